From an optimization exercise on the open Yosys and OpenROAD flow, aimed at small area; shortcuts taken in it are not production practice. At most, simulation tests tie the RTL to the original design; equivalence was not proved. Order is by start time. A run may have started before the one above it ended, and the first run may already hold edits. The series may have gaps, and a smaller design here may also do less where the tests do not look. The RTL of run 12 was laid out without a check of its function. Power figures rest on the tool's default switching activity, not on a simulated workload.

[flow/run.sh]
#!/bin/bash
# synth_recipe.tcl (not shown) runs the flow's synth.tcl, then flattens the netlist and writes it again
# the make line also repeats each setting of config.mk as NAME=value (left out here)
make -C /OpenROAD-flow-scripts/flow DESIGN_CONFIG=/design/flow/config.mk WORK_HOME=/design/flow/orfs CLKGATE_MAP_FILE= SYNTH_SCRIPT=/design/flow/synth_recipe.tcl finish
[flow/config.mk]
export PLATFORM = sky130hd
export DESIGN_NAME = acw_gate
export DESIGN_NICKNAME = acw_gate
export VERILOG_FILES = /design/flow/design.v
export SDC_FILE = /design/flow/constraint.sdc
export NUM_CORES = 4
export LEC_CHECK = 0
export CAP_MARGIN = 20
export CORE_MARGIN = 2
export CORE_UTILIZATION = 40
export SETUP_SLACK_MARGIN = 0.2
export SLEW_MARGIN = 20
[flow/constraint.sdc]
create_clock -name core_clock -period 6.0 [get_ports {clk}]
set_input_delay 1.2000 -clock core_clock [delete_from_list [all_inputs] [get_ports {clk}]]
set_output_delay 1.2000 -clock core_clock [all_outputs]
set_load 0.01 [all_outputs]
[flow/design.v]
package acw_bus_pkg;
	typedef enum logic [2:0] {
		PutFullData    = 3'h0,
		PutPartialData = 3'h1,
		Get            = 3'h4
	} tl_opcode_a_e;
	typedef enum logic [2:0] {
		AccessAck     = 3'h0,
		AccessAckData = 3'h1
	} tl_opcode_d_e;
	typedef struct packed {
		logic         a_valid;
		tl_opcode_a_e a_opcode;
		logic [31:0]  a_address;
		logic [31:0]  a_data;
		logic [7:0]   a_source;
		logic [1:0]   a_size;
		logic [3:0]   a_mask;
		logic         d_ready;
	} tl_h2d_t;
	typedef struct packed {
		logic         d_valid;
		tl_opcode_d_e d_opcode;
		logic [31:0]  d_data;
		logic [7:0]   d_source;
		logic         d_error;
		logic         a_ready;
	} tl_d2h_t;
endpackage
package acw_prot_pkg;
	typedef enum logic [1:0] {
		MODE_OFF = 2'd0,
		MODE_TOR = 2'd1
	} region_mode_e;
	typedef struct packed {
		logic [2:0]   rsvd;
		region_mode_e mode;
		logic         x;
		logic         w;
		logic         r;
	} region_cfg_t;
	typedef logic [31:0] cfg_word_u;
	typedef struct packed {
		logic [31:0] addr;
		logic [2:0]  opcode;
	} deny_rec_t;
	typedef enum logic [1:0] {
		IDLE        = 2'd0,
		BLOCK_START = 2'd1,
		BLOCK_IDLE  = 2'd2,
		BLOCK_ERR   = 2'd3
	} gate_state_e;
endpackage
module acw_region_regs (
	input  logic clk,
	input  logic rst,
	input  logic wr_en_i,
	input  logic [3:0] wr_idx_i,
	input  logic [31:0] wr_data_i,
	input  logic [3:0] rd_idx_i,
	output logic [31:0] rd_data_o,
	output logic [2-1:0][31:0] cfg_o,
	output logic [8-1:0][29:0] addr_o
);
	logic [2-1:0][31:0] cfg_q;
	logic [8-1:0][29:0] addr_q;
	always_ff @(posedge clk, negedge rst) begin
		if (!rst) begin
			cfg_q <= '0;
			addr_q <= '0;
		end else if (wr_en_i) begin
			for (int i = 0; i < 2; i++) begin
				if (wr_idx_i == 4'(i))
					cfg_q[i] <= wr_data_i;
			end
			for (int i = 0; i < 8; i++) begin
				if (wr_idx_i == 4'(i + 2))
					addr_q[i] <= wr_data_i[29:0];
			end
		end
	end
	always_comb begin
		rd_data_o = '0;
		for (int i = 0; i < 2; i++) begin
			if (rd_idx_i == 4'(i))
				rd_data_o = cfg_q[i];
		end
		for (int i = 0; i < 8; i++) begin
			if (rd_idx_i == 4'(i + 2))
				rd_data_o = {2'b00, addr_q[i]};
		end
	end
	assign cfg_o = cfg_q;
	assign addr_o = addr_q;
endmodule
module acw_region_check (
	input  logic [2-1:0][31:0] cfg_i,
	input  logic [8-1:0][29:0] addr_i,
	input  logic [31:0] req_addr_i,
	input  acw_bus_pkg::tl_opcode_a_e req_opcode_i,
	output logic allow_o
);
	logic [8-1:0][7:0] region;
	logic [8-1:0][29:0] lower;
	logic [8-1:0] match;
	acw_prot_pkg::region_cfg_t sel;
	logic hit;
	always_comb begin
		for (int w = 0; w < 2; w++) begin
			for (int b = 0; b < (8 / 2); b++)
				region[w * (8 / 2) + b] = cfg_i[w][b * 8 +: 8];
		end
	end
	assign lower = {addr_i[8-2:0], 30'b0};
	always_comb begin
		for (int i = 0; i < 8; i++) begin
			match[i] = (acw_prot_pkg::region_mode_e'(region[i][4:3]) == acw_prot_pkg::MODE_TOR) && (req_addr_i[31:2] >= lower[i]) &&
				(req_addr_i[31:2] < addr_i[i]);
		end
	end
	always_comb begin
		sel = '0;
		hit = 1'b0;
		for (int i = 8 - 1; i >= 0; i--) begin
			if (match[i]) begin
				sel = region[i];
				hit = 1'b1;
			end
		end
		case (req_opcode_i)
			acw_bus_pkg::Get: allow_o = hit && sel.r;
			acw_bus_pkg::PutFullData, acw_bus_pkg::PutPartialData: allow_o = hit && sel.w;
			default: allow_o = 1'b0;
		endcase
	end
endmodule
module acw_host_gate (
	input  logic clk,
	input  logic rst,
	input  acw_bus_pkg::tl_h2d_t host_req_i,
	output acw_bus_pkg::tl_d2h_t host_rsp_o,
	output acw_bus_pkg::tl_h2d_t dev_req_o,
	input  acw_bus_pkg::tl_d2h_t dev_rsp_i,
	input  logic allow_i,
	input  logic go_idle_i,
	output logic deny_o,
	output acw_prot_pkg::deny_rec_t deny_rec_o,
	output acw_prot_pkg::gate_state_e state_o
);
	acw_prot_pkg::gate_state_e state_q;
	acw_prot_pkg::gate_state_e state_d;
	acw_prot_pkg::deny_rec_t rec_q;
	logic [7:0] src_q;
	logic deny_q;
	logic denied;
	acw_bus_pkg::tl_d2h_t err_rsp;
	assign denied = (state_q == acw_prot_pkg::IDLE) && host_req_i.a_valid && !allow_i;
	always_comb begin
		err_rsp = '0;
		err_rsp.d_valid = 1'b1;
		err_rsp.d_opcode = (rec_q.opcode == acw_bus_pkg::Get) ? acw_bus_pkg::AccessAckData : acw_bus_pkg::AccessAck;
		err_rsp.d_source = src_q;
		err_rsp.d_error = 1'b1;
	end
	always_comb begin
		state_d = state_q;
		dev_req_o = host_req_i;
		host_rsp_o = dev_rsp_i;
		case (state_q)
			acw_prot_pkg::IDLE: begin
				dev_req_o.a_valid = host_req_i.a_valid && allow_i;
				host_rsp_o.a_ready = dev_rsp_i.a_ready && allow_i;
				if (denied)
					state_d = acw_prot_pkg::BLOCK_START;
			end
			acw_prot_pkg::BLOCK_START: begin
				dev_req_o.a_valid = 1'b0;
				dev_req_o.d_ready = 1'b0;
				host_rsp_o = err_rsp;
				if (go_idle_i)
					state_d = host_req_i.d_ready ? acw_prot_pkg::IDLE : acw_prot_pkg::BLOCK_IDLE;
				else if (host_req_i.d_ready)
					state_d = acw_prot_pkg::BLOCK_ERR;
			end
			acw_prot_pkg::BLOCK_IDLE: begin
				dev_req_o.a_valid = 1'b0;
				dev_req_o.d_ready = 1'b0;
				host_rsp_o = err_rsp;
				if (host_req_i.d_ready)
					state_d = acw_prot_pkg::IDLE;
			end
			default: begin
				dev_req_o.a_valid = 1'b0;
				host_rsp_o.a_ready = 1'b0;
				if (go_idle_i)
					state_d = acw_prot_pkg::IDLE;
			end
		endcase
	end
	always_ff @(posedge clk, negedge rst) begin
		if (!rst) begin
			state_q <= acw_prot_pkg::IDLE;
			rec_q <= '0;
			src_q <= '0;
			deny_q <= 1'b0;
		end else begin
			state_q <= state_d;
			deny_q <= denied;
			if (denied) begin
				rec_q.addr <= host_req_i.a_address;
				rec_q.opcode <= host_req_i.a_opcode;
				src_q <= host_req_i.a_source;
			end
		end
	end
	assign deny_o = deny_q;
	assign deny_rec_o = rec_q;
	assign state_o = state_q;
endmodule
module acw_csr_port (
	input  logic clk,
	input  logic rst,
	input  acw_bus_pkg::tl_h2d_t cpu_req_i,
	output acw_bus_pkg::tl_d2h_t cpu_rsp_o,
	input  logic deny_i,
	input  acw_prot_pkg::deny_rec_t deny_rec_i,
	input  acw_prot_pkg::gate_state_e state_i,
	output logic go_idle_o,
	output logic reg_wr_en_o,
	output logic [3:0] reg_wr_idx_o,
	output logic [31:0] reg_wr_data_o,
	output logic [3:0] reg_rd_idx_o,
	input  logic [31:0] reg_rd_data_i,
	output logic irq_o
);
	acw_bus_pkg::tl_d2h_t rsp_q;
	logic accept;
	logic [7:0] ofs;
	logic is_put, is_get, in_map, is_rd, is_wr, ok, wr_ok;
	logic [31:0] rdata;
	logic intr_state_q, intr_en_q;
	assign accept = cpu_req_i.a_valid && !rsp_q.d_valid;
	assign ofs = cpu_req_i.a_address[9:2];
	assign is_put = (cpu_req_i.a_opcode == acw_bus_pkg::PutFullData) || (cpu_req_i.a_opcode == acw_bus_pkg::PutPartialData);
	assign is_get = cpu_req_i.a_opcode == acw_bus_pkg::Get;
	assign in_map = ofs < (7 + 2 + 8);
	assign is_rd = in_map && (ofs != 0) && (ofs != 6);
	assign is_wr = in_map && ((ofs == 0) || (ofs >= 4));
	assign ok = (cpu_req_i.a_size == 2'd2) && (&cpu_req_i.a_mask) &&
		(cpu_req_i.a_address[31:10] == 22'h0) &&
		((is_put && is_wr) || (is_get && is_rd));
	assign wr_ok = accept && ok && is_put;
	assign reg_rd_idx_o = 4'(ofs - 7);
	assign reg_wr_idx_o = reg_rd_idx_o;
	assign reg_wr_data_o = cpu_req_i.a_data;
	assign reg_wr_en_o = wr_ok && (ofs >= 7);
	assign go_idle_o = wr_ok && (ofs == 0);
	always_comb begin
		case (ofs)
			1: rdata = deny_rec_i.addr;
			2: rdata = {29'b0, deny_rec_i.opcode};
			3: rdata = {30'b0, state_i};
			4: rdata = {31'b0, intr_state_q};
			5: rdata = {31'b0, intr_en_q};
			default: rdata = reg_rd_data_i;
		endcase
	end
	always_ff @(posedge clk, negedge rst) begin
		if (!rst) begin
			rsp_q <= '0;
		end else if (accept) begin
			rsp_q.d_valid <= 1'b1;
			rsp_q.d_opcode <= (is_get || !ok) ? acw_bus_pkg::AccessAckData : acw_bus_pkg::AccessAck;
			rsp_q.d_data <= (ok && is_get) ? rdata : '0;
			rsp_q.d_source <= cpu_req_i.a_source;
			rsp_q.d_error <= !ok;
		end else if (cpu_req_i.d_ready) begin
			rsp_q.d_valid <= 1'b0;
		end
	end
	always_ff @(posedge clk, negedge rst) begin
		if (!rst) begin
			intr_state_q <= 1'b0;
			intr_en_q <= 1'b0;
		end else begin
			if (deny_i || (wr_ok && (ofs == 6) && cpu_req_i.a_data[0]))
				intr_state_q <= 1'b1;
			else if (wr_ok && (ofs == 4))
				intr_state_q <= 1'b0;
			if (wr_ok && (ofs == 5))
				intr_en_q <= cpu_req_i.a_data[0];
		end
	end
	always_comb begin
		cpu_rsp_o = rsp_q;
		cpu_rsp_o.a_ready = !rsp_q.d_valid;
	end
	assign irq_o = intr_state_q & intr_en_q;
endmodule
module acw_top (
	input  logic clk,
	input  logic rst,
	input  acw_bus_pkg::tl_h2d_t host_req_i,
	output acw_bus_pkg::tl_d2h_t host_rsp_o,
	output acw_bus_pkg::tl_h2d_t dev_req_o,
	input  acw_bus_pkg::tl_d2h_t dev_rsp_i,
	input  acw_bus_pkg::tl_h2d_t cpu_req_i,
	output acw_bus_pkg::tl_d2h_t cpu_rsp_o,
	output logic irq_o
);
	logic [2-1:0][31:0] cfg;
	logic [8-1:0][29:0] region_addr;
	logic reg_wr_en;
	logic [3:0] reg_wr_idx;
	logic [31:0] reg_wr_data;
	logic [3:0] reg_rd_idx;
	logic [31:0] reg_rd_data;
	logic allow;
	logic go_idle;
	logic deny;
	acw_prot_pkg::deny_rec_t deny_rec;
	acw_prot_pkg::gate_state_e gate_state;
	acw_csr_port u_csr_port (
		.clk(clk), .rst(rst), .cpu_req_i(cpu_req_i), .cpu_rsp_o(cpu_rsp_o),
		.deny_i(deny), .deny_rec_i(deny_rec), .state_i(gate_state), .go_idle_o(go_idle),
		.reg_wr_en_o(reg_wr_en), .reg_wr_idx_o(reg_wr_idx), .reg_wr_data_o(reg_wr_data),
		.reg_rd_idx_o(reg_rd_idx), .reg_rd_data_i(reg_rd_data), .irq_o(irq_o)
	);
	acw_region_regs u_region_regs (
		.clk(clk), .rst(rst), .wr_en_i(reg_wr_en), .wr_idx_i(reg_wr_idx),
		.wr_data_i(reg_wr_data), .rd_idx_i(reg_rd_idx), .rd_data_o(reg_rd_data),
		.cfg_o(cfg), .addr_o(region_addr)
	);
	acw_region_check u_region_check (
		.cfg_i(cfg), .addr_i(region_addr), .req_addr_i(host_req_i.a_address),
		.req_opcode_i(host_req_i.a_opcode), .allow_o(allow)
	);
	acw_host_gate u_host_gate (
		.clk(clk), .rst(rst), .host_req_i(host_req_i), .host_rsp_o(host_rsp_o),
		.dev_req_o(dev_req_o), .dev_rsp_i(dev_rsp_i), .allow_i(allow), .go_idle_i(go_idle),
		.deny_o(deny), .deny_rec_o(deny_rec), .state_o(gate_state)
	);
endmodule
module acw_gate (
	input  logic        clk,
	input  logic        rst_n,
	input  logic        host_a_valid,
	input  logic [2:0]  host_a_opcode,
	input  logic [31:0] host_a_address,
	input  logic [31:0] host_a_data,
	input  logic [7:0]  host_a_source,
	input  logic [1:0]  host_a_size,
	input  logic [3:0]  host_a_mask,
	input  logic        host_d_ready,
	output logic        host_d_valid,
	output logic [2:0]  host_d_opcode,
	output logic [31:0] host_d_data,
	output logic [7:0]  host_d_source,
	output logic        host_d_error,
	output logic        host_a_ready,
	output logic        dev_a_valid,
	output logic [2:0]  dev_a_opcode,
	output logic [31:0] dev_a_address,
	output logic [31:0] dev_a_data,
	output logic [7:0]  dev_a_source,
	output logic [1:0]  dev_a_size,
	output logic [3:0]  dev_a_mask,
	output logic        dev_d_ready,
	input  logic        dev_d_valid,
	input  logic [2:0]  dev_d_opcode,
	input  logic [31:0] dev_d_data,
	input  logic [7:0]  dev_d_source,
	input  logic        dev_d_error,
	input  logic        dev_a_ready,
	input  logic        cpu_a_valid,
	input  logic [2:0]  cpu_a_opcode,
	input  logic [31:0] cpu_a_address,
	input  logic [31:0] cpu_a_data,
	input  logic [7:0]  cpu_a_source,
	input  logic [1:0]  cpu_a_size,
	input  logic [3:0]  cpu_a_mask,
	input  logic        cpu_d_ready,
	output logic        cpu_d_valid,
	output logic [2:0]  cpu_d_opcode,
	output logic [31:0] cpu_d_data,
	output logic [7:0]  cpu_d_source,
	output logic        cpu_d_error,
	output logic        cpu_a_ready,
	output logic        irq
);
	acw_bus_pkg::tl_h2d_t host_req, dev_req, cpu_req;
	acw_bus_pkg::tl_d2h_t host_rsp, dev_rsp, cpu_rsp;
	assign host_req = {host_a_valid, acw_bus_pkg::tl_opcode_a_e'(host_a_opcode), host_a_address, host_a_data,
		host_a_source, host_a_size, host_a_mask, host_d_ready};
	assign cpu_req = {cpu_a_valid, acw_bus_pkg::tl_opcode_a_e'(cpu_a_opcode), cpu_a_address, cpu_a_data,
		cpu_a_source, cpu_a_size, cpu_a_mask, cpu_d_ready};
	assign dev_rsp = {dev_d_valid, acw_bus_pkg::tl_opcode_d_e'(dev_d_opcode), dev_d_data, dev_d_source,
		dev_d_error, dev_a_ready};
	assign {host_d_valid, host_d_opcode, host_d_data, host_d_source, host_d_error,
		host_a_ready} = host_rsp;
	assign {cpu_d_valid, cpu_d_opcode, cpu_d_data, cpu_d_source, cpu_d_error,
		cpu_a_ready} = cpu_rsp;
	assign {dev_a_valid, dev_a_opcode, dev_a_address, dev_a_data, dev_a_source, dev_a_size,
		dev_a_mask, dev_d_ready} = dev_req;
	acw_top u_top (
		.clk(clk), .rst(rst_n), .host_req_i(host_req), .host_rsp_o(host_rsp),
		.dev_req_o(dev_req), .dev_rsp_i(dev_rsp), .cpu_req_i(cpu_req), .cpu_rsp_o(cpu_rsp),
		.irq_o(irq)
	);
endmodule
==> results of run 1 <==
==> Yosys cell counts (4+ instances only) <==
master / number / area share [%]
o211ai_1: 9 / 0.27
o21ai_0: 272 / 5.4
nor2_1: 69 / 1.0
clkbuf_1: 141 / 2.1
nor4_1: 11 / 0.27
o311ai_1: 40 / 1.4
o21a_1: 10 / 0.30
o21ai_1: 9 / 0.18
buf_2: 20 / 0.40
a21boi_0: 6 / 0.18
or3_1: 5 / 0.12
ha_1: 242 / 12
nand2b_1: 8 / 0.20
buf_4: 89 / 2.7
and3_1: 11 / 0.27
a21oi_1: 118 / 2.3
o221ai_1: 7 / 0.24
and4_1: 18 / 0.63
nor3_1: 22 / 0.44
or4_1: 5 / 0.15
nand3_1: 39 / 0.77
mux2i_1: 5 / 0.20
a211oi_1: 10 / 0.30
a21o_1: 26 / 0.77
nand2_1: 358 / 5.3
a22oi_1: 32 / 0.95
a22o_1: 6 / 0.21
nor2b_1: 43 / 1.1
o22ai_1: 12 / 0.30
or2_2: 4 / 0.099
dfrtp_1: 395 / 39
nand4_1: 78 / 1.9
inv_1: 251 / 3.7
a221oi_1: 38 / 1.3
a31oi_1: 54 / 1.3
a222oi_1: 47 / 1.9
buf_1: 10 / 0.15
a221o_1: 4 / 0.16
mux2_2: 170 / 7.6
==> worst register-to-register path: stages (launching register included) <==
cell      delay (ps)
dfrtp_1          380
inv_1             50
ha_1             290
buf_4            110
nand3_1           60
nor2_1           150
and4_1           330
nand4_1          110
buf_4            180
o31a_1           260
buf_4            150
buf_4            140
a41oi_4          190
buf_4            550
buf_4            650
o21ai_0          220
a31oi_1          170
o311ai_1         120
==> flip-flops by register name, summed over array words and instances (netlist names) <==
| name | count |
|---|---|
| u_top.u_csr_port.intr_en_q | 1 |
| u_top.u_csr_port.intr_state_q | 1 |
| u_top.u_csr_port.rsp_q | 43 |
| u_top.u_host_gate.deny_q | 1 |
| u_top.u_host_gate.rec_q | 35 |
| u_top.u_host_gate.src_q | 8 |
| u_top.u_host_gate.state_q | 2 |
| u_top.u_region_regs.addr_q | 240 |
| u_top.u_region_regs.cfg_q | 64 |
==> layer usage <==
layer  share of wire [%]  track usage, %
met5               0.010               0
met4                 3.6            11.0
met3                 9.2            5.39
met2                  45            47.1
met1                  42            40.0
==> power by group through the flow <==
stage | Sequential [µW] | Combinational [µW] | Clock [µW]
CTS | 3010 | 1880 | 2790
global placement | 3050 | 1810 | 0
floorplan | 3010 | 992 | 0
global route | 3040 | 2070 | 2900
finish | 3020 | 1890 | 2750
detailed placement | 3060 | 1860 | 0
==> per-stage QoR <==
step           setup slack, ps  power, µW  hold WS [ps]
6_report                   278       7660           458
5_1_grt                    203       8020           468
4_1_cts                    202       7680           463
3_5_place_dp              -678       4920           445
3_3_place_gp              -696       4850           450
2_1_floorplan              935       4000           408
==> cell families (layout without fill, tap and decap cells) <==
| kind of cell | after synthesis | after routing |
|---|---|---|
| DFF | 395 | 395 |
| muxes | 175 | 175 |
| adders and majority gates | 242 | 242 |
| buffers and inverters | 512 | 859 |
| and+or+nand+nor | 692 | 692 |
| AOI/OAI and AO/OA | 734 | 734 |
| other | 1 | 5 |
| xor gates and xnor gates | 1 | 1 |
==> worst max path at each step <==
stage,start,end,slack (ps),cells past startpoint
after floorplan,host_a_address[30],host_a_ready,930,12
after global placement,host_a_address[6],host_a_ready,-700,13
after detailed placement,host_a_address[5],host_a_ready,-680,13
after CTS,host_a_address[12],host_a_ready,200,15
after global routing,host_a_address[30],dev_a_valid,200,15
final,host_a_address[28],dev_a_valid,280,15
==> cell type report <==
cell class	count	area, µm²
Fill cell	5743	30900
Antenna cell	3	7.51
Inverter	251	942
Multi-Input combinational cell	1846	13600
Tap cell	846	1060
Clock inverter	9	123
Sequential cell	395	9880
Clock buffer	67	1300
Timing Repair Buffer	532	4940
==> what timing repair did <==
action / CTS / global route
setup buffers: 18 / 6
resized for setup: 86 / 63
endpoints found under the hold margin: 0 / 0
pin swaps: 27 / 24
hold buffers: 0 / 0
setup endpoints to repair: 2 / 2
==> results.toml, run 1 <==
[setup_path]
worstPathArrival_ps = 4520
reg2reg_slack_ps = 1740
crit_slowest_cell = "and4bb_2"
path_class = "input port to output pin"
cp-end-kind = "output pin"
max_stage_delay_ps = 440
r2r_start = "u_top.u_region_regs.addr_q[23]"
path_cells = "dlygate4sd2_1, buf_6, ha_1, nand4_1, and4bb_2, o221ai_2, a21oi_2, nor3_2, and4b_2, buf_6, mux2i_2, o32a_4, a21oi_4, nor3_2, buf_2"
reg2reg_to = "u_top.u_host_gate.rec_q[15]"
path_buf_inv = 4
r2r_cells = 17
path_delay_family = "simple AND/OR/NAND/NOR gates"
required_ps = 4800
start_kind = "input port"
worstPathMaxFanout = 6

[yosys]
ys_types = 77
synthMuxAreaShare_pct = 7.80
synth_flop_cell = "dfrtp_1"
synth_area_per_cell_um2 = 9.16
synth_comb_area_leader = "compound AO/OA/AOI/OAI gates"
synth-xor-area-share_pct = 0.0348
yosysSeqAreaShare_pct = 39.2
synth-async-reset-ratio_pct = 100
synth_edf_count = 0
synth_compound_area_share_pct = 18.8
ys_ff_latch = 395
synthCells = 2752
synthAdderAreaFrac_pct = 12.0
synthSimpleGateAreaFrac_pct = 13.1
synth_area_um2 = 25200
yosysWarnings = 4

[grt]
grt_overflow_total = 0
grt_pass1_vias = 22700
track_usage_pct = 29.5
grt_pass1_wl_um = 143000
grt_start_max_net_pins = 124
antenna_found_initial = 6

[min_path]
hold_path_depth = 1
min_path_type = "flip-flop to flip-flop"
whs_endpoint = "u_top.u_csr_port.intr_state_q"
min-delay-start = "u_top.u_host_gate.deny_q"

[power_and_ir_drop]
combinationalPowerShare_pct = 24.7
p_switching_uw = 2300
pwr-share-clk_pct = 35.9
power_density_nw_per_um2 = 240
ir_worst_vdd_uv = 191
leakage_uw = 0.0146
p_int_uw = 5360
sw_frac_of_total_pct = 30.0
seq_power_share_pct = 39.4

[sta]
hold_viol_final = 0
finalCriticalPeriod_ps = 5720
fin_skew_ps = 12.0
tightestPinTransition_ps = 1090
fmax_ghz = 0.175
rsz0062_at_grt = "no"
setup_violations = 0
slew_headroom_pct = 27.3
drv_slew = 0
setup_tns_ps = 0
finalCritPeriodShare_pct = 95.4

[floorplan]
num_rows = 92
core_um2 = 62700
ios = 390
start_util_pct = 40.2
die_h_um = 255
die_x_um = 255
dieArea_um2 = 65000

[finish]
post-route-util_pct = 50.8
finish.instance_area_um2 = 31900
area_delta_synth_final_pct = 26.5
drive_above_1_share_pct = 18.2
fin_nets = 3526
final_common_cell = "dfrtp_1"
fin_cells = 3949
layout_common_cells = "dfrtp_1, nand2_1, clkdlybuf4s50_1"

[clock_network]
cts_max_level = 2
cts_sinks = 395
cts_tree = "built"
cts_buffers = 44
insertion_delay_ps = 590
clk_pin_slew_ps = 60
clockBufferDepth = 3
cts_root_buf = "clkbuf_16"

[routing]
drt-total-wl_um = 98000
drt_iter0_markers = 2575
ant_nets = 0
wire_per_inst_um = 24.8
drc = 0
dr_total_vias = 23500
vias_per_cell = 5.96
drt-pass1-iter-count = 8

[run_status]
status = "complete, no violations"

[placed_design]
place_area_um2 = 29700
gp_congestion = 0.954
dp_hpwl_um = 70900
dp.cells = 3846
portBuffers = 309

[job]
max-cap-violations = 0
==> inputs of run 2 (changes only) <==
==> flow/design.v (replaced) <==
module acw_gate (
	input  logic        clk,
	input  logic        rst_n,
	input  logic        host_a_valid,
	input  logic [2:0]  host_a_opcode,
	input  logic [31:0] host_a_address,
	input  logic [31:0] host_a_data,
	input  logic [7:0]  host_a_source,
	input  logic [1:0]  host_a_size,
	input  logic [3:0]  host_a_mask,
	input  logic        host_d_ready,
	output logic        host_d_valid,
	output logic [2:0]  host_d_opcode,
	output logic [31:0] host_d_data,
	output logic [7:0]  host_d_source,
	output logic        host_d_error,
	output logic        host_a_ready,
	output logic        dev_a_valid,
	output logic [2:0]  dev_a_opcode,
	output logic [31:0] dev_a_address,
	output logic [31:0] dev_a_data,
	output logic [7:0]  dev_a_source,
	output logic [1:0]  dev_a_size,
	output logic [3:0]  dev_a_mask,
	output logic        dev_d_ready,
	input  logic        dev_d_valid,
	input  logic [2:0]  dev_d_opcode,
	input  logic [31:0] dev_d_data,
	input  logic [7:0]  dev_d_source,
	input  logic        dev_d_error,
	input  logic        dev_a_ready,
	input  logic        cpu_a_valid,
	input  logic [2:0]  cpu_a_opcode,
	input  logic [31:0] cpu_a_address,
	input  logic [31:0] cpu_a_data,
	input  logic [7:0]  cpu_a_source,
	input  logic [1:0]  cpu_a_size,
	input  logic [3:0]  cpu_a_mask,
	input  logic        cpu_d_ready,
	output logic        cpu_d_valid,
	output logic [2:0]  cpu_d_opcode,
	output logic [31:0] cpu_d_data,
	output logic [7:0]  cpu_d_source,
	output logic        cpu_d_error,
	output logic        cpu_a_ready,
	output logic        irq
);
	logic        rsp_valid_q;
	logic        rsp_op_q;
	logic [31:0] rsp_data_q;
	logic [7:0]  rsp_src_q;
	logic        rsp_err_q;
	logic [7:0] ofs;
	logic accept, is_put, is_get, in_map, is_rd, is_wr, ok, wr_ok;
	assign accept = cpu_a_valid && !rsp_valid_q;
	assign ofs = cpu_a_address[9:2];
	assign is_put = (cpu_a_opcode == 3'd0) || (cpu_a_opcode == 3'd1);
	assign is_get = cpu_a_opcode == 3'd4;
	assign in_map = ofs < 8'd17;
	assign is_rd = in_map && (ofs != 8'd0) && (ofs != 8'd6);
	assign is_wr = in_map && ((ofs == 8'd0) || (ofs >= 8'd4));
	assign ok = (cpu_a_size == 2'd2) && (&cpu_a_mask) && (cpu_a_address[31:10] == 22'd0) &&
		((is_put && is_wr) || (is_get && is_rd));
	assign wr_ok = accept && ok && is_put;
	logic [31:0] cfg_q [0:1];
	logic [29:0] bnd_q [0:7];
	logic [9:0]  tv_q;
	logic [9:0]  we;
	always_comb begin
		for (int k = 0; k < 10; k++)
			we[k] = wr_ok && (ofs == 8'(k + 7));
	end
	always_ff @(posedge clk) begin
		for (int k = 0; k < 2; k++)
			if (we[k]) cfg_q[k] <= cpu_a_data;
		for (int k = 0; k < 8; k++)
			if (we[k + 2]) bnd_q[k] <= cpu_a_data[29:0];
	end
	always_ff @(posedge clk, negedge rst_n) begin
		if (!rst_n) tv_q <= '0;
		else tv_q <= tv_q | we;
	end
	logic [29:0] ra;
	logic [7:0] lt;
	logic [7:0] tor, pr, pw;
	logic [7:0] match;
	logic allow;
	assign ra = host_a_address[31:2];
	function automatic logic less(input logic [29:0] a, input logic [29:0] b);
		logic c;
		c = 1'b0;
		for (int i = 0; i < 30; i++)
			c = (!a[i] && b[i]) || ((!a[i] || b[i]) && c);
		less = c;
	endfunction
	always_comb begin
		for (int i = 0; i < 8; i++) begin
			lt[i] = tv_q[i + 2] && less(ra, bnd_q[i]);
			tor[i] = tv_q[i / 4] && (cfg_q[i / 4][(i % 4) * 8 + 3 +: 2] == 2'd1);
			pr[i] = cfg_q[i / 4][(i % 4) * 8];
			pw[i] = cfg_q[i / 4][(i % 4) * 8 + 1];
		end
		match[0] = tor[0] && lt[0];
		for (int i = 1; i < 8; i++)
			match[i] = tor[i] && lt[i] && !lt[i - 1];
	end
	logic hit, sr, sw;
	always_comb begin
		hit = 1'b0;
		sr = 1'b0;
		sw = 1'b0;
		for (int i = 7; i >= 0; i--) begin
			if (match[i]) begin
				hit = 1'b1;
				sr = pr[i];
				sw = pw[i];
			end
		end
		case (host_a_opcode)
			3'd4: allow = hit && sr;
			3'd0, 3'd1: allow = hit && sw;
			default: allow = 1'b0;
		endcase
	end
	logic [1:0]  st_q;
	logic        deny_q;
	logic        rec_v_q;
	logic [31:0] rec_addr_q;
	logic [2:0]  rec_op_q;
	logic [7:0]  rec_src_q;
	logic        idle, pend, denied, go_idle;
	assign idle = st_q == 2'd0;
	assign pend = st_q == 2'd1 || st_q == 2'd2;
	assign denied = idle && host_a_valid && !allow;
	assign go_idle = wr_ok && (ofs == 8'd0);
	always_ff @(posedge clk, negedge rst_n) begin
		if (!rst_n) begin
			st_q <= 2'd0;
			deny_q <= 1'b0;
			rec_v_q <= 1'b0;
		end else begin
			deny_q <= denied;
			if (denied) rec_v_q <= 1'b1;
			case (st_q)
				2'd0: if (denied) st_q <= 2'd1;
				2'd1: begin
					if (go_idle) st_q <= host_d_ready ? 2'd0 : 2'd2;
					else if (host_d_ready) st_q <= 2'd3;
				end
				2'd2: if (host_d_ready) st_q <= 2'd0;
				default: if (go_idle) st_q <= 2'd0;
			endcase
		end
	end
	always_ff @(posedge clk) begin
		if (denied) begin
			rec_addr_q <= host_a_address;
			rec_op_q <= host_a_opcode;
			rec_src_q <= host_a_source;
		end
	end
	assign dev_a_valid = idle && host_a_valid && allow;
	assign dev_a_opcode = host_a_opcode;
	assign dev_a_address = host_a_address;
	assign dev_a_data = host_a_data;
	assign dev_a_source = host_a_source;
	assign dev_a_size = host_a_size;
	assign dev_a_mask = host_a_mask;
	assign dev_d_ready = host_d_ready && !pend;
	assign host_d_valid = pend || dev_d_valid;
	assign host_d_opcode = pend ? {2'b00, rec_op_q == 3'd4} : dev_d_opcode;
	assign host_d_data = pend ? 32'd0 : dev_d_data;
	assign host_d_source = pend ? rec_src_q : dev_d_source;
	assign host_d_error = pend || dev_d_error;
	assign host_a_ready = idle && dev_a_ready && allow;
	logic intr_state_q, intr_en_q;
	logic [31:0] rdata;
	always_comb begin
		rdata = '0;
		case (ofs)
			8'd1: rdata = rec_v_q ? rec_addr_q : 32'd0;
			8'd2: rdata = {29'd0, rec_v_q ? rec_op_q : 3'd0};
			8'd3: rdata = {30'd0, st_q};
			8'd4: rdata = {31'd0, intr_state_q};
			8'd5: rdata = {31'd0, intr_en_q};
			8'd7: rdata = tv_q[0] ? cfg_q[0] : 32'd0;
			8'd8: rdata = tv_q[1] ? cfg_q[1] : 32'd0;
			default: begin
				for (int k = 0; k < 8; k++)
					if (ofs == 8'(k + 9)) rdata = tv_q[k + 2] ? {2'b00, bnd_q[k]} : 32'd0;
			end
		endcase
	end
	always_ff @(posedge clk, negedge rst_n) begin
		if (!rst_n) begin
			rsp_valid_q <= 1'b0;
			rsp_op_q <= 1'b0;
			rsp_data_q <= '0;
			rsp_src_q <= '0;
			rsp_err_q <= 1'b0;
		end else if (accept) begin
			rsp_valid_q <= 1'b1;
			rsp_op_q <= is_get || !ok;
			rsp_data_q <= (ok && is_get) ? rdata : 32'd0;
			rsp_src_q <= cpu_a_source;
			rsp_err_q <= !ok;
		end else if (cpu_d_ready) begin
			rsp_valid_q <= 1'b0;
		end
	end
	always_ff @(posedge clk, negedge rst_n) begin
		if (!rst_n) begin
			intr_state_q <= 1'b0;
			intr_en_q <= 1'b0;
		end else begin
			if (deny_q || (wr_ok && (ofs == 8'd6) && cpu_a_data[0]))
				intr_state_q <= 1'b1;
			else if (wr_ok && (ofs == 8'd4))
				intr_state_q <= 1'b0;
			if (wr_ok && (ofs == 8'd5))
				intr_en_q <= cpu_a_data[0];
		end
	end
	assign cpu_d_valid = rsp_valid_q;
	assign cpu_d_opcode = {2'b00, rsp_op_q};
	assign cpu_d_data = rsp_data_q;
	assign cpu_d_source = rsp_src_q;
	assign cpu_d_error = rsp_err_q;
	assign cpu_a_ready = !rsp_valid_q;
	assign irq = intr_state_q && intr_en_q;
endmodule
==> results.toml, run 2 <==
[run_status]
status = "complete, no violations"

[routing]
drt-pass1-iter-count = 6
dr_total_vias = 17100
drt-total-wl_um = 83700
drc = 0
drt_iter0_markers = 1860
ant_nets = 0
wire_per_inst_um = 29.7
vias_per_cell = 6.07

[grt]
grt_start_max_net_pins = 49
grt_pass1_wl_um = 120000
antenna_found_initial = 2
grt_overflow_total = 0
track_usage_pct = 31.3
grt_pass1_vias = 17000

[setup_path]
crit_path_frequent_cell = "buf_4"
path_delay_family = "compound AO/OA/AOI/OAI gates"
reg2reg_slack_ps = 1770
cp-end-kind = "output pin"
crit_slowest_cell = "clkdlybuf4s50_1"
worstPathArrival_ps = 4690
r2r_start = "bnd_q[7][0]"
startpoint = "host_a_address[28]"
path_class = "input port to output pin"
path_buf_inv = 6
required_ps = 4800
max_stage_delay_ps = 490
worstPathMaxFanout = 12
path_cells = "clkdlybuf4s50_1, buf_4, buf_6, nor2_1, buf_4, a222oi_1, o22ai_1, o211ai_1, o211ai_1, and3_1, a2111o_1, nor4_4, buf_4, a21oi_4, nor2_2, buf_2"
start_kind = "input port"

[finish]
largest_registers = "bnd_q (240), cfg_q (64)"
layout_common_cells = "edfxtp_1, clkdlybuf4s50_1, buf_4"
area_delta_synth_final_pct = 33.6
fin_nets = 2326
final_common_cell = "edfxtp_1"
largest_reg_flops = 240
drive_above_1_share_pct = 21.1
regMostFlops = "bnd_q"
finish.instance_area_um2 = 27000

[yosys]
synthTopCellsByArea = "edfxtp_1, dfrtp_1, a221oi_1"
post-synth-top-count-cell = "edfxtp_1"
synth-async-reset-ratio_pct = 14.5
synth_edf_count = 347
synth_common_cells = "edfxtp_1, nand2_1, a221oi_1"
synth_flop_cell = "edfxtp_1"
yosysWarnings = 3
synth_area_um2 = 20200
synth_area_per_cell_um2 = 12.0
yosysSeqAreaShare_pct = 58.9
ys_ff_latch = 406
synth_top_area_share_pct = 51.6
ys_types = 90
yosys.area.top_type = "edfxtp_1"
synthCells = 1687

[sta]
fmax_ghz = 0.170
rsz0062_at_grt = "yes"
finalCritPeriodShare_pct = 98.2
slew_headroom_pct = 27.7
fin_skew_ps = 31.2
setup_tns_ps = 0
finalCriticalPeriod_ps = 5890
drv_slew = 0
setup_violations = 0
hold_viol_final = 0
tightestPinTransition_ps = 1080

[clock_network]
cts_sinks = 406
cts_root_buf = "clkbuf_16"
clockBufferDepth = 3
insertion_delay_ps = 600
clk_pin_slew_ps = 60
cts_tree = "built"
cts_max_level = 2
cts_buffers = 47

[power_and_ir_drop]
ir_worst_vdd_uv = 198
leakage_uw = 0.00969
power_density_nw_per_um2 = 277

[floorplan]
ios = 390
die_h_um = 229
num_rows = 82
dieArea_um2 = 52300
core_um2 = 50000
start_util_pct = 40.4
die_x_um = 229

[placed_design]
place_area_um2 = 24900
dp_hpwl_um = 61200
gp_congestion = 0.979
portBuffers = 309

[min_path]
min_path_type = "input port to asynchronous set/reset pin"

[job]
max-cap-violations = 0
run 2: changes by cell type in the layout (fill, tap and decap cells not counted), moves of 58 or more:
cell,before,now
ha_1,232,3
a21oi_1,111,24
dfrtp_1,395,59
inv_1,250,76
nand4_1,78,2
a221oi_1,31,89
nand2_1,355,144
mux2_2,170,10
a22o_1,6,66
o21ai_0,264,28
edfxtp_1,0,347
run 2: cells by family (layout without fill, tap and decap cells):
logic type               Yosys count  count (layout)  synth area share [%]
adder cells (fa/ha/maj)           52              52                  2.64
AND/OR/NAND/NOR                  441             441                  11.4
multiplexers                      14              14                 0.755
other                              1               3                0.0186
flip-flops                       406             406                  58.9
AO/OA/AOI/OAI                    505             505                  19.6
buffers and inverters            267             727                  6.72
XOR/XNOR                           1               1                0.0434
run 2: power by group:
group / leakage, µW / switching [µW] / internal, µW
clock: 0.000726 / 1220 / 1610
sequential: 0.00390 / 27.3 / 3140
combinational: 0.00507 / 779 / 701
run 2: routing by layer:
metal / wire length (µm) / track usage [%] / up-vias
li1: - / - / 7383
met3: 7680 / 5.39 / 120
met1: 34900 / 43.9 / 8615
met2: 39200 / 50.4 / 998
met4: 1860 / 8.13 / 0
met5: 0 / 0 / -
run 2: path summary, 6_finish.rpt:
check / endpoint / cells after the start
worst max-delay path: dev_a_valid / 16
worst min-delay path: rsp_data_q[9] / 1
worst max register to register: rec_addr_q[15] / 14
worst min register to register: intr_state_q / 1
max in group asynchronous: rsp_data_q[15] / 2
min in group core_clock: intr_state_q / 1
run 2: through the flow:
stage	util (%)	worst slack [ps]	power [µW]	hold slack [ps]	cells
2_1_floorplan	-	753	3820	417	1688
3_3_place_gp	49.8	-936	4650	420	2712
3_5_place_dp	49.8	-941	4650	440	2712
4_1_cts	53.9	203	7500	431	2815
5_1_grt	54.0	44.4	7690	446	2821
6_report	54.0	109	7470	446	2821
run 2: area by class of cell:
class                   instances  area (µm²)
fillers                      4362       23000
flip-flops and latches        406       11900
multi-input cells            1015        7460
repair buffers                542        4920
clock buffers                  60        1290
well taps                     672         841
inverters                      97         367
clock inverters                28         224
diodes                          1        2.50
run 2: repair_timing:
item	4_1_cts	5_1_grt
resized for setup	148	14
endpoints found under the setup margin	2	2
pin swaps	42	16
setup buffers	15	5
hold buffers	0	0
==> inputs of run 3 (changes only) <==
--- a/flow/design.v
+++ b/flow/design.v
@@ -176,19 +176,22 @@
 	logic intr_state_q, intr_en_q;
 	logic [31:0] rdata;
-	always_comb begin
-		rdata = '0;
-		case (ofs)
-			8'd1: rdata = rec_v_q ? rec_addr_q : 32'd0;
-			8'd2: rdata = {29'd0, rec_v_q ? rec_op_q : 3'd0};
-			8'd3: rdata = {30'd0, st_q};
-			8'd4: rdata = {31'd0, intr_state_q};
-			8'd5: rdata = {31'd0, intr_en_q};
-			8'd7: rdata = tv_q[0] ? cfg_q[0] : 32'd0;
-			8'd8: rdata = tv_q[1] ? cfg_q[1] : 32'd0;
-			default: begin
-				for (int k = 0; k < 8; k++)
-					if (ofs == 8'(k + 9)) rdata = tv_q[k + 2] ? {2'b00, bnd_q[k]} : 32'd0;
-			end
-		endcase
+	logic rd_go;
+	logic [16:1] rs;
+	assign rd_go = accept && ok && is_get;
+	always_comb begin
+		for (int k = 1; k <= 16; k++)
+			rs[k] = rd_go && (ofs == 8'(k));
+		rs[1] = rs[1] && rec_v_q;
+		rs[2] = rs[2] && rec_v_q;
+		for (int k = 0; k < 10; k++)
+			rs[k + 7] = rs[k + 7] && tv_q[k];
+	end
+	always_comb begin
+		rdata = ({32{rs[1]}} & rec_addr_q) | ({32{rs[2]}} & {29'd0, rec_op_q}) |
+			({32{rs[3]}} & {30'd0, st_q}) | ({32{rs[4]}} & {31'd0, intr_state_q}) |
+			({32{rs[5]}} & {31'd0, intr_en_q}) | ({32{rs[7]}} & cfg_q[0]) |
+			({32{rs[8]}} & cfg_q[1]);
+		for (int k = 0; k < 8; k++)
+			rdata = rdata | ({32{rs[k + 9]}} & {2'b00, bnd_q[k]});
 	end
 	always_ff @(posedge clk, negedge rst_n) begin
@@ -202,5 +205,5 @@
 			rsp_valid_q <= 1'b1;
 			rsp_op_q <= is_get || !ok;
-			rsp_data_q <= (ok && is_get) ? rdata : 32'd0;
+			rsp_data_q <= rdata;
 			rsp_src_q <= cpu_a_source;
 			rsp_err_q <= !ok;
--- a/flow/config.mk
+++ b/flow/config.mk
@@ -9,4 +9,5 @@
 export CORE_MARGIN = 2
 export CORE_UTILIZATION = 40
-export SETUP_SLACK_MARGIN = 0.2
+export CTS_BUF_LIST = sky130_fd_sc_hd__clkbuf_4
+export SETUP_SLACK_MARGIN = 0
 export SLEW_MARGIN = 20
==> results.toml, run 3 <==
[power_and_ir_drop]
pwr-share-clk_pct = 32.8
ir_worst_vdd_uv = 168
sw_frac_of_total_pct = 29.2
combinationalPowerShare_pct = 23.0
seq_power_share_pct = 44.2
power_density_nw_per_um2 = 277
leakage_uw = 0.00950
p_switching_uw = 2150
p_total_uw = 7350
p_int_uw = 5200

[yosys]
synth_compound_area_share_pct = 18.0
synth-xor-area-share_pct = 0.0439
yosys.area.top_type = "edfxtp_1"
synthMuxAreaShare_pct = 0.740
yosysSeqAreaShare_pct = 59.6
synth_edf_count = 347
synthCells = 1695
post-synth-top-count-cell = "edfxtp_1"
synthAdderAreaFrac_pct = 2.54
synth_comb_area_leader = "compound AO/OA/AOI/OAI gates"
synthSimpleGateAreaFrac_pct = 12.9
synth_area_per_cell_um2 = 11.8
synth-async-reset-ratio_pct = 14.5
synthTopCellsByArea = "edfxtp_1, dfrtp_1, buf_4"
synth_flop_cell = "edfxtp_1"
ys_types = 79
synth_top_area_share_pct = 52.2
synth_area_um2 = 20000
synth_common_cells = "edfxtp_1, nand2_1, a21oi_1"
yosysWarnings = 3
ys_ff_latch = 406

[finish]
drive_above_1_share_pct = 21.4
post-route-util_pct = 54.0
fin_nets = 2386
final_common_cell = "edfxtp_1"
regMostFlops = "bnd_q"
largest_reg_flops = 240
area_delta_synth_final_pct = 32.7
largest_registers = "bnd_q (240), cfg_q (64)"
layout_common_cells = "edfxtp_1, clkdlybuf4s50_1, buf_4"

[routing]
dr_total_vias = 17700
wire_per_inst_um = 29.1
vias_per_cell = 6.03
drc = 0
ant_nets = 0
drt-total-wl_um = 85200
drt-pass1-iter-count = 8
drt_iter0_markers = 2278

[clock_network]
cts_tree = "built"
cts_sinks = 406
insertion_delay_ps = 880
cts_root_buf = "clkbuf_4"
cts_hold_buf = 0
clk_pin_slew_ps = 70
cts_max_level = 3
cts_buffers = 105
clockBufferDepth = 3

[sta]
hold_viol_final = 0
rsz0062_at_grt = "yes"
slew_headroom_pct = 40.8
fin_skew_ps = 47.7
setup_violations = 0
finalCriticalPeriod_ps = 5880
finalCritPeriodShare_pct = 98.0
drv_slew = 0
fmax_ghz = 0.170
tightestPinTransition_ps = 889
finalWorstSetupSlack_ps = 123

[floorplan]
core_um2 = 49100
start_util_pct = 40.7
dieArea_um2 = 51700
num_rows = 81
ios = 390
die_x_um = 227
die_h_um = 227

[grt]
grt_pass1_vias = 17300
antenna_found_initial = 7
grt_pass1_wl_um = 120000
track_usage_pct = 32.5
grt_start_max_net_pins = 60
grt_overflow_total = 0

[setup_path]
worstPathMaxFanout = 6
cp-end-kind = "output pin"
worstPathArrival_ps = 4680
path_class = "input port to output pin"
start_kind = "input port"
required_ps = 4800

[placed_design]
portBuffers = 309
gp_congestion = 0.926
pre_cts_ws_ps = -634
dp_hpwl_um = 58900

[min_path]
min_path_type = "input port to asynchronous set/reset pin"

[run_status]
status = "complete, no violations"

[job]
max-cap-violations = 0
run 3: metrics by stage:
| stage | std cells | cell area, µm² | hold WS (ps) | setup TNS (ps) |
|---|---|---|---|---|
| 4_1_cts | 2920 | 26300 | 434 | 0 |
| 6_report | 2929 | 26500 | 331 | 0 |
| 3_3_place_gp | 2722 | 24900 | 425 | -1140 |
| 5_1_grt | 2929 | 26500 | 302 | -42.6 |
| 3_5_place_dp | 2722 | 24900 | 434 | -1220 |
| 2_1_floorplan | 1696 | 20000 | 411 | 0 |
run 3: worst paths after layout:
kind / start / end / slack (ps) / cells after the start
setup / recovery: host_a_address[19] / dev_a_valid / 120 / 15
hold / removal: rst_n / tv_q[1] / 330 / 1
setup reg to reg: bnd_q[4][23] / rec_addr_q[17] / 1870 / 16
hold reg to reg: deny_q / intr_state_q / 430 / 2
max in group asynchronous: rst_n / deny_q / 5030 / 2
min in group core_clock: deny_q / intr_state_q / 430 / 2
run 3: logic make-up (layout without fill, tap and decap cells):
family,count (synthesis),after routing
flip-flops,406,406
adder cells (fa/ha/maj),50,50
XOR/XNOR,1,1
other,1,9
AO/OA/AOI/OAI,482,482
AND/OR/NAND/NOR,502,502
buffers and inverters,240,802
multiplexers,13,13
run 3: worst max-delay path, stage by stage:
cell             delay [ps]
clkdlybuf4s50_1         550
buf_4                   170
nor3b_1                  50
a2bb2oi_1               120
maj3_1                  400
o211ai_1                300
a31oi_1                 150
a31oi_2                 330
o32ai_4                 140
a211o_1                 290
o211ai_1                260
a31oi_4                 170
buf_4                   170
nor3_1                  190
buf_2                   170
run 3: repair_timing:
item,in CTS,in global routing
setup endpoints to repair,2,2
gates resized for setup,40,29
gates cloned,0,0
setup buffers,2,1
pin swaps,11,20
run 3: power by group through the flow:
stage / clock network (µW) / logic, µW / registers, µW
floorplan: 0 / 655 / 3320
global placement: 0 / 1650 / 3300
detailed placement: 0 / 1660 / 3300
CTS: 2450 / 1670 / 3240
global route: 2600 / 1780 / 3250
finish: 2410 / 1690 / 3240
run 3: per-layer routing:
| layer | track usage (%) | up-vias | part of all wire [%] |
|---|---|---|---|
| met5 | 0.380 | - | 0.033 |
| met4 | 18.0 | 2 | 5.1 |
| met3 | 9.01 | 209 | 12 |
| met2 | 51.3 | 1228 | 46 |
| met1 | 40.5 | 8684 | 37 |
| li1 | - | 7542 | - |
run 3: final cells by class:
type                       count  area (µm²)
fill                        4401       22600
sequential                   406       11900
multi-input combinational   1050        7190
timing repair buffer         525        4920
clock buffer                 151        1130
tap                          664         831
inverter                      81         304
clock inverter                45         205
antenna                        7        17.5
==> inputs of run 4 (changes only) <==
==> flow/flow/run.sh (new file) <==
#!/bin/bash
# Standard ORFS layout with two changes: the port buffers are the smallest buffer cell, and the
# buffers that synthesis leaves are removed at floorplan (repair re-buffers where needed).
set -euo pipefail
cat >> config.mk <<'EOC'
export BUFFER_PORTS_ARGS = -buffer_cell sky130_fd_sc_hd__buf_1
export REMOVE_ABC_BUFFERS = 1
EOC
bash standard.sh finish > standard_flow.log 2>&1
==> flow/standard.sh (new file) <==
#!/bin/bash
# synth_recipe.tcl (not shown) runs the flow's synth.tcl, then flattens the netlist and writes it again
# the make line also repeats each setting of config.mk as NAME=value (left out here)
make -C /OpenROAD-flow-scripts/flow DESIGN_CONFIG=/design/flow/config.mk WORK_HOME=/design/flow/orfs CLKGATE_MAP_FILE= SYNTH_SCRIPT=/design/flow/synth_recipe.tcl "${@:-finish}"
--- a/flow/config.mk
+++ b/flow/config.mk
@@ -12,2 +12,4 @@
 export SETUP_SLACK_MARGIN = 0
 export SLEW_MARGIN = 20
+export BUFFER_PORTS_ARGS = -buffer_cell sky130_fd_sc_hd__buf_1
+export REMOVE_ABC_BUFFERS = 1
removed: flow/run.sh
==> results.toml, run 4 <==
[run_status]
status = "complete, no violations"

[placed_design]
portBuffers = 309
dp_hpwl_um = 53400
gp_congestion = 0.924

[setup_path]
path_class = "input port to output pin"
worstPathArrival_ps = 4580
required_ps = 4800
start_kind = "input port"
cp-end-kind = "output pin"
worstPathMaxFanout = 8

[yosys]
post-synth-top-count-cell = "edfxtp_1"
synthTopCellsByArea = "edfxtp_1, dfrtp_1, buf_4"
yosysWarnings = 3
ys_types = 79
synth_flop_cell = "edfxtp_1"
synth_edf_count = 347
synth_area_um2 = 20000
synthCells = 1695
synth_area_per_cell_um2 = 11.8
yosysSeqAreaShare_pct = 59.6
ys_ff_latch = 406
synth_common_cells = "edfxtp_1, nand2_1, a21oi_1"
synth-async-reset-ratio_pct = 14.5
yosys.area.top_type = "edfxtp_1"
synth_top_area_share_pct = 52.2

[floorplan]
num_rows = 81
dieArea_um2 = 51700
start_util_pct = 40.7
die_x_um = 227
ios = 390
core_um2 = 49100
die_h_um = 227

[finish]
regMostFlops = "bnd_q"
fin_nets = 2282
final_common_cell = "edfxtp_1"
nFillCells = 4557
layout_common_cells = "edfxtp_1, buf_1, clkbuf_4"
largest_registers = "bnd_q (240), cfg_q (64)"
post-route-util_pct = 47.8
area_delta_synth_final_pct = 17.6
largest_reg_flops = 240
drive_above_1_share_pct = 16.8

[sta]
drv_slew = 0
hold_viol_final = 0
tightestPinTransition_ps = 1050
setup_violations = 0
rsz0062_at_grt = "no"
finalCriticalPeriod_ps = 5780
slew_headroom_pct = 29.9
finalCritPeriodShare_pct = 96.3
fin_skew_ps = 67.8
fmax_ghz = 0.173
setup_tns_ps = 0

[clock_network]
cts_buffers = 109
cts_hold_buf = 0
cts_root_buf = "clkbuf_4"
insertion_delay_ps = 880
cts_sinks = 406
clockBufferDepth = 3
cts_max_level = 3
clk_pin_slew_ps = 60
cts_tree = "built"

[routing]
drt_iter0_markers = 2572
dr_total_vias = 17200
wire_per_inst_um = 27.8
drt-total-wl_um = 78400
ant_nets = 0
drc = 0
vias_per_cell = 6.10
drt-pass1-iter-count = 6

[min_path]
min_path_type = "flip-flop to flip-flop"

[grt]
track_usage_pct = 29.9
grt_pass1_vias = 16800
grt_overflow_total = 0
grt_start_max_net_pins = 60
antenna_found_initial = 5
grt_pass1_wl_um = 111000

[power_and_ir_drop]
ir_worst_vdd_uv = 176
leakage_uw = 0.00812
power_density_nw_per_um2 = 293

[job]
max-cap-violations = 0
[run 4: cell count changes in the layout (fill, tap and decap cells not counted), moves of 5 or more]
cell,before,now
clkinv_1,38,29
a221oi_1,32,37
buf_4,198,105
o21ai_0,32,37
buf_12,17,3
clkdlybuf4s50_1,300,0
a221oi_2,5,0
buf_1,0,306
clkbuf_4,151,165
dlygate4sd2_1,5,0
[run 4: cells by family (layout without fill, tap and decap cells)]
| family | count (synthesis) | count (layout) | synth area share [%] |
|---|---|---|---|
| AND/OR/NAND/NOR | 502 | 502 | 12.9 |
| AO/OA/AOI/OAI | 482 | 482 | 18.0 |
| flip-flops | 406 | 406 | 59.6 |
| buffers and inverters | 240 | 699 | 6.22 |
| adder cells (fa/ha/maj) | 50 | 50 | 2.54 |
| multiplexers | 13 | 13 | 0.740 |
| other | 1 | 7 | 0.0188 |
| XOR/XNOR | 1 | 1 | 0.0439 |
[run 4: layout make-up]
cell class | count | area [µm²] | area share [%]
inverters | 81 | 304 | 1.30
diodes | 5 | 12.5 | 0.0533
flip-flops and latches | 406 | 11900 | 50.7
multi-input cells | 1050 | 7000 | 29.8
repair buffers | 417 | 2010 | 8.58
clock inverters | 37 | 180 | 0.768
clock buffers | 164 | 1230 | 5.25
well taps | 664 | 831 | 3.54
[run 4: path summary, 6_finish.rpt]
| path | startpoint | end | slack, ps | cells past startpoint |
|---|---|---|---|---|
| hold / removal | deny_q | intr_state_q | 430 | 2 |
| hold reg to reg | deny_q | intr_state_q | 430 | 2 |
| setup / recovery | host_a_address[18] | host_a_ready | 220 | 14 |
| setup reg to reg | bnd_q[4][23] | rec_addr_q[21] | 1690 | 16 |
| max in group asynchronous | rst_n | rsp_data_q[7] | 4650 | 2 |
| min in group asynchronous | rst_n | rsp_data_q[23] | 590 | 2 |
[run 4: through the flow]
| stage | area (µm²) | hold WS (ps) | setup WS [ps] | instances | power (µW) |
|---|---|---|---|---|---|
| after floorplan | 19000 | 411 | 314 | 1537 | 3890 |
| after global placement | 22000 | 427 | 183 | 2616 | 4430 |
| after detailed placement | 22000 | 422 | 134 | 2616 | 4440 |
| after CTS | 23400 | 435 | 45.0 | 2817 | 6920 |
| after global routing | 23500 | 457 | 0.694 | 2824 | 7200 |
| final | 23500 | 434 | 221 | 2824 | 6880 |
[run 4: layer usage]
metal | vias to the layer above | wire length (µm) | global-route usage [%]
li1 | 7321 | - | -
met1 | 8385 | 30500 | 38.7
met2 | 1333 | 35300 | 46.0
met3 | 175 | 9620 | 8.53
met4 | 2 | 2900 | 14.5
met5 | - | 34 | 0.380
[run 4: power breakdown]
group,internal (µW),switching [µW]
Combinational,393,745
Sequential,3190,63.6
Clock,1290,1200
[run 4: worst max-delay path, cell delays in order]
cell	delay [ps]
buf_1	260
inv_1	260
a22o_1	240
a2111oi_0	470
buf_4	210
o2111ai_1	130
o2111ai_1	360
a21oi_1	170
a221oi_1	380
o211ai_2	140
a31oi_2	310
nor2_1	120
and3_1	190
buf_1	120
[run 4: repair_timing]
item / in CTS / in global routing
setup buffers: 0 / 2
gates resized for setup: 0 / 14
setup endpoints to repair: 0 / 2
hold endpoints to repair: 0 / 0
==> inputs of run 5 (changes only) <==
==> flow/flow/run.sh (replaced) <==
#!/bin/bash
# Standard ORFS layout with these changes:
#  - port buffers use the smallest buffer cell (repair upsizes where timing needs it)
#  - buffers left by synthesis are removed at floorplan (repair re-buffers where needed)
#  - clock tree synthesis without dummy loads, with larger sink clusters
set -euo pipefail
cat >> config.mk <<'EOC'
export BUFFER_PORTS_ARGS = -buffer_cell sky130_fd_sc_hd__buf_1
export REMOVE_ABC_BUFFERS = 1
export CTS_ARGS = -sink_clustering_enable -repair_clock_nets -dont_use_dummy_load -buf_list sky130_fd_sc_hd__clkbuf_16 -sink_clustering_size 30 -sink_clustering_max_diameter 60
EOC
bash standard.sh finish > standard_flow.log 2>&1
--- a/flow/config.mk
+++ b/flow/config.mk
@@ -9,7 +9,10 @@
 export CORE_MARGIN = 2
 export CORE_UTILIZATION = 40
-export CTS_BUF_LIST = sky130_fd_sc_hd__clkbuf_4
+export CTS_BUF_LIST = sky130_fd_sc_hd__clkbuf_8
+export CTS_CLUSTER_DIAMETER = 100
+export CTS_CLUSTER_SIZE = 30
 export SETUP_SLACK_MARGIN = 0
 export SLEW_MARGIN = 20
 export BUFFER_PORTS_ARGS = -buffer_cell sky130_fd_sc_hd__buf_1
 export REMOVE_ABC_BUFFERS = 1
+export CTS_ARGS = -sink_clustering_enable -repair_clock_nets -dont_use_dummy_load -buf_list sky130_fd_sc_hd__clkbuf_16 -sink_clustering_size 30 -sink_clustering_max_diameter 60
==> results.toml, run 5 <==
[yosys]
synth_flop_cell = "edfxtp_1"
yosysSeqAreaShare_pct = 59.6
ys_ff_latch = 406
synth_area_um2 = 20000
yosys.area.top_type = "edfxtp_1"
synth_edf_count = 347
synth_top_area_share_pct = 52.2
synthCells = 1695
yosysWarnings = 3
ys_types = 79
synth-async-reset-ratio_pct = 14.5
synth_common_cells = "edfxtp_1, nand2_1, a21oi_1"
post-synth-top-count-cell = "edfxtp_1"
synthTopCellsByArea = "edfxtp_1, dfrtp_1, buf_4"
synth_area_per_cell_um2 = 11.8

[power_and_ir_drop]
combinationalPowerShare_pct = 17.8
ir_worst_vdd_uv = 173
power_density_nw_per_um2 = 279
leakage_uw = 0.00769
sw_frac_of_total_pct = 27.9
p_switching_uw = 1790
seq_power_share_pct = 50.8
p_int_uw = 4610
pwr-share-clk_pct = 31.4

[floorplan]
ios = 390
die_h_um = 227
dieArea_um2 = 51700
num_rows = 81
start_util_pct = 40.7
core_um2 = 49100
die_x_um = 227

[setup_path]
reg2reg_slack_ps = 1520
reg2reg_to = "rec_addr_q[4]"
crit_slowest_cell = "a22oi_1"
cp-end-kind = "output pin"
path_cells = "buf_1, nand2b_1, o2111a_1, nand4_1, a22oi_1, o2111ai_1, a211o_1, o32ai_1, a31o_2, o211ai_1, a31oi_2, nor2_1, and3_1, buf_1"
crit_path_frequent_cell = "buf_1"
required_ps = 4800
path_class = "input port to output pin"
r2r_cells = 15
worstPathMaxFanout = 10
max_stage_delay_ps = 630
start_kind = "input port"
worstPathArrival_ps = 4620
r2r_start = "bnd_q[4][15]"

[finish]
area_delta_synth_final_pct = 14.8
final_common_cell = "edfxtp_1"
fin_nets = 2207
nFillCells = 4510
layout_common_cells = "edfxtp_1, buf_1, nand2_1"
post-route-util_pct = 46.7
drive_above_1_share_pct = 11.0
largest_reg_flops = 240
largest_registers = "bnd_q (240), cfg_q (64)"
regMostFlops = "bnd_q"
finish.instance_area_um2 = 22900
multi_input_area_um2 = 6990
seqCellArea_um2 = 11900

[run_status]
status = "complete, no violations"

[min_path]
min_path_type = "flip-flop to flip-flop"
min-delay-start = "cfg_q[0][30]"
hold_path_depth = 2
whs_endpoint = "rsp_data_q[30]"

[sta]
slew_headroom_pct = 31.4
rsz0062_at_grt = "yes"
finalCriticalPeriod_ps = 5820
drv_slew = 0
tightestPinTransition_ps = 1030
hold_viol_final = 0
finalCritPeriodShare_pct = 97.0
fin_hold_ws_ps = 433
setup_violations = 0
setup_tns_ps = 0
fin_skew_ps = 48.0
finalWorstSetupSlack_ps = 181
fmax_ghz = 0.172

[routing]
dr_total_vias = 16600
drt_iter0_markers = 2355
drt-total-wl_um = 77500
drt-pass1-iter-count = 9
drc = 0
vias_per_cell = 6.26
ant_nets = 0
wire_per_inst_um = 29.2

[clock_network]
cts_root_buf = "clkbuf_16"
cts_sinks = 406
insertion_delay_ps = 580
clk_pin_slew_ps = 90
clockBufferDepth = 3
cts_tree = "built"
cts_max_level = 2
cts_buffers = 35

[grt]
grt_start_max_net_pins = 60
antenna_found_initial = 3
grt_pass1_wl_um = 109000
grt_pass1_vias = 16100
grt_overflow_total = 0
track_usage_pct = 29.5

[placed_design]
pre_cts_ws_ps = 134
place_area_um2 = 22000
gp_congestion = 0.924
portBuffers = 309
dp_hpwl_um = 53400

[job]
max-cap-violations = 0
-- run 5: worst max-delay path by stage --
stage,startpoint,to,slack (ps)
after floorplan,host_a_address[18],rec_addr_q[0],310
after detailed placement,host_a_address[22],host_a_ready,130
final,host_a_address[31],host_a_ready,180
after CTS,host_a_address[22],host_a_ready,110
after global routing,host_a_address[22],host_a_ready,-20
after global placement,host_a_address[22],host_a_ready,180
-- run 5: timing repair --
| action | 4_1_cts | 5_1_grt |
|---|---|---|
| endpoints found under the setup margin | 0 | 2 |
| hold endpoints to repair | 0 | 0 |
| resized for setup | 0 | 11 |
| hold buffers | 0 | 0 |
| setup buffers | 0 | 1 |
-- run 5: critical path, delay by kind of cell --
kind	cells	cell delay (ps)
and+or+nand+nor	4	810
buffers and inverters	2	400
AOI/OAI and AO/OA	8	2180
-- run 5: power by group through the flow --
| stage | Sequential [µW] | Combinational, µW | Clock [µW] |
|---|---|---|---|
| 2_1_floorplan | 3320 | 574 | 0 |
| 3_3_place_gp | 3300 | 1130 | 0 |
| 3_5_place_dp | 3310 | 1140 | 0 |
| 6_report | 3250 | 1140 | 2010 |
| 4_1_cts | 3250 | 1140 | 2030 |
| 5_1_grt | 3260 | 1260 | 2130 |
-- run 5: cell type report --
cell class / instances / area share, %
Inverter: 81 / 1.33
Sequential cell: 406 / 51.9
Clock buffer: 35 / 3.82
Timing Repair Buffer: 416 / 8.75
Multi-Input combinational cell: 1050 / 30.5
Tap cell: 664 / 3.63
Antenna cell: 3 / 0.0328
-- run 5: layer usage --
layer  track usage [%]  share of wire (%)  vias up  wire length [µm]
met2              45.9                 45     1238             34700
met4              12.1                3.8        2              2950
met1              38.8                 39     8172             30300
met5             0.380              0.035        -                27
li1                  -                  -     7045                 -
met3              8.40                 12      162              9560
-- run 5: through the flow --
step	instances	total power (µW)
floorplan	1537	3890
global placement	2616	4430
detailed placement	2616	4440
CTS	2651	6420
global route	2655	6650
finish	2655	6400
-- run 5: cells by family (layout without fill, tap and decap cells) --
logic type,count (synthesis),count (layout),synth area share [%]
xor gates and xnor gates,1,1,0.0439
adders and majority gates,50,50,2.54
and+or+nand+nor,502,502,12.9
buffers and inverters,240,532,6.22
other,1,5,0.0188
DFF,406,406,59.6
muxes,13,13,0.740
AOI/OAI and AO/OA,482,482,18.0
==> inputs of run 6 (changes only) <==
--- a/flow/flow/run.sh
+++ b/flow/flow/run.sh
@@ -8,5 +8,5 @@
 export BUFFER_PORTS_ARGS = -buffer_cell sky130_fd_sc_hd__buf_1
 export REMOVE_ABC_BUFFERS = 1
-export CTS_ARGS = -sink_clustering_enable -repair_clock_nets -dont_use_dummy_load -buf_list sky130_fd_sc_hd__clkbuf_16 -sink_clustering_size 30 -sink_clustering_max_diameter 60
+export CTS_ARGS = -sink_clustering_enable -repair_clock_nets -dont_use_dummy_load -buf_list sky130_fd_sc_hd__clkbuf_8 -sink_clustering_size 16 -sink_clustering_max_diameter 60
 EOC
 bash standard.sh finish > standard_flow.log 2>&1
--- a/flow/config.mk
+++ b/flow/config.mk
@@ -16,3 +16,3 @@
 export BUFFER_PORTS_ARGS = -buffer_cell sky130_fd_sc_hd__buf_1
 export REMOVE_ABC_BUFFERS = 1
-export CTS_ARGS = -sink_clustering_enable -repair_clock_nets -dont_use_dummy_load -buf_list sky130_fd_sc_hd__clkbuf_16 -sink_clustering_size 30 -sink_clustering_max_diameter 60
+export CTS_ARGS = -sink_clustering_enable -repair_clock_nets -dont_use_dummy_load -buf_list sky130_fd_sc_hd__clkbuf_8 -sink_clustering_size 16 -sink_clustering_max_diameter 60
==> results.toml, run 6 <==
[clock_network]
cts_root_buf = "clkbuf_8"
cts_max_level = 2
cts_buffers = 39
clockBufferDepth = 3
cts_sinks = 406
clk_pin_slew_ps = 80
insertion_delay_ps = 660
cts_tree = "built"
cts_hold_buf = 0

[setup_path]
worstPathArrival_ps = 4600
reg2reg_slack_ps = 1630
crit_slowest_cell = "a222oi_1"
path_buf_inv = 4
r2r_cells = 16
path_class = "input port to output pin"
reg2reg_to = "rec_addr_q[14]"
r2r_start = "bnd_q[4][23]"
path_delay_family = "compound AO/OA/AOI/OAI gates"
required_ps = 4800
worstPathMaxFanout = 11
start_kind = "input port"
path_cells = "buf_1, buf_4, a222oi_1, o21ai_0, nor4_1, buf_4, o2111ai_1, a211o_1, o32ai_1, a31o_2, o211ai_1, a31oi_2, nor2_1, and3_1, buf_1"
cp-end-kind = "output pin"
max_stage_delay_ps = 490

[sta]
hold_viol_final = 0
finalCriticalPeriod_ps = 5800
setup_violations = 0
setup_tns_ps = 0
drv_slew = 0
fmax_ghz = 0.172
slew_headroom_pct = 30.0
fin_skew_ps = 88.9
finalWorstSetupSlack_ps = 200
tightestPinTransition_ps = 1050
finalCritPeriodShare_pct = 96.7

[yosys]
synth_area_um2 = 20000
post-synth-top-count-cell = "edfxtp_1"
synth_flop_cell = "edfxtp_1"
ys_ff_latch = 406
yosys.area.top_type = "edfxtp_1"
synth_top_area_share_pct = 52.2
synth_area_per_cell_um2 = 11.8
synth-async-reset-ratio_pct = 14.5
synthCells = 1695
synth_common_cells = "edfxtp_1, nand2_1, a21oi_1"
synth_edf_count = 347
ys_types = 79
synthTopCellsByArea = "edfxtp_1, dfrtp_1, buf_4"
yosysWarnings = 3
yosysSeqAreaShare_pct = 59.6

[grt]
track_usage_pct = 29.5
grt_pass1_wl_um = 109000
grt_pass1_vias = 16200
grt_start_max_net_pins = 60
grt_overflow_total = 0
antenna_found_initial = 4

[floorplan]
start_util_pct = 40.7
dieArea_um2 = 51700
ios = 390
core_um2 = 49100
die_h_um = 227
num_rows = 81
die_x_um = 227

[placed_design]
portBuffers = 309
gp_congestion = 0.924
pre_cts_ws_ps = 134
dp.cells = 2616
dp_hpwl_um = 53400

[min_path]
hold_path_depth = 2
whs_endpoint = "intr_state_q"
min_path_type = "flip-flop to flip-flop"
min-delay-start = "deny_q"

[power_and_ir_drop]
pwr-share-clk_pct = 25.7
sw_frac_of_total_pct = 29.5
ir_worst_vdd_uv = 199
combinationalPowerShare_pct = 19.3
power_density_nw_per_um2 = 261
p_switching_uw = 1740
leakage_uw = 0.00755
seq_power_share_pct = 55.0
p_int_uw = 4160

[finish]
largest_reg_flops = 240
final_common_cell = "edfxtp_1"
fin_nets = 2212
largest_registers = "bnd_q (240), cfg_q (64)"
regMostFlops = "bnd_q"
fin_cells = 2661
drive_above_1_share_pct = 11.3
nFillCells = 4536
layout_common_cells = "edfxtp_1, buf_1, nand2_1"
area_delta_synth_final_pct = 13.2

[routing]
drt-total-wl_um = 77600
drt-pass1-iter-count = 6
drc = 0
wire_per_inst_um = 29.2
dr_total_vias = 16700
drt_iter0_markers = 2426
ant_nets = 0
vias_per_cell = 6.26

[job]
max-cap-violations = 0

[run_status]
status = "complete, no violations"
==> run 6: cell counts after synthesis <==
Identical to the previous run, type by type.
==> run 6: worst max path at each step <==
stage	from	end	slack, ps	depth (start not counted)
3_3_place_gp	host_a_address[22]	host_a_ready	180	17
3_5_place_dp	host_a_address[22]	host_a_ready	130	17
5_1_grt	host_a_address[22]	host_a_ready	-9	15
2_1_floorplan	host_a_address[18]	rec_addr_q[0]	310	12
4_1_cts	host_a_address[22]	host_a_ready	120	17
6_report	host_a_address[25]	host_a_ready	200	15
==> run 6: logic make-up (layout without fill, tap and decap cells) <==
kind of cell,Yosys count,after routing,synth area share [%]
xor+xnor,1,1,0.0439
flops,406,406,59.6
compound gates,482,482,18.0
simple gates,502,502,12.9
other cells,1,6,0.0188
fa+ha+maj,50,50,2.54
mux,13,13,0.740
buf+inv,240,537,6.22
==> run 6: timing repair <==
item	CTS	global route
setup buffers	0	2
setup endpoints to repair	0	2
resized for setup	0	14
==> run 6: worst register-to-register path, cell delays in order (launching register included) <==
cell and delay (ps):
edfxtp_1 450, nor3b_1 180, a2bb2oi_1 150, maj3_1 370, maj3_1 400, a211oi_1 240, buf_4 160, a21boi_0 70
buf_4 160, or3_1 370, o221ai_1 210, o211ai_2 110, a31oi_2 350, nor2_1 130, buf_4 160, nor2_4 110
buf_12 350
==> run 6: power by group through the flow <==
stage                     clock, µW  sequential, µW  combinational [µW]
after global placement            0            3300                1130
after detailed placement          0            3310                1140
after CTS                      1540            3250                1140
after floorplan                   0            3320                 574
final                          1520            3250                1140
after global routing           1640            3260                1260
==> run 6: layout make-up <==
class / instances / area, µm² / share of cell area [%]
Inverter: 81 / 304 / 1.35
Tap cell: 664 / 831 / 3.68
Timing Repair Buffer: 417 / 2010 / 8.92
Sequential cell: 406 / 11900 / 52.7
Clock buffer: 39 / 537 / 2.38
Antenna cell: 4 / 10.0 / 0.0443
Multi-Input combinational cell: 1050 / 7000 / 31.0
==> run 6: routing by layer <==
| metal | GRT usage, % | vias to the layer above | wire [µm] | share of wire, % |
|---|---|---|---|---|
| li1 | - | 7058 | - | - |
| met1 | 39.2 | 8158 | 30100 | 39 |
| met2 | 45.6 | 1261 | 34700 | 45 |
| met3 | 7.52 | 177 | 9650 | 12 |
| met4 | 13.6 | 2 | 3180 | 4.1 |
| met5 | 0.380 | - | 34 | 0.044 |
==> run 6: stage by stage <==
step | hold slack (ps) | instance area (µm²) | power (µW) | util (%)
3_3_place_gp | 427 | 22000 | 4430 | 44.8
6_report | 438 | 22600 | 5900 | 46.0
4_1_cts | 440 | 22500 | 5920 | 45.9
5_1_grt | 457 | 22600 | 6160 | 46.0
3_5_place_dp | 422 | 22000 | 4440 | 44.8
2_1_floorplan | 411 | 19000 | 3890 | -
==> inputs of run 7 (changes only) <==
--- a/flow/flow/run.sh
+++ b/flow/flow/run.sh
@@ -4,4 +4,5 @@
 #  - buffers left by synthesis are removed at floorplan (repair re-buffers where needed)
 #  - clock tree synthesis without dummy loads, with larger sink clusters
+#  - after the standard synthesis, repair may not use the largest buffer cells
 set -euo pipefail
 cat >> config.mk <<'EOC'
@@ -10,3 +11,7 @@
 export CTS_ARGS = -sink_clustering_enable -repair_clock_nets -dont_use_dummy_load -buf_list sky130_fd_sc_hd__clkbuf_8 -sink_clustering_size 16 -sink_clustering_max_diameter 60
 EOC
+bash standard.sh synth > synth_flow.log 2>&1
+cat >> config.mk <<'EOC'
+export DONT_USE_CELLS += sky130_fd_sc_hd__buf_6 sky130_fd_sc_hd__buf_8 sky130_fd_sc_hd__buf_12 sky130_fd_sc_hd__buf_16 sky130_fd_sc_hd__bufbuf_8 sky130_fd_sc_hd__bufbuf_16
+EOC
 bash standard.sh finish > standard_flow.log 2>&1
--- a/flow/config.mk
+++ b/flow/config.mk
@@ -17,2 +17,3 @@
 export REMOVE_ABC_BUFFERS = 1
 export CTS_ARGS = -sink_clustering_enable -repair_clock_nets -dont_use_dummy_load -buf_list sky130_fd_sc_hd__clkbuf_8 -sink_clustering_size 16 -sink_clustering_max_diameter 60
+export DONT_USE_CELLS += sky130_fd_sc_hd__buf_6 sky130_fd_sc_hd__buf_8 sky130_fd_sc_hd__buf_12 sky130_fd_sc_hd__buf_16 sky130_fd_sc_hd__bufbuf_8 sky130_fd_sc_hd__bufbuf_16
==> results.toml, run 7 <==
[run_status]
status = "complete, no violations"

[yosys]
synthTopCellsByArea = "edfxtp_1, dfrtp_1, buf_4"
synth_comb_area_leader = "compound AO/OA/AOI/OAI gates"
synthMuxAreaShare_pct = 0.740
synth_area_per_cell_um2 = 11.8
synth_flop_cell = "edfxtp_1"
synth-async-reset-ratio_pct = 14.5
synth-xor-area-share_pct = 0.0439
yosys.area.top_type = "edfxtp_1"
ys_types = 79
ys_ff_latch = 406
yosysWarnings = 3
synthCells = 1695
synth_area_um2 = 20000
post-synth-top-count-cell = "edfxtp_1"
synth_edf_count = 347
synthSimpleGateAreaFrac_pct = 12.9
yosysSeqAreaShare_pct = 59.6
synth_common_cells = "edfxtp_1, nand2_1, a21oi_1"
synth_top_area_share_pct = 52.2
synth_compound_area_share_pct = 18.0
synthAdderAreaFrac_pct = 2.54

[sta]
fin_skew_ps = 60.5
setup_violations = 0
tightestPinTransition_ps = 1060
hold_viol_final = 0
drv_slew = 0
slew_headroom_pct = 29.6
finalCritPeriodShare_pct = 98.4
finalCriticalPeriod_ps = 5910
finalWorstSetupSlack_ps = 93.7
fin_hold_ws_ps = 472
fmax_ghz = 0.169

[routing]
drt-total-wl_um = 77900
dr_total_vias = 16700
routed-wl-met3_um = 9120
wl_met2_um = 35300
wl_met1_um = 30600
drt_iter0_markers = 2285
highest_layer = "met5"
wire_per_inst_um = 29.0
ant_nets = 0
vias_per_cell = 6.23
drt-pass1-iter-count = 8
drc = 0

[setup_path]
cp-end-kind = "output pin"
reg2reg_slack_ps = 1500
path_delay_family = "compound AO/OA/AOI/OAI gates"
r2r_cells = 15
crit_slowest_cell = "a2111oi_4"
path_class = "input port to output pin"
cp_num_cells = 16
max_stage_delay_ps = 470
path_buf_inv = 5
path_cells = "buf_1, and2b_1, maj3_1, a2111oi_4, buf_4, o311ai_0, buf_1, a22oi_1, buf_1, nor4_1, a211o_1, o211ai_1, a31oi_2, nor2_1, and3_1, buf_1"
reg2reg_to = "rec_addr_q[24]"
required_ps = 4800
r2r_start = "bnd_q[5][18]"
crit_path_frequent_cell = "buf_1"
worstPathArrival_ps = 4710
startpoint = "host_a_address[20]"
worstPathMaxFanout = 3
start_kind = "input port"

[clock_network]
cts_root_buf = "clkbuf_8"
clk_pin_slew_ps = 100
insertion_delay_ps = 640
cts_sinks = 406
cts_max_level = 2
post_cts_buffers = 0
cts_buffers = 37
clockBufferDepth = 3
cts_tree = "built"

[placed_design]
dp_hpwl_um = 55700
gp_congestion = 0.968
pre_cts_ws_ps = 143
portBuffers = 309
place_area_um2 = 21800

[finish]
nFillCells = 4567
final_common_cell = "buf_1"
finish.instance_area_um2 = 22400
layout_common_cells = "buf_1, edfxtp_1, nand2_1"
largest_registers = "bnd_q (240), cfg_q (64)"
area_delta_synth_final_pct = 12.1
fin_nets = 2237
drive_above_1_share_pct = 9.07
largest_reg_flops = 240
regMostFlops = "bnd_q"

[grt]
track_usage_pct = 29.7
grt_pass1_vias = 16100
grt_start_max_net_pins = 52
antenna_found_initial = 2
grt_overflow_total = 0
grt_pass1_wl_um = 111000

[floorplan]
ios = 390
dieArea_um2 = 51700
die_x_um = 227
num_rows = 81
start_util_pct = 40.7
core_um2 = 49100
die_h_um = 227

[job]
max-cap-violations = 0

[power_and_ir_drop]
leakage_uw = 0.00740
ir_worst_vdd_uv = 129
power_density_nw_per_um2 = 262

[min_path]
min_path_type = "flip-flop to flip-flop"
whs_endpoint = "rsp_data_q[30]"
hold_path_depth = 2
min-delay-start = "cfg_q[0][30]"
## run 7: cell count changes in the layout (fill, tap and decap cells not counted), moves of 2 or more
cell	delta
clkbuf_2	+3
buf_2	+42
buf_12	-3
buf_1	+65
buf_4	-80
clkbuf_8	-2
diode_2	-2
## run 7: what timing repair did
action / in CTS / in global routing
hold buffers: 0 / 0
gates resized for setup: 0 / 17
endpoints found under the setup margin: 0 / 2
hold endpoints to repair: 0 / 0
## run 7: metal layers
metal	up-vias	global-route usage, %
met4	2	11.4
li1	7102	-
met1	8262	40.0
met2	1182	46.9
met5	-	0.380
met3	161	6.66
## run 7: layout make-up
type / instances / area [µm²] / share of cell area, %
inverters: 81 / 304 / 1.36
well taps: 664 / 831 / 3.71
flip-flops and latches: 406 / 11900 / 53.2
multi-input cells: 1050 / 7010 / 31.3
clock buffers: 37 / 509 / 2.28
diodes: 2 / 5.00 / 0.0224
repair buffers: 444 / 1820 / 8.15
## run 7: how the worst max path moves through the flow
stage	endpoint	slack, ps
2_1_floorplan	rec_addr_q[0]	310
3_3_place_gp	host_a_ready	160
3_5_place_dp	host_a_ready	140
4_1_cts	host_a_ready	130
5_1_grt	host_a_ready	-30
6_report	host_a_ready	90
## run 7: tightest hold or removal path: stages, from the launching register on
cell,delay [ps]
edfxtp_1,330
a22oi_1,60
nand2_1,50
## run 7: report_power, final
group | internal (µW) | leakage, µW | switching, µW
clock | 553 | 0.000266 | 925
sequential | 3180 | 0.00385 | 63.3
combinational | 387 | 0.00328 | 752
## run 7: metrics by stage
stage	total power, µW	instances	setup TNS, ps	utilization, %
after floorplan	3890	1537	0	-
after global placement	4430	2645	0	44.5
after detailed placement	4440	2645	0	44.5
after CTS	5880	2682	0	45.5
after global routing	6110	2684	-32.3	45.6
final	5860	2684	0	45.6
## run 7: cells by family (layout without fill, tap and decap cells)
logic type      Yosys count  count (layout)
buf+inv                 240             562
flops                   406             406
fa+ha+maj                50              50
compound gates          482             482
xor+xnor                  1               1
other cells               1               4
mux                      13              13
simple gates            502             502
==> inputs of run 8 (changes only) <==
==> flow/flow/run.sh (replaced) <==
#!/bin/bash
# Standard ORFS layout with these changes:
#  - port buffers use the smallest buffer cell (repair upsizes where timing needs it)
#  - buffers left by synthesis are removed at floorplan (repair re-buffers where needed)
#  - clock tree synthesis without dummy loads, with larger sink clusters
set -euo pipefail
cat >> config.mk <<'EOC'
export BUFFER_PORTS_ARGS = -buffer_cell sky130_fd_sc_hd__buf_1
export REMOVE_ABC_BUFFERS = 1
export CTS_ARGS = -sink_clustering_enable -repair_clock_nets -dont_use_dummy_load -buf_list sky130_fd_sc_hd__clkbuf_8 -sink_clustering_size 16 -sink_clustering_max_diameter 60
EOC
bash standard.sh finish > standard_flow.log 2>&1
==> flow/config.mk (replaced) <==
export PLATFORM = sky130hd
export DESIGN_NAME = acw_gate
export DESIGN_NICKNAME = acw_gate
export VERILOG_FILES = /design/flow/design.v
export SDC_FILE = /design/flow/constraint.sdc
export NUM_CORES = 4
export LEC_CHECK = 0
export CAP_MARGIN = 20
export CORE_MARGIN = 2
export CORE_UTILIZATION = 60
export SETUP_SLACK_MARGIN = 0
export SLEW_MARGIN = 20
export BUFFER_PORTS_ARGS = -buffer_cell sky130_fd_sc_hd__buf_1
export REMOVE_ABC_BUFFERS = 1
export CTS_ARGS = -sink_clustering_enable -repair_clock_nets -dont_use_dummy_load -buf_list sky130_fd_sc_hd__clkbuf_8 -sink_clustering_size 16 -sink_clustering_max_diameter 60
==> results.toml, run 8 <==
[finish]
regMostFlops = "bnd_q"
num_antenna_cells = 0
finish.instance_area_um2 = 22200
largest_reg_flops = 240
drive_above_1_share_pct = 11.0
fin_cells = 2432
final_common_cell = "edfxtp_1"
post-route-util_pct = 68.1
fin_nets = 2209
area_delta_synth_final_pct = 11.3
nFillCells = 2553
layout_common_cells = "edfxtp_1, buf_1, nand2_1"
largest_registers = "bnd_q (240), cfg_q (64)"

[setup_path]
path_cells = "buf_1, buf_4, nor3b_1, a2bb2oi_1, maj3_1, maj3_1, o31ai_1, a31oi_1, and3_1, a221oi_1, o211ai_2, a31oi_2, nor2_1, and3_1, buf_1"
path_buf_inv = 3
worstPathArrival_ps = 4660
cp-end-kind = "output pin"
start_kind = "input port"
path_class = "input port to output pin"
max_stage_delay_ps = 410
worstPathMaxFanout = 15
path_delay_family = "compound AO/OA/AOI/OAI gates"
required_ps = 4800
reg2reg_slack_ps = 1600
crit_slowest_cell = "maj3_1"

[power_and_ir_drop]
ir_worst_vdd_uv = 303
power_density_nw_per_um2 = 262
p_total_uw = 5810
leakage_uw = 0.00752

[routing]
ant_nets = 0
drt_iter0_markers = 3087
dr_total_vias = 16900
vias_per_cell = 6.96
drt-pass1-iter-count = 8
drc = 0
wire_per_inst_um = 30.0
drt-total-wl_um = 73000

[placed_design]
portBuffers = 309
dp.cells = 2397
gp_congestion = 0.996
place_area_um2 = 21700
dp_hpwl_um = 49300

[sta]
rsz0062_at_grt = "no"
setup_tns_ps = 0
slew_headroom_pct = 34.3
finalCriticalPeriod_ps = 5860
setup_violations = 0
hold_viol_final = 0
drv_slew = 0
finalCritPeriodShare_pct = 97.7
fin_skew_ps = 63.5
tightestPinTransition_ps = 986
fmax_ghz = 0.171

[floorplan]
die_x_um = 186
start_util_pct = 61.2
num_rows = 66
die_h_um = 186
core_um2 = 32600
dieArea_um2 = 34700
ios = 390

[clock_network]
cts_tree = "built"
insertion_delay_ps = 580
cts_max_level = 2
clockBufferDepth = 3
cts_buffers = 35
cts_sinks = 406
clk_pin_slew_ps = 100
cts_root_buf = "clkbuf_8"
post_cts_buffers = 0

[yosys]
yosys.area.top_type = "edfxtp_1"
synth_area_per_cell_um2 = 11.8
synthTopCellsByArea = "edfxtp_1, dfrtp_1, buf_4"
ys_ff_latch = 406
synth_area_um2 = 20000
post-synth-top-count-cell = "edfxtp_1"
yosysWarnings = 3
synth_edf_count = 347
synth-async-reset-ratio_pct = 14.5
ys_types = 79
synthCells = 1695
synth_top_area_share_pct = 52.2
yosysSeqAreaShare_pct = 59.6
synth_common_cells = "edfxtp_1, nand2_1, a21oi_1"
synth_flop_cell = "edfxtp_1"

[min_path]
min_path_type = "flip-flop to flip-flop"

[grt]
grt_overflow_total = 0
grt_pass1_vias = 16200
antenna_found_initial = 1
met1_usage_pct = 57.5
grt_pass1_wl_um = 106000
grt.busiest_layer = "met2"
track_usage_pct = 41.2
use_met3_pct = 12.0
use_met2_pct = 61.8
grt_start_max_net_pins = 60

[run_status]
status = "complete, no violations"

[job]
max-cap-violations = 0
run 8: cells by family (layout without fill, tap and decap cells):
group | after synthesis | count (layout) | synth area share, %
and+or+nand+nor | 502 | 502 | 12.9
AOI/OAI and AO/OA | 482 | 482 | 18.0
DFF | 406 | 406 | 59.6
buffers and inverters | 240 | 534 | 6.22
adders and majority gates | 50 | 50 | 2.54
muxes | 13 | 13 | 0.740
other | 1 | 2 | 0.0188
xor gates and xnor gates | 1 | 1 | 0.0439
run 8: what timing repair did:
item                                    4_1_cts  5_1_grt
hold buffers                                  0        0
gates resized for setup                       0        6
endpoints found under the setup margin        0        2
endpoints found under the hold margin         0        0
run 8: worst min-delay path: cells and delay by family, from the launching register on:
| kind | cells | cell delay (ps) |
|---|---|---|
| DFF | 1 | 330 |
| AOI/OAI and AO/OA | 1 | 60 |
| and+or+nand+nor | 1 | 50 |
run 8: metal layers:
metal  vias to the layer above  part of all wire, %  wire length, µm
met3                       233                   15            10700
met1                      8190                   38            27600
met4                         2                  4.4             3190
met5                         -                0.018               13
met2                      1466                   43            31500
li1                       7042                    -                -
run 8: power breakdown:
part | switching (µW) | total [µW] | internal, µW
Clock | 872 | 1400 | 525
Combinational | 779 | 1180 | 397
Sequential | 56.0 | 3240 | 3180
run 8: metrics by stage:
| step | worst slack, ps | hold slack, ps |
|---|---|---|
| after CTS | 143 | 478 |
| final | 137 | 469 |
| after global routing | 11.5 | 501 |
| after global placement | 209 | 433 |
| after floorplan | 314 | 411 |
| after detailed placement | 164 | 444 |
run 8: final cells by class:
type                    count  area (µm²)  area share [%]
well taps                 442         553            2.49
flip-flops and latches    406       11900            53.5
inverters                  81         304            1.37
clock buffers              35         482            2.17
repair buffers            418        2010            9.04
multi-input cells        1050        6980            31.4
run 8: path summary, 6_finish.rpt:
path | startpoint | end | depth (start not counted)
setup reg to reg | bnd_q[4][23] | rec_addr_q[5] | 15
setup / recovery | host_a_address[26] | host_a_ready | 15
hold / removal | cfg_q[0][30] | rsp_data_q[30] | 2
hold reg to reg | cfg_q[0][30] | rsp_data_q[30] | 2
max in group asynchronous | rst_n | rec_v_q | 2
min in group asynchronous | rst_n | rsp_data_q[8] | 2
==> inputs of run 9 (changes only) <==
--- a/flow/flow/run.sh
+++ b/flow/flow/run.sh
@@ -4,4 +4,5 @@
 #  - buffers left by synthesis are removed at floorplan (repair re-buffers where needed)
 #  - clock tree synthesis without dummy loads, with larger sink clusters
+#  - after the standard synthesis, repair may not use the largest buffer cells
 set -euo pipefail
 cat >> config.mk <<'EOC'
@@ -10,3 +11,7 @@
 export CTS_ARGS = -sink_clustering_enable -repair_clock_nets -dont_use_dummy_load -buf_list sky130_fd_sc_hd__clkbuf_8 -sink_clustering_size 16 -sink_clustering_max_diameter 60
 EOC
+bash standard.sh synth > synth_flow.log 2>&1
+cat >> config.mk <<'EOC'
+export DONT_USE_CELLS += sky130_fd_sc_hd__buf_6 sky130_fd_sc_hd__buf_8 sky130_fd_sc_hd__buf_12 sky130_fd_sc_hd__buf_16 sky130_fd_sc_hd__bufbuf_8 sky130_fd_sc_hd__bufbuf_16
+EOC
 bash standard.sh finish > standard_flow.log 2>&1
--- a/flow/config.mk
+++ b/flow/config.mk
@@ -6,10 +6,11 @@
 export NUM_CORES = 4
 export LEC_CHECK = 0
-export CAP_MARGIN = 20
+export CAP_MARGIN = 5
 export CORE_MARGIN = 2
-export CORE_UTILIZATION = 60
+export CORE_UTILIZATION = 40
 export SETUP_SLACK_MARGIN = 0
-export SLEW_MARGIN = 20
+export SLEW_MARGIN = 5
 export BUFFER_PORTS_ARGS = -buffer_cell sky130_fd_sc_hd__buf_1
 export REMOVE_ABC_BUFFERS = 1
 export CTS_ARGS = -sink_clustering_enable -repair_clock_nets -dont_use_dummy_load -buf_list sky130_fd_sc_hd__clkbuf_8 -sink_clustering_size 16 -sink_clustering_max_diameter 60
+export DONT_USE_CELLS += sky130_fd_sc_hd__buf_6 sky130_fd_sc_hd__buf_8 sky130_fd_sc_hd__buf_12 sky130_fd_sc_hd__buf_16 sky130_fd_sc_hd__bufbuf_8 sky130_fd_sc_hd__bufbuf_16
==> results.toml, run 9 <==
[sta]
fin_skew_ps = 60.5
drv_slew = 0
setup_violations = 0
slew_headroom_pct = 29.6
finalCritPeriodShare_pct = 98.4
fmax_ghz = 0.169
finalCriticalPeriod_ps = 5910
hold_viol_final = 0
tightestPinTransition_ps = 1060

[finish]
final_common_cell = "buf_1"
area_delta_synth_final_pct = 12.1
regMostFlops = "bnd_q"
largest_registers = "bnd_q (240), cfg_q (64)"
drive_above_1_share_pct = 9.07
multi_input_area_um2 = 7010
nFillCells = 4567
largest_reg_flops = 240
fin_nets = 2237
post-route-util_pct = 45.6
layout_common_cells = "buf_1, edfxtp_1, nand2_1"
seqCellArea_um2 = 11900
fin_cells = 2684

[routing]
wire_per_inst_um = 29.0
dr_total_vias = 16700
drt-pass1-iter-count = 8
drc = 0
vias_per_cell = 6.23
ant_nets = 0
drt-total-wl_um = 77900
drt_iter0_markers = 2285

[yosys]
post-synth-top-count-cell = "edfxtp_1"
synthCells = 1695
synthTopCellsByArea = "edfxtp_1, dfrtp_1, buf_4"
synth_edf_count = 347
synth-xor-area-share_pct = 0.0439
yosysWarnings = 3
ys_types = 79
yosys.area.top_type = "edfxtp_1"
synth_area_per_cell_um2 = 11.8
synthAdderAreaFrac_pct = 2.54
synth_flop_cell = "edfxtp_1"
yosysSeqAreaShare_pct = 59.6
synth_top_area_share_pct = 52.2
synth_compound_area_share_pct = 18.0
synth_comb_area_leader = "compound AO/OA/AOI/OAI gates"
ys_ff_latch = 406
synthSimpleGateAreaFrac_pct = 12.9
synth_area_um2 = 20000
synth_common_cells = "edfxtp_1, nand2_1, a21oi_1"
synth-async-reset-ratio_pct = 14.5
synthMuxAreaShare_pct = 0.740

[floorplan]
dieArea_um2 = 51700
start_util_pct = 40.7
die_h_um = 227
ios = 390
core_um2 = 49100
die_x_um = 227
num_rows = 81

[placed_design]
dp.cells = 2645
portBuffers = 309
gp_congestion = 0.968
dp_hpwl_um = 55700

[setup_path]
cp-end-kind = "output pin"
reg2reg_to = "rec_addr_q[24]"
r2r_cells = 15
worstSetupEndpoint = "host_a_ready"
reg2reg_slack_ps = 1500
worstPathArrival_ps = 4710
r2r_start = "bnd_q[5][18]"
worstPathMaxFanout = 3
required_ps = 4800
startpoint = "host_a_address[20]"
path_class = "input port to output pin"
path_cells = "buf_1, and2b_1, maj3_1, a2111oi_4, buf_4, o311ai_0, buf_1, a22oi_1, buf_1, nor4_1, a211o_1, o211ai_1, a31oi_2, nor2_1, and3_1, buf_1"
start_kind = "input port"
crit_slowest_cell = "a2111oi_4"
max_stage_delay_ps = 470
crit_path_frequent_cell = "buf_1"

[clock_network]
cts_hold_buf = 0
post_cts_buffers = 0
clockBufferDepth = 3
cts_root_buf = "clkbuf_8"
insertion_delay_ps = 640
clk_pin_slew_ps = 100
ctsResizeCount = 0
cts_tree = "built"
cts_sinks = 406
cts_buffers = 37
cts_max_level = 2

[grt]
grt_start_max_net_pins = 52
grt_pass1_wl_um = 111000
grt_pass1_vias = 16100
track_usage_pct = 29.7
antenna_found_initial = 2
grt_overflow_total = 0

[power_and_ir_drop]
power_density_nw_per_um2 = 262
p_total_uw = 5860
ir_worst_vdd_uv = 129
leakage_uw = 0.00740

[run_status]
status = "complete, no violations"

[min_path]
min_path_type = "flip-flop to flip-flop"

[job]
max-cap-violations = 0
==> run 9: cell types whose count changed in the layout (fill, tap and decap cells not counted), sizes merged <==
cell	previous run	this run
buf	415	438
clkbuf	38	43
diode	0	2
==> run 9: cell type report <==
class	instances	share of cell area (%)
sequential	406	53.2
antenna	2	0.0224
multi-input combinational	1050	31.3
clock buffer	37	2.28
timing repair buffer	444	8.15
inverter	81	1.36
tap	664	3.71
==> run 9: cell families after synthesis <==
group / Yosys count
muxes: 13
buffers and inverters: 240
xor gates and xnor gates: 1
DFF: 406
other: 1
adders and majority gates: 50
and+or+nand+nor: 502
AOI/OAI and AO/OA: 482
==> run 9: metrics by stage <==
stage / hold WS, ps / setup TNS [ps] / instance area (µm²) / setup WS [ps]
after global placement: 419 / 0 / 21800 / 165
after detailed placement: 452 / 0 / 21800 / 143
final: 472 / 0 / 22400 / 93.7
after global routing: 504 / -32.3 / 22400 / -32.3
after floorplan: 411 / 0 / 19000 / 314
after CTS: 472 / 0 / 22300 / 126
==> run 9: worst min-delay path by stage <==
stage,from,to,slack [ps],cells after the start
after floorplan,deny_q,intr_state_q,410,2
after global placement,deny_q,intr_state_q,420,2
after detailed placement,deny_q,intr_state_q,450,2
after CTS,deny_q,intr_state_q,470,2
after global routing,rsp_src_q[5],rsp_src_q[5],500,2
final,cfg_q[0][30],rsp_data_q[30],470,2
==> run 9: power breakdown <==
group | total (µW) | switching (µW) | internal, µW
combinational | 1140 | 752 | 387
clock | 1480 | 925 | 553
sequential | 3250 | 63.3 | 3180
total | 5860 | 1740 | 4120
==> run 9: routing by layer <==
metal	global-route usage [%]	up-vias	part of all wire, %
met5	0.380	-	0.035
met4	11.4	2	3.8
met3	6.66	161	12
met2	46.9	1182	45
met1	40.0	8262	39
li1	-	7102	-
==> run 9: worst max-delay path: cells and delay by family <==
kind / cells / cell delay, ps
AO/OA/AOI/OAI: 6 / 1600
buffers and inverters: 5 / 850
AND/OR/NAND/NOR: 4 / 630
adder cells (fa/ha/maj): 1 / 410
==> inputs of run 10 (changes only) <==
--- a/flow/flow/run.sh
+++ b/flow/flow/run.sh
@@ -9,5 +9,5 @@
 export BUFFER_PORTS_ARGS = -buffer_cell sky130_fd_sc_hd__buf_1
 export REMOVE_ABC_BUFFERS = 1
-export CTS_ARGS = -sink_clustering_enable -repair_clock_nets -dont_use_dummy_load -buf_list sky130_fd_sc_hd__clkbuf_8 -sink_clustering_size 16 -sink_clustering_max_diameter 60
+export CTS_ARGS = -sink_clustering_enable -repair_clock_nets -dont_use_dummy_load -buf_list sky130_fd_sc_hd__clkbuf_4 -sink_clustering_size 10 -sink_clustering_max_diameter 40
 EOC
 bash standard.sh synth > synth_flow.log 2>&1
==> flow/config.mk (replaced) <==
export PLATFORM = sky130hd
export DESIGN_NAME = acw_gate
export DESIGN_NICKNAME = acw_gate
export VERILOG_FILES = /design/flow/design.v
export SDC_FILE = /design/flow/constraint.sdc
export NUM_CORES = 4
export LEC_CHECK = 0
export CAP_MARGIN = 20
export CORE_MARGIN = 2
export CORE_UTILIZATION = 40
export CTS_BUF_LIST = sky130_fd_sc_hd__clkbuf_8
export CTS_CLUSTER_DIAMETER = 100
export CTS_CLUSTER_SIZE = 30
export SETUP_SLACK_MARGIN = 0
export SLEW_MARGIN = 20
export BUFFER_PORTS_ARGS = -buffer_cell sky130_fd_sc_hd__buf_1
export REMOVE_ABC_BUFFERS = 1
export CTS_ARGS = -sink_clustering_enable -repair_clock_nets -dont_use_dummy_load -buf_list sky130_fd_sc_hd__clkbuf_4 -sink_clustering_size 10 -sink_clustering_max_diameter 40
export DONT_USE_CELLS += sky130_fd_sc_hd__buf_6 sky130_fd_sc_hd__buf_8 sky130_fd_sc_hd__buf_12 sky130_fd_sc_hd__buf_16 sky130_fd_sc_hd__bufbuf_8 sky130_fd_sc_hd__bufbuf_16
==> results.toml, run 10 <==
[run_status]
status = "complete, no violations"

[clock_network]
cts_sinks = 406
cts_max_level = 3
clockBufferDepth = 3
ctsResizeCount = 0
cts_tree = "built"
cts_root_buf = "clkbuf_4"
post_cts_buffers = 0
insertion_delay_ps = 840
clk_pin_slew_ps = 100
cts_buffers = 67
cts_hold_buf = 0

[finish]
largest_registers = "bnd_q (240), cfg_q (64)"
drive_above_1_share_pct = 10.4
post-route-util_pct = 45.6
regMostFlops = "bnd_q"
layout_common_cells = "buf_1, edfxtp_1, nand2_1"
largest_reg_flops = 240
finish.instance_area_um2 = 22400
fin_nets = 2267
final_common_cell = "buf_1"
area_delta_synth_final_pct = 12.1

[yosys]
synth-xor-area-share_pct = 0.0439
yosysWarnings = 3
synth_comb_area_leader = "compound AO/OA/AOI/OAI gates"
synth_compound_area_share_pct = 18.0
synthTopCellsByArea = "edfxtp_1, dfrtp_1, buf_4"
synth_common_cells = "edfxtp_1, nand2_1, a21oi_1"
synth_edf_count = 347
synth_top_area_share_pct = 52.2
post-synth-top-count-cell = "edfxtp_1"
synth_flop_cell = "edfxtp_1"
synth_area_per_cell_um2 = 11.8
synthMuxAreaShare_pct = 0.740
synthSimpleGateAreaFrac_pct = 12.9
synthCells = 1695
yosysSeqAreaShare_pct = 59.6
ys_types = 79
synth-async-reset-ratio_pct = 14.5
synthAdderAreaFrac_pct = 2.54
yosys.area.top_type = "edfxtp_1"
synth_area_um2 = 20000
ys_ff_latch = 406

[grt]
grt_start_max_net_pins = 52
track_usage_pct = 29.9
grt_overflow_total = 0
antenna_found_initial = 3
grt_pass1_wl_um = 111000
grt_pass1_vias = 16300

[routing]
drt_iter0_markers = 2170
drc = 0
vias_per_cell = 6.23
ant_nets = 0
drt-pass1-iter-count = 7
wire_per_inst_um = 28.8
drt-total-wl_um = 78100
dr_total_vias = 16900

[setup_path]
crit_path_frequent_cell = "buf_1"
max_stage_delay_ps = 470
r2r_cells = 15
crit_slowest_cell = "a2111oi_4"
path_delay_family = "compound AO/OA/AOI/OAI gates"
cp-end-kind = "output pin"
worstPathMaxFanout = 3
worstPathArrival_ps = 4710
path_class = "input port to output pin"
start_kind = "input port"
path_buf_inv = 5
cp_num_cells = 16
required_ps = 4800
path_cells = "buf_1, and2b_1, maj3_1, a2111oi_4, buf_4, o311ai_0, buf_1, a22oi_1, buf_1, nor4_1, a211o_1, o211ai_1, a31oi_2, nor2_1, and3_1, buf_1"

[sta]
finalCriticalPeriod_ps = 5910
drv_slew = 0
setup_violations = 0
tightestPinTransition_ps = 1090
fmax_ghz = 0.169
finalCritPeriodShare_pct = 98.6
slew_headroom_pct = 27.3
fin_skew_ps = 129
hold_viol_final = 0

[power_and_ir_drop]
p_int_uw = 4080
combinationalPowerShare_pct = 19.5
seq_power_share_pct = 55.6
p_total_uw = 5840
ir_worst_vdd_uv = 133
power_density_nw_per_um2 = 261
p_switching_uw = 1760
pwr-share-clk_pct = 24.9
leakage_uw = 0.00744
sw_frac_of_total_pct = 30.1

[floorplan]
num_rows = 81
ios = 390
die_h_um = 227
core_um2 = 49100
dieArea_um2 = 51700
start_util_pct = 40.7
die_x_um = 227

[min_path]
min_path_type = "flip-flop to flip-flop"
hold_path_depth = 2

[placed_design]
portBuffers = 309
gp_congestion = 0.968
place_area_um2 = 21800
dp_hpwl_um = 55700

[job]
max-cap-violations = 0
==> run 10: cell types whose count changed in the layout (fill, tap and decap cells not counted), sizes merged <==
cell,change
diode,+1
buf,+1
clkbuf,+29
==> run 10: per-layer routing <==
layer / GRT usage [%] / share of wire, % / wire length, µm
met1: 40.1 / 40 / 31200
met2: 46.8 / 45 / 35200
met3: 7.14 / 11 / 8830
met4: 12.0 / 3.7 / 2890
met5: 0.380 / 0 / 0
==> run 10: cell families after synthesis <==
kind of cell             after synthesis
flip-flops                           406
AND/OR/NAND/NOR                      502
buffers and inverters                240
multiplexers                          13
adder cells (fa/ha/maj)               50
other                                  1
AO/OA/AOI/OAI                        482
XOR/XNOR                               1
==> run 10: power by group through the flow <==
stage / registers [µW] / logic [µW] / clock network, µW
finish: 3250 / 1140 / 1460
global route: 3260 / 1260 / 1590
CTS: 3250 / 1140 / 1480
detailed placement: 3310 / 1130 / 0
global placement: 3300 / 1120 / 0
floorplan: 3320 / 574 / 0
==> run 10: worst paths after layout <==
path	startpoint	to	slack [ps]
max in group asynchronous	rst_n	rsp_data_q[22]	4210
min in group asynchronous	rst_n	rsp_data_q[23]	560
worst min-delay path	cfg_q[1][30]	rsp_data_q[30]	470
worst min register to register	cfg_q[1][30]	rsp_data_q[30]	470
worst max-delay path	host_a_address[20]	host_a_ready	90
worst max register to register	bnd_q[5][18]	rec_addr_q[22]	1460
==> run 10: area by class of cell <==
type,instances,area (µm²)
Antenna cell,3,7.51
Clock buffer,67,503
Fill cell,4607,26700
Inverter,81,304
Multi-Input combinational cell,1050,7010
Sequential cell,406,11900
Tap cell,664,831
Timing Repair Buffer,444,1820
==> run 10: worst reg2reg max path: cells and delay by family (launching register included) <==
kind	cells	cell delay [ps]
AO/OA/AOI/OAI	5	1420
buffers and inverters	4	960
AND/OR/NAND/NOR	5	850
flip-flops	1	460
adder cells (fa/ha/maj)	1	400
==> run 10: stage by stage <==
stage	setup WS, ps	hold slack (ps)	TNS, ps	std cells
2_1_floorplan	314	411	0	1537
4_1_cts	126	465	0	2712
6_report	85.3	471	0	2715
3_3_place_gp	165	419	0	2645
3_5_place_dp	143	452	0	2645
5_1_grt	-0.622	500	-0.622	2715
==> inputs of run 11 (changes only) <==
--- a/flow/flow/run.sh
+++ b/flow/flow/run.sh
@@ -9,9 +9,9 @@
 export BUFFER_PORTS_ARGS = -buffer_cell sky130_fd_sc_hd__buf_1
 export REMOVE_ABC_BUFFERS = 1
-export CTS_ARGS = -sink_clustering_enable -repair_clock_nets -dont_use_dummy_load -buf_list sky130_fd_sc_hd__clkbuf_4 -sink_clustering_size 10 -sink_clustering_max_diameter 40
+export CTS_ARGS = -sink_clustering_enable -repair_clock_nets -dont_use_dummy_load -buf_list sky130_fd_sc_hd__clkbuf_8 -sink_clustering_size 16 -sink_clustering_max_diameter 60
 EOC
 bash standard.sh synth > synth_flow.log 2>&1
 cat >> config.mk <<'EOC'
-export DONT_USE_CELLS += sky130_fd_sc_hd__buf_6 sky130_fd_sc_hd__buf_8 sky130_fd_sc_hd__buf_12 sky130_fd_sc_hd__buf_16 sky130_fd_sc_hd__bufbuf_8 sky130_fd_sc_hd__bufbuf_16
+export DONT_USE_CELLS += sky130_fd_sc_hd__buf_4 sky130_fd_sc_hd__buf_6 sky130_fd_sc_hd__buf_8 sky130_fd_sc_hd__buf_12 sky130_fd_sc_hd__buf_16 sky130_fd_sc_hd__bufbuf_8 sky130_fd_sc_hd__bufbuf_16
 EOC
 bash standard.sh finish > standard_flow.log 2>&1
--- a/flow/config.mk
+++ b/flow/config.mk
@@ -16,4 +16,4 @@
 export BUFFER_PORTS_ARGS = -buffer_cell sky130_fd_sc_hd__buf_1
 export REMOVE_ABC_BUFFERS = 1
-export CTS_ARGS = -sink_clustering_enable -repair_clock_nets -dont_use_dummy_load -buf_list sky130_fd_sc_hd__clkbuf_4 -sink_clustering_size 10 -sink_clustering_max_diameter 40
-export DONT_USE_CELLS += sky130_fd_sc_hd__buf_6 sky130_fd_sc_hd__buf_8 sky130_fd_sc_hd__buf_12 sky130_fd_sc_hd__buf_16 sky130_fd_sc_hd__bufbuf_8 sky130_fd_sc_hd__bufbuf_16
+export CTS_ARGS = -sink_clustering_enable -repair_clock_nets -dont_use_dummy_load -buf_list sky130_fd_sc_hd__clkbuf_8 -sink_clustering_size 16 -sink_clustering_max_diameter 60
+export DONT_USE_CELLS += sky130_fd_sc_hd__buf_4 sky130_fd_sc_hd__buf_6 sky130_fd_sc_hd__buf_8 sky130_fd_sc_hd__buf_12 sky130_fd_sc_hd__buf_16 sky130_fd_sc_hd__bufbuf_8 sky130_fd_sc_hd__bufbuf_16
==> results.toml, run 11 <==
[run_status]
status = "complete, no violations"

[setup_path]
path_cells = "buf_1, buf_2, a222oi_1, o21ai_0, nor4_1, buf_2, o2111ai_1, a211o_1, o32ai_2, a211o_1, o211ai_1, a31oi_4, nor2_1, and3_1, buf_1"
cp-end-kind = "output pin"
crit_slowest_cell = "a222oi_1"
path_class = "input port to output pin"
start_kind = "input port"
worstPathMaxFanout = 9
max_stage_delay_ps = 470
worstPathArrival_ps = 4660
required_ps = 4800

[power_and_ir_drop]
ir_worst_vdd_uv = 158
combinationalPowerShare_pct = 19.3
p_switching_uw = 1750
p_total_uw = 5900
pwr-share-clk_pct = 25.6
leakage_uw = 0.00743
power_density_nw_per_um2 = 264
seq_power_share_pct = 55.1
sw_frac_of_total_pct = 29.7
p_int_uw = 4150

[routing]
drt-total-wl_um = 77800
dr_total_vias = 16700
drt_iter0_markers = 2341
ant_nets = 0
vias_per_cell = 6.19
drt-pass1-iter-count = 8
wire_per_inst_um = 28.9
drc = 0

[yosys]
yosysWarnings = 3
synth_top_area_share_pct = 52.2
ys_types = 79
yosys.area.top_type = "edfxtp_1"
post-synth-top-count-cell = "edfxtp_1"
ys_ff_latch = 406
yosysSeqAreaShare_pct = 59.6
synth_flop_cell = "edfxtp_1"
synthCells = 1695
synth_common_cells = "edfxtp_1, nand2_1, a21oi_1"
synth_area_um2 = 20000
synth-async-reset-ratio_pct = 14.5
synthTopCellsByArea = "edfxtp_1, dfrtp_1, buf_4"
synth_area_per_cell_um2 = 11.8
synth_edf_count = 347

[finish]
largest_reg_flops = 240
largest_registers = "bnd_q (240), cfg_q (64)"
nFillCells = 4622
layout_common_cells = "buf_1, edfxtp_1, nand2_1"
regMostFlops = "bnd_q"
fin_nets = 2246
drive_above_1_share_pct = 9.23
area_delta_synth_final_pct = 12.1
final_common_cell = "buf_1"

[grt]
met1_usage_pct = 40.4
grt_pass1_vias = 16200
use_met2_pct = 47.5
use_met3_pct = 6.44
grt_pass1_wl_um = 111000
grt.busiest_layer = "met2"
grt_start_max_net_pins = 32
track_usage_pct = 29.8
antenna_found_initial = 3
grt_overflow_total = 0

[placed_design]
portBuffers = 309
dp_hpwl_um = 57400
gp_congestion = 0.951

[sta]
tightestPinTransition_ps = 1070
finalCritPeriodShare_pct = 97.7
fmax_ghz = 0.171
slew_headroom_pct = 28.4
finalCriticalPeriod_ps = 5860
rsz0062_at_grt = "no"
drv_slew = 0
setup_tns_ps = 0
hold_viol_final = 0
fin_skew_ps = 59.4
setup_violations = 0

[clock_network]
cts_max_level = 2
clk_pin_slew_ps = 70
insertion_delay_ps = 650
cts_sinks = 406
cts_hold_buf = 0
cts_tree = "built"
cts_root_buf = "clkbuf_8"
cts_buffers = 39
post_cts_buffers = 0
clockBufferDepth = 3

[floorplan]
die_h_um = 227
ios = 390
die_x_um = 227
start_util_pct = 40.7
core_um2 = 49100
num_rows = 81
dieArea_um2 = 51700

[job]
max-cap-violations = 0

[min_path]
min_path_type = "flip-flop to flip-flop"
## run 11: cell types whose count changed in the layout (fill, tap and decap cells not counted), moves of 2 or more
cell       delta
clkbuf_4     -67
clkbuf_8     +39
buf_2        +28
buf_4        -25
buf_1         +5
a2111oi_1     +2
a211oi_1      -2
a211oi_2      +2
## run 11: logic make-up (layout without fill, tap and decap cells)
family / after synthesis / after routing / synth area share (%)
AOI/OAI and AO/OA: 482 / 482 / 18.0
adders and majority gates: 50 / 50 / 2.54
xor gates and xnor gates: 1 / 1 / 0.0439
DFF: 406 / 406 / 59.6
other: 1 / 5 / 0.0188
and+or+nand+nor: 502 / 502 / 12.9
muxes: 13 / 13 / 0.740
buffers and inverters: 240 / 571 / 6.22
## run 11: worst paths after layout
| kind | from | endpoint | cells past startpoint | slack (ps) |
|---|---|---|---|---|
| setup / recovery | host_a_address[25] | host_a_ready | 15 | 140 |
| hold / removal | deny_q | intr_state_q | 2 | 460 |
| setup reg to reg | bnd_q[4][15] | rec_addr_q[5] | 15 | 1570 |
| hold reg to reg | deny_q | intr_state_q | 2 | 460 |
| max in group asynchronous | rst_n | rsp_data_q[30] | 2 | 4290 |
| min in group asynchronous | rst_n | rsp_data_q[22] | 1 | 540 |
## run 11: timing repair
item,in CTS,in global routing
endpoints found under the hold margin,0,0
endpoints found under the setup margin,0,2
gates resized for setup,0,15
## run 11: final cells by class
type                    count  area (µm²)  share of cell area, %
flip-flops and latches    406       11900                   53.2
multi-input cells        1050        7010                   31.3
repair buffers            451        1790                   7.99
well taps                 664         831                   3.71
clock buffers              39         537                   2.40
inverters                  81         304                   1.36
diodes                      3        7.51                 0.0336
## run 11: power groups by stage
stage / clock network (µW) / logic (µW) / registers [µW]
after global placement: 0 / 1120 / 3310
after detailed placement: 0 / 1140 / 3310
final: 1510 / 1140 / 3250
after global routing: 1640 / 1260 / 3260
after floorplan: 0 / 574 / 3320
after CTS: 1530 / 1140 / 3250
## run 11: routing by layer
layer	up-vias	part of all wire [%]
met2	1187	46
met3	159	11
li1	7128	-
met5	-	0
met1	8201	40
met4	0	3.4
## run 11: per-stage QoR
step | util [%] | area [µm²] | hold slack, ps | cells | setup WS, ps
floorplan | - | 19000 | 411 | 1537 | 314
global placement | 44.4 | 21800 | 434 | 2652 | 188
detailed placement | 44.4 | 21800 | 433 | 2652 | 130
CTS | 45.5 | 22300 | 449 | 2691 | 81.5
global route | 45.6 | 22400 | 499 | 2694 | 4.80
finish | 45.6 | 22400 | 462 | 2694 | 138
## run 11: worst max-delay path, delay by kind of cell
| family | cells | cell delay [ps] |
|---|---|---|
| AOI/OAI and AO/OA | 8 | 2020 |
| buffers and inverters | 4 | 740 |
| and+or+nand+nor | 3 | 700 |
==> inputs of run 12 (changes only) <==
--- a/flow/design.v
+++ b/flow/design.v
@@ -1,2 +1,46 @@
+module acw_region_check (
+	input  logic [29:0]  ra,
+	input  logic [2:0]   opcode,
+	input  logic [239:0] bnd,
+	input  logic [7:0]   bnd_v,
+	input  logic [7:0]   tor,
+	input  logic [7:0]   pr,
+	input  logic [7:0]   pw,
+	output logic         allow
+);
+	logic [7:0] lt, match;
+	logic hit, sr, sw;
+	function automatic logic less(input logic [29:0] a, input logic [29:0] b);
+		logic c;
+		c = 1'b0;
+		for (int i = 0; i < 30; i++)
+			c = (!a[i] && b[i]) || ((!a[i] || b[i]) && c);
+		less = c;
+	endfunction
+	always_comb begin
+		for (int i = 0; i < 8; i++)
+			lt[i] = bnd_v[i] && less(ra, bnd[i * 30 +: 30]);
+		match[0] = tor[0] && lt[0];
+		for (int i = 1; i < 8; i++)
+			match[i] = tor[i] && lt[i] && !lt[i - 1];
+	end
+	always_comb begin
+		hit = 1'b0;
+		sr = 1'b0;
+		sw = 1'b0;
+		for (int i = 7; i >= 0; i--) begin
+			if (match[i]) begin
+				hit = 1'b1;
+				sr = pr[i];
+				sw = pw[i];
+			end
+		end
+		case (opcode)
+			3'd4: allow = hit && sr;
+			3'd0, 3'd1: allow = hit && sw;
+			default: allow = 1'b0;
+		endcase
+	end
+endmodule
 module acw_gate (
 	input  logic        clk,
@@ -81,46 +125,23 @@
 		else tv_q <= tv_q | we;
 	end
-	logic [29:0] ra;
-	logic [7:0] lt;
 	logic [7:0] tor, pr, pw;
-	logic [7:0] match;
 	logic allow;
-	assign ra = host_a_address[31:2];
-	function automatic logic less(input logic [29:0] a, input logic [29:0] b);
-		logic c;
-		c = 1'b0;
-		for (int i = 0; i < 30; i++)
-			c = (!a[i] && b[i]) || ((!a[i] || b[i]) && c);
-		less = c;
-	endfunction
 	always_comb begin
 		for (int i = 0; i < 8; i++) begin
-			lt[i] = tv_q[i + 2] && less(ra, bnd_q[i]);
 			tor[i] = tv_q[i / 4] && (cfg_q[i / 4][(i % 4) * 8 + 3 +: 2] == 2'd1);
 			pr[i] = cfg_q[i / 4][(i % 4) * 8];
 			pw[i] = cfg_q[i / 4][(i % 4) * 8 + 1];
 		end
-		match[0] = tor[0] && lt[0];
-		for (int i = 1; i < 8; i++)
-			match[i] = tor[i] && lt[i] && !lt[i - 1];
-	end
-	logic hit, sr, sw;
-	always_comb begin
-		hit = 1'b0;
-		sr = 1'b0;
-		sw = 1'b0;
-		for (int i = 7; i >= 0; i--) begin
-			if (match[i]) begin
-				hit = 1'b1;
-				sr = pr[i];
-				sw = pw[i];
-			end
-		end
-		case (host_a_opcode)
-			3'd4: allow = hit && sr;
-			3'd0, 3'd1: allow = hit && sw;
-			default: allow = 1'b0;
-		endcase
-	end
+	end
+	acw_region_check u_check (
+		.ra(host_a_address[31:2]),
+		.opcode(host_a_opcode),
+		.bnd({bnd_q[7], bnd_q[6], bnd_q[5], bnd_q[4], bnd_q[3], bnd_q[2], bnd_q[1], bnd_q[0]}),
+		.bnd_v(tv_q[9:2]),
+		.tor(tor),
+		.pr(pr),
+		.pw(pw),
+		.allow(allow)
+	);
 	logic [1:0]  st_q;
 	logic        deny_q;
==> flow/flow/run.sh (replaced) <==
#!/bin/bash
# ORFS layout with these changes:
#  - synthesis is the standard synthesis script, except that the region check module is
#    mapped by abc on its own for speed and the rest of the design for area, then flattened
#  - port buffers use the smallest buffer cell (repair upsizes where timing needs it)
#  - buffers left by synthesis are removed at floorplan (repair re-buffers where needed)
#  - clock tree synthesis without dummy loads, with larger sink clusters
#  - after synthesis, repair may use only the two smallest plain buffer cells
set -euo pipefail
W=$PWD
rm -rf "$W/scripts_synth"
cp -r "$FLOW_HOME/scripts" "$W/scripts_synth"
cp flow/abc_check.script flow/abc_top.script "$W/scripts_synth/"
python3 flow/patch_synth.py "$W/scripts_synth/synth.tcl"
cat >> config.mk <<'EOC'
export BUFFER_PORTS_ARGS = -buffer_cell sky130_fd_sc_hd__buf_1
export REMOVE_ABC_BUFFERS = 1
export CTS_ARGS = -sink_clustering_enable -repair_clock_nets -dont_use_dummy_load -buf_list sky130_fd_sc_hd__clkbuf_8 -sink_clustering_size 16 -sink_clustering_max_diameter 60
EOC
bash standard.sh SCRIPTS_DIR="$W/scripts_synth" synth > synth_flow.log 2>&1
cat >> config.mk <<'EOC'
export DONT_USE_CELLS += sky130_fd_sc_hd__buf_4 sky130_fd_sc_hd__buf_6 sky130_fd_sc_hd__buf_8 sky130_fd_sc_hd__buf_12 sky130_fd_sc_hd__buf_16 sky130_fd_sc_hd__bufbuf_8 sky130_fd_sc_hd__bufbuf_16
EOC
bash standard.sh finish > standard_flow.log 2>&1
==> flow/flow/abc_check.script (new file) <==
&get -n
&st
&dch
&nf
&st
&syn2
&if -g -K 6
&synch2
&nf
&st
&syn2
&if -g -K 6
&synch2
&nf -R 10
&put
==> flow/flow/abc_top.script (new file) <==
strash
&get -n
&st
&dch -f
&nf -R 1000 -a
&put
==> flow/flow/patch_synth.py (new file) <==
# Patch a copy of ORFS's synth.tcl: keep the region check module apart until mapping, map it
# for speed (abc_check.script) and the rest of the design for area (abc_top.script).
import sys
p = sys.argv[1]
s = open(p).read()
old = """  synth -flatten -run :fine {*}$synth_full_args"""
new = """  setattr -mod -set keep_hierarchy 1 acw_region_check
  synth -flatten -run :fine {*}$synth_full_args"""
assert s.count(old) == 1
s = s.replace(old, new)
old = """  log_cmd abc {*}$abc_args
} else {"""
new = """  log_cmd abc {*}[lreplace $abc_args 1 1 $::env(SCRIPTS_DIR)/abc_check.script] acw_region_check
  log_cmd abc {*}[lreplace $abc_args 1 1 $::env(SCRIPTS_DIR)/abc_top.script] $::env(DESIGN_NAME)
} else {"""
assert s.count(old) == 1
s = s.replace(old, new)
open(p, "w").write(s)
==> results.toml, run 12 <==
[setup_path]
path_delay_family = "compound AO/OA/AOI/OAI gates"
required_ps = 4800
r2r_cells = 16
crit_slowest_cell = "maj3_1"
r2r_start = "bnd_q[7][0]"
worstSetupEndpoint = "dev_a_valid"
reg2reg_to = "rec_addr_q[17]"
worstPathArrival_ps = 4900
path_class = "input port to output pin"
path_buf_inv = 6
start_kind = "input port"
reg2reg_slack_ps = 1330
path_cells = "buf_2, buf_2, nand2b_1, maj3_1, o221ai_2, a211oi_2, buf_2, o2111ai_4, a21oi_4, buf_2, o41ai_2, a311oi_2, a41oi_2, buf_2, mux2i_1, o211ai_1, a211oi_4, and3_4, buf_2"
cp-end-kind = "output pin"
cp_num_cells = 19
crit_path_frequent_cell = "buf_2"
worstPathMaxFanout = 4
max_stage_delay_ps = 400
startpoint = "host_a_address[2]"

[floorplan]
num_rows = 80
start_util_pct = 40.7
die_x_um = 225
core_um2 = 47900
dieArea_um2 = 50500
ios = 390
die_h_um = 225

[grt]
antenna_found_initial = 4
grt_overflow_total = 0
track_usage_pct = 27.7
grt_pass1_wl_um = 104000
grt_pass1_vias = 16100
grt_start_max_net_pins = 35

[placed_design]
portBuffers = 309
gp_congestion = 0.939
dp_hpwl_um = 52500

[clock_network]
cts_root_buf = "clkbuf_8"
cts_buffers = 38
clockBufferDepth = 3
cts_tree = "built"
cts_sinks = 406
cts_max_level = 2
cts_hold_buf = 0
clk_pin_slew_ps = 80
insertion_delay_ps = 640

[power_and_ir_drop]
leakage_uw = 0.00760
ir_worst_vdd_uv = 157
power_density_nw_per_um2 = 224
p_int_uw = 3910
combinationalPowerShare_pct = 11.4
p_switching_uw = 1320
sw_frac_of_total_pct = 25.3
p_total_uw = 5230
seq_power_share_pct = 60.2
pwr-share-clk_pct = 28.4

[sta]
finalCritPeriodShare_pct = 102
hold_viol_final = 0
tightestPinTransition_ps = 1150
rsz0062_at_grt = "yes"
finalWorstSetupSlack_ps = -95.3
finalCriticalPeriod_ps = 6100
fin_skew_ps = 59.3
drv_slew = 0
fmax_ghz = 0.164
slew_headroom_pct = 22.6
setup_violations = 2

[run_status]
status = "complete, but fails checks"
so_faults = "setup timing"

[finish]
final_common_cell = "buf_1"
largest_reg_flops = 240
fin_nets = 2319
regMostFlops = "bnd_q"
area_delta_synth_final_pct = 19.8
multi_input_area_um2 = 7310
layout_common_cells = "buf_1, edfxtp_1, buf_2"
seqCellArea_um2 = 11900
nFillCells = 4387
drive_above_1_share_pct = 17.7
post-route-util_pct = 48.8
largest_registers = "bnd_q (240), cfg_q (64)"

[yosys]
yosysSeqAreaShare_pct = 61.0
synth-async-reset-ratio_pct = 14.5
synth_area_um2 = 19500
synth_edf_count = 347
yosys.area.top_type = "edfxtp_1"
ys_types = 61
synth_flop_cell = "edfxtp_1"
synthCells = 1550
synth_top_area_share_pct = 53.4
yosysWarnings = 4
synthTopCellsByArea = "edfxtp_1, dfrtp_1, a22oi_1"
synth_common_cells = "edfxtp_1, a22oi_1, buf_4, clkinv_1, nor2b_1"
post-synth-top-count-cell = "edfxtp_1"
synth_area_per_cell_um2 = 12.6
ys_ff_latch = 406

[routing]
drt_iter0_markers = 2197
drc = 0
wire_per_inst_um = 26.3
dr_total_vias = 16700
drt-pass1-iter-count = 7
ant_nets = 0
vias_per_cell = 6.13
drt-total-wl_um = 71400

[min_path]
min_path_type = "flip-flop to flip-flop"

[job]
max-cap-violations = 0
-- run 12: cell families after synthesis --
kind of cell	after synthesis	synth area share [%]
compound gates	453	17.6
simple gates	435	11.9
flops	406	61.0
buf+inv	168	4.85
fa+ha+maj	67	3.48
mux	20	1.14
other cells	1	0.0192
-- run 12: power by group through the flow --
stage	Sequential [µW]	Clock [µW]	Combinational [µW]
after floorplan	3240	0	207
after global placement	3210	0	553
after detailed placement	3210	0	559
after CTS	3150	1520	583
after global routing	3160	1600	648
final	3150	1490	595
-- run 12: through the flow --
| stage | area [µm²] | cells | setup TNS [ps] | hold WS [ps] | worst slack, ps |
|---|---|---|---|---|---|
| after floorplan | 18900 | 1467 | -527860 | 411 | -1810 |
| after global placement | 22200 | 2659 | -932 | 422 | -525 |
| after detailed placement | 22200 | 2659 | -5860 | 443 | -705 |
| after CTS | 23100 | 2712 | -193 | 456 | -137 |
| after global routing | 23400 | 2718 | -516 | 465 | -277 |
| final | 23400 | 2718 | -134 | 455 | -95.3 |
-- run 12: cell type report --
| type | count | share of cell area [%] |
|---|---|---|
| multi-input cells | 977 | 31.3 |
| inverters | 84 | 1.42 |
| flip-flops and latches | 406 | 50.9 |
| well taps | 615 | 3.29 |
| repair buffers | 595 | 10.8 |
| diodes | 3 | 0.0321 |
| clock buffers | 38 | 2.24 |
-- run 12: Yosys stat by module, one instance, submodules excluded --
module / copies in the design / area [µm²] / cells inside / flip-flops and latches
acw_gate: 1 / 15600 / 946 / 406
acw_region_check: 1 / 3930 / 604 / 0
-- run 12: worst register-to-register path, cell delays in order (launching register included) --
cell	delay [ps]
edfxtp_1	440
nor2b_1	170
maj3_2	310
maj3_2	310
a221o_1	380
o2111ai_4	110
a31oi_4	150
maj3_2	370
a22oi_1	170
a221o_1	250
a21oi_4	110
a2111oi_4	360
a211oi_2	60
o211ai_1	170
a211oi_4	150
nor2_4	390
buf_1	420
-- run 12: worst min path at each step --
stage | startpoint | to | slack (ps) | cells after the start
2_1_floorplan | deny_q | intr_state_q | 410 | 2
3_3_place_gp | deny_q | intr_state_q | 420 | 2
3_5_place_dp | deny_q | intr_state_q | 440 | 2
4_1_cts | deny_q | intr_state_q | 460 | 2
5_1_grt | deny_q | intr_state_q | 470 | 2
6_report | deny_q | intr_state_q | 460 | 2
-- run 12: repair_timing --
item / CTS / global route
gates resized for setup: 104 / 58
setup buffers: 17 / 4
pin swaps: 36 / 45
cloned: 0 / 0
endpoints found under the setup margin: 2 / 2
-- run 12: per-layer routing --
metal	vias to the layer above	wire [µm]	share of wire, %	track usage, %
li1	7241	-	-	-
met1	8297	29900	42	38.6
met2	978	32700	46	43.9
met3	133	6820	9.5	5.45
met4	2	2000	2.8	7.84
met5	-	44	0.062	0.782
==> inputs of run 13 (changes only) <==
==> flow/design.v: back to that of run 3 <==
==> flow/flow/run.sh (replaced) <==
#!/bin/bash
# Standard ORFS layout with these changes:
#  - port buffers use the smallest buffer cell (repair upsizes where timing needs it)
#  - buffers left by synthesis are removed at floorplan (repair re-buffers where needed)
#  - clock tree synthesis without dummy loads, with larger sink clusters
#  - after the standard synthesis, repair may not use the largest buffer cells
set -euo pipefail
cat >> config.mk <<'EOC'
export BUFFER_PORTS_ARGS = -buffer_cell sky130_fd_sc_hd__buf_1
export REMOVE_ABC_BUFFERS = 1
export CTS_ARGS = -sink_clustering_enable -repair_clock_nets -dont_use_dummy_load -buf_list sky130_fd_sc_hd__clkbuf_8 -sink_clustering_size 16 -sink_clustering_max_diameter 60
EOC
bash standard.sh synth > synth_flow.log 2>&1
cat >> config.mk <<'EOC'
export DONT_USE_CELLS += sky130_fd_sc_hd__buf_4 sky130_fd_sc_hd__buf_6 sky130_fd_sc_hd__buf_8 sky130_fd_sc_hd__buf_12 sky130_fd_sc_hd__buf_16 sky130_fd_sc_hd__bufbuf_8 sky130_fd_sc_hd__bufbuf_16
EOC
bash standard.sh finish > standard_flow.log 2>&1
--- a/flow/config.mk
+++ b/flow/config.mk
@@ -8,8 +8,5 @@
 export CAP_MARGIN = 20
 export CORE_MARGIN = 2
-export CORE_UTILIZATION = 40
-export CTS_BUF_LIST = sky130_fd_sc_hd__clkbuf_8
-export CTS_CLUSTER_DIAMETER = 100
-export CTS_CLUSTER_SIZE = 30
+export CORE_UTILIZATION = 55
 export SETUP_SLACK_MARGIN = 0
 export SLEW_MARGIN = 20
removed: flow/flow/abc_check.script
removed: flow/flow/abc_top.script
removed: flow/flow/patch_synth.py
==> results.toml, run 13 <==
[finish]
largest_registers = "bnd_q (240), cfg_q (64)"
finish.instance_area_um2 = 22100
fin_cells = 2496
largest_reg_flops = 240
seqCellArea_um2 = 11900
nFillCells = 2965
area_delta_synth_final_pct = 10.8
layout_common_cells = "buf_1, edfxtp_1, nand2_1"
multi_input_area_um2 = 7000
regMostFlops = "bnd_q"
fin_nets = 2253
drive_above_1_share_pct = 9.00
final_common_cell = "buf_1"

[sta]
setup_tns_ps = 0
setup_violations = 0
fin_skew_ps = 53.5
finalCritPeriodShare_pct = 98.0
fin_hold_ws_ps = 445
hold_viol_final = 0
finalWorstSetupSlack_ps = 121
rsz0062_at_grt = "no"
drv_slew = 0
finalCriticalPeriod_ps = 5880
slew_headroom_pct = 36.3
fmax_ghz = 0.170
tightestPinTransition_ps = 955

[setup_path]
path_delay_family = "compound AO/OA/AOI/OAI gates"
required_ps = 4800
path_cells = "buf_1, inv_1, buf_2, a211o_1, o221ai_1, o21a_1, o311ai_0, a22oi_1, or3_1, o221ai_1, o211ai_2, a31oi_2, nor2_1, and3_1, buf_1"
path_buf_inv = 4
path_class = "input port to output pin"
crit_slowest_cell = "o311ai_0"
cp-end-kind = "output pin"
start_kind = "input port"
max_stage_delay_ps = 600
worstPathArrival_ps = 4680
worstPathMaxFanout = 10

[clock_network]
cts_buffers = 37
clockBufferDepth = 3
cts_max_level = 2
cts_tree = "built"
insertion_delay_ps = 600
cts_root_buf = "clkbuf_8"
clk_pin_slew_ps = 50
cts_sinks = 406

[yosys]
ys_types = 79
yosysWarnings = 3
yosys.area.top_type = "edfxtp_1"
synth_top_area_share_pct = 52.2
synth_area_per_cell_um2 = 11.8
synth_edf_count = 347
synthCells = 1695
ys_ff_latch = 406
post-synth-top-count-cell = "edfxtp_1"
yosysSeqAreaShare_pct = 59.6
synth_area_um2 = 20000
synth-async-reset-ratio_pct = 14.5
synth_common_cells = "edfxtp_1, nand2_1, a21oi_1"
synth_flop_cell = "edfxtp_1"
synthTopCellsByArea = "edfxtp_1, dfrtp_1, buf_4"

[floorplan]
die_h_um = 195
ios = 390
core_um2 = 35700
start_util_pct = 56.0
dieArea_um2 = 37800
num_rows = 69
die_x_um = 195

[job]
max-cap-violations = 0

[placed_design]
dp.cells = 2457
portBuffers = 309
dp_hpwl_um = 54600
pre_cts_ws_ps = 171
gp_congestion = 0.972
place_area_um2 = 21600

[routing]
vias_per_cell = 6.73
ant_nets = 0
drt_iter0_markers = 2745
drc = 0
dr_total_vias = 16800
drt-pass1-iter-count = 8
wire_per_inst_um = 30.0
drt-total-wl_um = 74900

[grt]
grt_start_max_net_pins = 35
use_met2_pct = 59.9
use_met3_pct = 8.97
antenna_found_initial = 2
track_usage_pct = 39.1
grt_pass1_vias = 16000
grt_pass1_wl_um = 108000
grt.busiest_layer = "met2"
met1_usage_pct = 55.7
grt_overflow_total = 0

[power_and_ir_drop]
ir_worst_vdd_uv = 204
leakage_uw = 0.00742
power_density_nw_per_um2 = 265

[run_status]
status = "complete, no violations"

[min_path]
min_path_type = "flip-flop to flip-flop"
run 13: cell count changes in the layout (fill, tap and decap cells not counted), sizes merged, moves of 17 or more:
cell    delta
a22oi     -59
nor2      +27
nand2     +78
a21oi     +54
maj3      -17
inv       +76
buf      -127
a221oi    +21
clkinv    -78
and3      +25
nand3     -54
o22a      -27
run 13: cell type report:
| type | instances | share of cell area (%) |
|---|---|---|
| diodes | 1 | 0.0113 |
| clock buffers | 37 | 2.30 |
| inverters | 81 | 1.37 |
| repair buffers | 460 | 8.23 |
| multi-input cells | 1050 | 31.7 |
| flip-flops and latches | 406 | 53.8 |
| well taps | 461 | 2.61 |
run 13: final timing paths:
check | startpoint | end | slack, ps | cells past startpoint
hold reg to reg | deny_q | intr_state_q | 450 | 2
hold / removal | deny_q | intr_state_q | 450 | 2
min in group asynchronous | rst_n | rsp_data_q[23] | 600 | 1
max in group asynchronous | rst_n | rsp_data_q[1] | 4070 | 2
setup / recovery | host_a_address[5] | host_a_ready | 120 | 15
setup reg to reg | bnd_q[4][15] | rec_addr_q[23] | 1460 | 15
run 13: metrics by stage:
step           util, %  total power, µW
5_1_grt           62.0             6050
2_1_floorplan        -             3890
6_report          62.0             5850
4_1_cts           61.9             5850
3_5_place_dp      60.5             4440
3_3_place_gp      60.5             4430
run 13: kinds of logic (layout without fill, tap and decap cells):
group	count (synthesis)	in the layout	share of synthesized area, %
muxes	13	13	0.740
other	1	3	0.0188
and+or+nand+nor	502	502	12.9
DFF	406	406	59.6
adders and majority gates	50	50	2.54
AOI/OAI and AO/OA	482	482	18.0
xor gates and xnor gates	1	1	0.0439
buffers and inverters	240	578	6.22
run 13: what timing repair did:
action / CTS / global route
setup buffers: 0 / 1
gates resized for setup: 0 / 8
endpoints found under the setup margin: 0 / 2
hold buffers: 0 / 0
hold endpoints to repair: 0 / 0
run 13: worst register-to-register path, stage by stage, from the launching register on:
cell and delay (ps):
edfxtp_1 430, nor2b_1 180, a221o_1 320, a211oi_1 230, buf_2 200, o211ai_1 160, o311ai_1 360, a21boi_0 230
or3_1 410, o221ai_1 250, o211ai_2 110, a31oi_2 310, nor2_1 110, buf_2 150, nor2_4 170, buf_2 510
run 13: power breakdown:
group | total [µW] | internal, µW | leakage, µW | switching, µW
clock network | 1450 | 554 | 0.000266 | 900
logic | 1160 | 378 | 0.00331 | 779
registers | 3240 | 3180 | 0.00385 | 57.4
run 13: layer usage:
layer  vias up  wire, µm  part of all wire (%)
li1       7125         -                     -
met1      8202     29400                    39
met2      1311     33400                    45
met3       146      9930                    13
met4         2      2140                   2.9
met5         -        12                 0.016

static timing again, ports no longer ideal:
The results above use ideal ports. As a check the final layouts listed here were re-extracted and re-timed, cells and wires unchanged. Step 1 sets driving cells, clkbuf_16 on the clock port and buf_2 on the other inputs (assumed; they add their load-dependent delay and slew). Step 2, shift: input delay + t, output delay - t, t = (earliest + latest rising clock arrival at the registers) / 2. This alone moves slack from input paths to output paths. a / b / c = ideal / step 1 / step 2; a / b = the first two.
run	t, ns	setup WS [ns]	slew at the worst register clock pin (ns)	pins driven straight from the clock port
run 1	0.642	0.278 / 0.260 / 0.260	0.07 / 0.07	1
run 2	0.649	0.109 / 0.078 / 0.078	0.07 / 0.07	1
run 3	0.901	0.123 / 0.088 / 0.088	0.08 / 0.08	1
run 4	0.900	0.221 / 0.200 / 0.200	0.08 / 0.08	1
run 5	0.610	0.181 / 0.151 / 0.151	0.09 / 0.09	1
run 6	0.671	0.200 / 0.180 / 0.180	0.11 / 0.11	1
run 7	0.662	0.094 / 0.070 / 0.070	0.10 / 0.10	1
run 8	0.599	0.137 / 0.114 / 0.114	0.11 / 0.11	1
run 9	0.662	0.094 / 0.070 / 0.070	0.10 / 0.10	1
run 10	0.834	0.085 / 0.062 / 0.062	0.11 / 0.11	1
run 11	0.675	0.138 / 0.115 / 0.115	0.11 / 0.11	1
run 12	0.672	-0.095 / -0.114 / -0.114	0.10 / 0.10	1
run 13	0.625	0.121 / 0.099 / 0.099	0.11 / 0.11	1
For run 3, which loses most, drivers alone change the setup slack by -0.035 ns; drivers and shift together by -0.035 ns.
